Context: an optimization exercise on an open-source flow, tuned for small area, a short achievable clock period and few clock cycles. The choices shown serve that exercise and are no tape-out recipe.
Where RTL was checked, it was by simulation tests only, not by an equivalence proof against the original.
Runs are listed by start time; runs that overlapped did not see each other's results, and the first one shown may already differ from the original design.
The series may have gaps, and a smaller design here may also do less where the tests do not look.
Function not checked in runs 4, 5 and 7: the RTL went through the layout flow alone.

[flow/config.mk]
export PLATFORM = sky130hd
export DESIGN_NAME = doublecrack
export DESIGN_NICKNAME = doublecrack
export VERILOG_FILES = /design/flow/design.v
export SDC_FILE = /design/flow/constraint.sdc
export NUM_CORES = 4
export LEC_CHECK = 0
export CAP_MARGIN = 20
export CORE_MARGIN = 2
export CORE_UTILIZATION = 30
export SLEW_MARGIN = 20
export SYNTH_MEMORY_MAX_BITS = 8192
[flow/constraint.sdc]
create_clock -name core_clock -period 10.0 [get_ports {clk}]
set_input_delay 2.0000 -clock core_clock [delete_from_list [all_inputs] [get_ports {clk}]]
set_output_delay 2.0000 -clock core_clock [all_outputs]
set_load 0.01 [all_outputs]
[flow/design.v]
module doublecrack #(
    parameter int         KEY_W = 24,
    parameter logic [7:0] PT_LO = 8'h20,
    parameter logic [7:0] PT_HI = 8'h7E
) (
    input  logic             clk,
    input  logic             rst_n,
    input  logic             en,
    input  logic [KEY_W-1:0] key_start,
    output logic             rdy,
    output logic [KEY_W-1:0] key,
    output logic             key_valid,
    output logic [7:0]       ct_addr,
    input  logic [7:0]       ct_rddata
);
    typedef enum logic [2:0] {
        S_RST, S_IDLE, S_LEN0, S_LEN1, S_INIT, S_KSA, S_PRGA, S_JUDGE
    } state_t;
    localparam logic [KEY_W-1:0] K_LAST = {{(KEY_W-1){1'b1}}, 1'b0};
    state_t           r_state, w_next;
    logic [KEY_W-1:0] r_k, r_key;
    logic             r_kv;
    logic [7:0]       r_addr, r_len, r_i, r_cnt;
    logic [1:0]       r_m, r_ph, r_fail;
    logic [7:0]       r_j [2];
    logic [7:0]       r_si[2];
    logic [7:0]       r_sj[2];
    logic [7:0]       r_t [2];
    logic [7:0]       r_s [2][256];
    logic [7:0]       w_ra[2];
    logic [7:0]       w_rd[2];
    logic [7:0]       w_wa[2];
    logic [7:0]       w_wd[2];
    logic [7:0]       w_kb[2];
    logic [7:0]       w_pt[2];
    logic [1:0]       w_we, w_bad;
    logic [KEY_W-1:0] w_ek[2];
    logic             w_prga_end;
    logic             w_last, w_found;
    always_ff @(posedge clk) begin
        if (rst_n) r_state <= S_RST;
        else       r_state <= w_next;
    end
    always_comb begin
        w_next = r_state;
        case (r_state)
            S_RST:  w_next = S_IDLE;
            S_IDLE: if (en) w_next = S_LEN0;
            S_LEN0: w_next = S_LEN1;
            S_LEN1: w_next = S_INIT;
            S_INIT: if (r_i == 8'hFF) w_next = S_KSA;
            S_KSA:  if (r_ph == 2'd2 && r_i == 8'hFF) w_next = S_PRGA;
            S_PRGA: if (r_ph == 2'd0 && w_prga_end) w_next = S_JUDGE;
            S_JUDGE: begin
                if (w_found || w_last) w_next = S_IDLE;
                else                                  w_next = S_INIT;
            end
            default: w_next = S_RST;
        endcase
    end
    always_comb begin
        rdy       = (r_state == S_IDLE);
        key       = r_key;
        key_valid = r_kv;
        ct_addr   = r_addr;
    end
    assign w_last  = (r_k >= K_LAST);
    assign w_found = !r_fail[0] || (!r_fail[1] && (r_k != '1));
    assign w_prga_end = (r_cnt == r_len);
    always_comb begin
        for (int e = 0; e < 2; e++) begin
            w_ek[e] = (e == 0) ? r_k : (r_k + KEY_W'(1));
            case (r_m)
                2'd0:    w_kb[e] = w_ek[e][23:16];
                2'd1:    w_kb[e] = w_ek[e][15:8];
                default: w_kb[e] = w_ek[e][7:0];
            endcase
            w_rd[e]  = r_s[e][w_ra[e]];
            w_pt[e]  = ct_rddata ^ w_rd[e];
            w_bad[e] = (w_pt[e] < PT_LO) || (w_pt[e] > PT_HI);
        end
    end
    always_comb begin
        for (int e = 0; e < 2; e++) begin
            w_ra[e] = r_i;
            if (r_state == S_KSA || r_state == S_PRGA) begin
                case (r_ph)
                    2'd0:    w_ra[e] = (r_state == S_PRGA) ? r_i + 8'd1 : r_i;
                    2'd1:    w_ra[e] = r_j[e];
                    2'd3:    w_ra[e] = r_t[e];
                    default: w_ra[e] = r_i;
                endcase
            end
        end
    end
    always_comb begin
        for (int e = 0; e < 2; e++) begin
            w_we[e] = 1'b0;
            w_wa[e] = r_i;
            w_wd[e] = r_i;
            if (r_state == S_INIT) begin
                w_we[e] = 1'b1;
            end else if ((r_state == S_KSA || r_state == S_PRGA) && r_ph == 2'd1) begin
                w_we[e] = 1'b1;
                w_wd[e] = w_rd[e];
            end else if ((r_state == S_KSA || r_state == S_PRGA) && r_ph == 2'd2) begin
                w_we[e] = 1'b1;
                w_wa[e] = r_j[e];
                w_wd[e] = r_si[e];
            end
        end
    end
    always_ff @(posedge clk) begin
        for (int e = 0; e < 2; e++)
            if (w_we[e]) r_s[e][w_wa[e]] <= w_wd[e];
    end
    always_ff @(posedge clk) begin
        if (rst_n) begin
            r_k <= '0; r_key <= '0; r_kv <= 1'b0;
            r_addr <= 8'd1; r_len <= '0; r_i <= '0; r_cnt <= '0;
            r_m <= '0; r_ph <= '0; r_fail <= '0;
            for (int e = 0; e < 2; e++) begin
                r_j[e] <= '0; r_si[e] <= '0; r_sj[e] <= '0; r_t[e] <= '0;
            end
        end else begin
            case (r_state)
                S_IDLE: if (en) begin
                    r_kv <= 1'b0; r_key <= '0; r_k <= key_start; r_addr <= 8'd0;
                end
                S_LEN1: begin
                    r_len <= ct_rddata; r_addr <= 8'd1; r_i <= '0;
                end
                S_INIT: begin
                    r_i <= r_i + 8'd1;
                    r_ph <= '0; r_m <= '0;
                    for (int e = 0; e < 2; e++) r_j[e] <= '0;
                end
                S_KSA: case (r_ph)
                    2'd0: begin
                        for (int e = 0; e < 2; e++) begin
                            r_si[e] <= w_rd[e];
                            r_j[e]  <= r_j[e] + w_rd[e] + w_kb[e];
                        end
                        r_ph <= 2'd1;
                    end
                    2'd1: r_ph <= 2'd2;
                    default: begin
                        r_ph <= 2'd0;
                        r_i  <= r_i + 8'd1;
                        r_m  <= (r_m == 2'd2) ? 2'd0 : r_m + 2'd1;
                        if (r_i == 8'hFF) begin
                            for (int e = 0; e < 2; e++) r_j[e] <= '0;
                            r_cnt <= '0; r_fail <= '0;
                        end
                    end
                endcase
                S_PRGA: case (r_ph)
                    2'd0: if (!w_prga_end) begin
                        r_i <= r_i + 8'd1;
                        for (int e = 0; e < 2; e++) begin
                            r_si[e] <= w_rd[e];
                            r_j[e]  <= r_j[e] + w_rd[e];
                        end
                        r_ph <= 2'd1;
                    end
                    2'd1: begin
                        for (int e = 0; e < 2; e++) r_sj[e] <= w_rd[e];
                        r_ph <= 2'd2;
                    end
                    2'd2: begin
                        for (int e = 0; e < 2; e++) r_t[e] <= r_si[e] + r_sj[e];
                        r_ph <= 2'd3;
                    end
                    default: begin
                        for (int e = 0; e < 2; e++)
                            if (w_bad[e]) r_fail[e] <= 1'b1;
                        r_cnt  <= r_cnt + 8'd1;
                        r_addr <= r_addr + 8'd1;
                        r_ph   <= 2'd0;
                    end
                endcase
                S_JUDGE: begin
                    r_addr <= 8'd1; r_i <= '0;
                    if (!r_fail[0]) begin
                        r_key <= r_k; r_kv <= 1'b1;
                    end else if (!r_fail[1] && (r_k != '1)) begin
                        r_key <= r_k + KEY_W'(1); r_kv <= 1'b1;
                    end else if (w_last) begin
                        r_key <= '0; r_kv <= 1'b0;
                    end else begin
                        r_k <= r_k + KEY_W'(2);
                    end
                end
                default: ;
            endcase
        end
    end
endmodule
[flow/run.sh]
#!/bin/bash
# synth_recipe.tcl (not shown) runs the flow's synth.tcl, then flattens the netlist and writes it again
# the make line also repeats each setting of config.mk as NAME=value (left out here)
make -C /OpenROAD-flow-scripts/flow DESIGN_CONFIG=/design/flow/config.mk WORK_HOME=/design/flow/orfs CLKGATE_MAP_FILE= SYNTH_SCRIPT=/design/flow/synth_recipe.tcl finish
==> run summary, run 1 <==
status=timing/DRC/antenna clean; via count of the first global-routing pass=106.0k; synthesis warning total=12; Area contributors post-synth=edfxtp_1 71%, nand2_1 5.6%, mux4_2 3.3%, nand3_1 2.0%, nor2_1 1.8%; postcts setup bufs=0; Clock Tree Buf Depth=4; Synth-to-Final Area Change=13.76%; drt via density=5.597; CTS Hold Bufs=0; Die X=765.9 um; drt wl/cell=29.11 um; Worst EP arrival=10.21 ns; DP Wirelength=370,500 um; worst-margin pin slew=1.273 ns; number of distinct library cells after synthesis=100; #FFs+latches synth=4,250; Num CTS Buffers=402; share of cells above drive strength 1=10.99%; Max-cap violations=0; grt ovf=0; clk sinks=4,250; DRT iter0 DRCs=18.92k; Final Slew Violations=0; die area=0.5866 mm^2; clock latency (worst-skew pair)=1.06 ns; Final setup viols=0; Max stage delay on crit path=0.71 ns; final hold vios=0; Port Buffers=68; DRT antenna net count=0; post-route minimum period=9.260 ns; die height=765.9 um; post-cts sizing count=0; Synth Area per Inst=14.01 um^2; HP Class=reg -> reg; Yosys top cell by area=edfxtp_1; slowest CP cell=a22o_4; DRC violations left=0; Post-Syn Instances=12.43k; number of antenna violations at the first check in global routing=23; critical path type=reg -> reg; Clock Tree Root=clkbuf_16; wirelength, routed=598,600 um; Critical Path RT=10.95 ns; Starting Density=30.14%; post-synth net total=12.52k; most used cell, CP=inv_1; clock tree from TritonCTS=built; routability cong.=0.9367; Fmax=0.1080 GHz; Reg clk slew, reported paths=0.06 ns; row count=279; sequential share of the synthesized area=72.40%; NumNets Final=12.57k; GRT Util Overall=19.58%; Worst slew margin=14.58%; Filler Cell Count=55.31k; RSZ-0062 raised after global routing=no; Post-synth ARST share=0%; number of flops mapped to enable cells by yosys=4,096; Core ar.=0.5777 mm^2; drt first pass iters=9; Hold WS=0.4563 ns; H-tree levels=5; fin crit share=92.60%; pin count of the biggest net entering global routing=199; vias post-DR=115.1k; top_reg_cell synth=edfxtp_1; Startpoint Class=flip-flop; top cell type's share of synthesized area=70.63%; CP max FO=29; Cell Area, Synth=0.1741 mm^2; Setup Skew=0.06903 ns; first-pass GRT wire length=833,900 um; element type at the critical path end=flip-flop; Top Ports=69
## sequential cells by signal, summed over array words and instances (netlist names), 16 cells and up
signal,cells
r_key,24
r_j,16
r_t,16
r_k,24
r_s,4096
r_sj,16
r_si,16
## cell usage in the layout (no fill, tap or decap), types with 82 or more instances in the layout
cell       count
nand3_1      704
a211oi_1     244
edfxtp_1    4096
dfxtp_1      154
mux2i_1      272
a311oi_1     176
a22oi_1      146
nand4_1      101
a32oi_1      137
a31oi_1      239
o21ai_0      126
a21oi_1      276
nand2_1     2593
clkbuf_1      82
clkinv_1      97
clkbuf_16    405
mux4_2       252
nor2_1       828
buf_4        360
and3_1       305
## metrics by stage
stage	setup slack (ns)	cells	instance area [um^2]	setup TNS [ns]	utilization, %
4_1_cts	1.017	20540	198000	0	34.27
2_1_floorplan	-1.973	12430	174200	-4790.50	-
5_1_grt	0.4051	20540	198100	0	34.28
6_report	0.7396	20560	198100	0	34.29
3_3_place_gp	1.070	19800	184900	0	32.00
3_5_place_dp	1.069	19800	185000	0	32.02
## cell usage after synthesis (all sizes together) (32+ instances only)
| cell type | instances |
|---|---|
| a211oi | 246 |
| a21oi | 289 |
| a221oi | 41 |
| a22oi | 148 |
| a311oi | 177 |
| a31oi | 239 |
| a32oi | 137 |
| and3 | 305 |
| buf | 566 |
| clkbuf | 293 |
| dfxtp | 154 |
| edfxtp | 4096 |
| ha | 53 |
| inv | 46 |
| mux2i | 272 |
| mux4 | 252 |
| nand2 | 2602 |
| nand3 | 704 |
| nand4 | 101 |
| nor2 | 863 |
| nor3 | 79 |
| nor4 | 32 |
| o21ai | 142 |
| o22ai | 55 |
| xnor2 | 61 |
| xor2 | 55 |
## kinds of logic (layout without fill, tap and decap cells)
group	after synthesis	after routing	share of synthesized area (%)
AO/OA/AOI/OAI	1768	1768	7.279
XOR/XNOR	116	116	0.5921
flip-flops	4250	4250	72.40
buffers and inverters	906	1294	2.638
multiplexers	539	539	4.920
AND/OR/NAND/NOR	4786	4786	11.71
adder cells (fa/ha/maj)	60	60	0.4556
other	0	20	0
## critical path, delay by kind of cell, from the launching register on
family / cells / cell delay (ns)
mux: 2 / 0.55
compound gates: 13 / 4.32
simple gates: 6 / 0.97
fa+ha+maj: 4 / 1.67
buf+inv: 5 / 1.06
xor+xnor: 1 / 0.16
flops: 1 / 0.35
## cell type report
cell class / instances / area [um^2] / share of cell area [%]
antenna: 20 / 50.05 / 0.02526
clock buffer: 490 / 10480 / 5.292
clock inverter: 248 / 2531 / 1.278
inverter: 47 / 176.4 / 0.08906
multi-input combinational: 7269 / 44090 / 22.26
sequential: 4250 / 126100 / 63.65
tap: 7727 / 9668 / 4.880
timing repair buffer: 509 / 5022 / 2.535
## final timing paths
check | from | to | slack (ns) | depth (start not counted)
setup reg to reg | r_ph[1] | r_j[1][7] | 0.74 | 31
setup / recovery | r_ph[1] | r_j[1][7] | 0.74 | 31
hold / removal | r_t[0][0] | r_t[0][0] | 0.46 | 2
hold reg to reg | r_t[0][0] | r_t[0][0] | 0.46 | 2
## layer usage
layer  part of all wire [%]  vias up  track usage (%)  routed length [um]
met5                  0.012        -                0                  71
met4                    5.1       10            8.586               30730
met3                     12     1407            5.032               73710
met2                     44     7831            29.59              264500
met1                     38    58430            26.61              229600
li1                       -    47410                -                   -
Testbench counts, summed over its fixed seeds: cycles 876,308.
Power of run 1 is not shown: the default activity estimate is doubtful for this run.
==> inputs of run 2 (changes only) <==
==> flow/design.v (replaced) <==
module doublecrack #(
    parameter int         KEY_W = 24,
    parameter logic [7:0] PT_LO = 8'h20,
    parameter logic [7:0] PT_HI = 8'h7E
) (
    input  logic             clk,
    input  logic             rst_n,
    input  logic             en,
    input  logic [KEY_W-1:0] key_start,
    output logic             rdy,
    output logic [KEY_W-1:0] key,
    output logic             key_valid,
    output logic [7:0]       ct_addr,
    input  logic [7:0]       ct_rddata
);
    typedef enum logic [2:0] {
        S_RST, S_IDLE, S_INIT, S_KSA, S_DUM, S_P1, S_P2, S_PD
    } state_t;
    state_t           r_state;
    logic             r_rdy, r_kv;
    logic [KEY_W-1:0] r_k, r_kn, r_key;
    logic [7:0]       r_q [256];
    logic [7:0]       r_d;         
    logic [7:0]       r_i;         
    logic [23:0]      r_kr;        
    logic [7:0]       r_len, r_c, r_z, r_ct;
    logic [7:0]       w_h, w_sj, w_sn, w_term, w_dn, w_pt, w_n;
    logic [7:0]       w_bus1, w_bus0;
    logic             w_bad, w_acc, w_rej, w_last, w_load;
    logic [KEY_W-1:0] w_kl;
    assign rdy       = r_rdy;
    assign key       = r_key;
    assign key_valid = r_kv;
    assign ct_addr   = r_i;
    assign w_pt   = r_z ^ r_ct;
    assign w_bad  = (w_pt < PT_LO) || (w_pt > PT_HI);
    assign w_n    = r_i - 8'd2;
    assign w_acc  = (r_state == S_PD) && ((r_len == 8'd0) || (!w_bad && w_n == r_len));
    assign w_rej  = (r_state == S_PD) && (r_len != 8'd0) && w_bad;
    assign w_last = (r_k == '1);
    assign w_load = (r_state == S_INIT) || (w_rej && !w_last);
    assign w_kl   = r_kn;
    assign w_h  = r_q[0];
    assign w_sj = r_q[r_d];
    assign w_sn = (r_d == 8'd1) ? r_q[0] : r_q[1];      
    assign w_term = (r_state == S_KSA) ? r_kr[23:16] : 8'hFF;
    assign w_dn = r_d + w_sn + w_term;
    assign w_bus1 = w_h | {8{w_load}};
    assign w_bus0 = w_h & ~{8{w_load}};
    always_ff @(posedge clk) begin
        for (int p = 0; p < 255; p++) begin
            for (int b = 0; b < 8; b++) begin
                if (w_load || r_d == 8'(p + 1))
                    r_q[p][b] <= p[b] ? w_bus1[b] : w_bus0[b];
                else
                    r_q[p][b] <= r_q[p + 1][b];
            end
        end
        r_q[255] <= w_load ? 8'hFF : w_sj;
    end
    always_ff @(posedge clk) begin
        r_c  <= w_h + ~r_i;
        r_z  <= r_q[8'(r_q[255] + r_c)];
        r_ct <= ct_rddata;
        r_kn <= (r_state == S_IDLE) ? key_start : r_k + KEY_W'(1);
    end
    always_ff @(posedge clk) begin
        if (w_load) begin
            r_d  <= w_kl[23:16];
            r_kr <= {w_kl[15:8] - 8'd1, w_kl[7:0] - 8'd1, w_kl[23:16] - 8'd1};
            r_i  <= 8'd0;
        end else begin
            r_d  <= (r_state == S_KSA && r_i == 8'hFF) ? 8'd0 : w_dn;
            r_kr <= {r_kr[15:0], r_kr[23:16]};
            r_i  <= r_i + 8'd1;
        end
    end
    always_ff @(posedge clk) begin
        if (rst_n) begin
            r_state <= S_RST;
            r_rdy   <= 1'b0;
            r_kv    <= 1'b0;
            r_key   <= '0;
            r_k     <= '0;
            r_len   <= '0;
        end else begin
            if (r_state == S_P1) r_len <= ct_rddata;
            if (w_load) r_k <= w_kl;
            case (r_state)
                S_RST: begin
                    r_state <= S_IDLE;
                    r_rdy   <= 1'b1;
                end
                S_IDLE: if (en) begin
                    r_state <= S_INIT;
                    r_rdy   <= 1'b0;
                    r_kv    <= 1'b0;
                    r_key   <= '0;
                end
                S_INIT: r_state <= S_KSA;
                S_KSA:  if (r_i == 8'hFF) r_state <= S_DUM;
                S_DUM:  r_state <= S_P1;
                S_P1:   r_state <= S_P2;
                S_P2:   r_state <= S_PD;
                S_PD: begin
                    if (w_acc) begin
                        r_state <= S_IDLE;
                        r_rdy   <= 1'b1;
                        r_kv    <= 1'b1;
                        r_key   <= r_k;
                    end else if (w_rej) begin
                        if (w_last) begin
                            r_state <= S_IDLE;
                            r_rdy   <= 1'b1;
                            r_kv    <= 1'b0;
                            r_key   <= '0;
                        end else begin
                            r_state <= S_KSA;
                        end
                    end
                end
                default: r_state <= S_RST;
            endcase
        end
    end
endmodule
==> run 2 against run 1 <==
Effect of this change:
- the run now fails in global routing (5_1_grt)
- area after synthesis is 37% lower
- synthesized cell count increased by 22%
==> run summary, run 2 <==
Clock Tree Buf Depth=4; placed cell area=0.1240 mm^2; #FFs+latches synth=2,197; GRT Util Overall=104.9%; Cell Area, Synth=0.1091 mm^2; Area contributors post-synth=dfxtp_1 40%, nand2_1 17%, a22oi_1 7.6%, nand3_1 7.1%, a21oi_1 6.0%; Commonest cells post-synth=4,856 x nand2_1, 2,197 x dfxtp_1, 1,539 x nand3_1; top_reg_cell synth=dfxtp_1; top cell type's share of synthesized area=40.32%; simple-gate portion of the synthesized area=30.09%; grt ovf=35.63k; via count of the first global-routing pass=185.3k; pin count of the biggest net entering global routing=187; compound-gate portion of the synthesized area=22.92%; tool error=[ERROR GRT-0116] Global routing finished with congestion. Check the congestion regions in the DRC Viewer.; post-cts sizing count=0; Placed Cells=20.08k; routability cong.=1.843; Post-synth ARST share=0%; multiplexer area fraction after synthesis=0.5609%; Clock Tree Root=clkbuf_16; CTS Hold Bufs=0; row count=221; status=stopped before the end; clk sinks=2,197; Die X=607.0 um; xor/xnor share of the synthesized area=0.7295%; top-count cell post-synth=nand2_1; Halt Stage=global routing (5_1_grt); first-pass GRT wire length=2,541,000 um; postcts setup bufs=0; DP Wirelength=1,402,000 um; post-synth net total=15.22k; number of distinct library cells after synthesis=94; number of flops mapped to enable cells by yosys=0; Post-Syn Instances=15.15k; synthesis warning total=2; largest family of logic cells by synthesized area=simple AND/OR/NAND/NOR gates; Yosys top cell by area=dfxtp_1; Starting Density=30.11%; Top Ports=69; Synth Area per Inst=7.201 um^2; Num CTS Buffers=245; sequential share of the synthesized area=40.32%; Adder-Cell Fraction of Synth Area=0.4932%; Port Buffers=68; die height=607.0 um; H-tree levels=4
[run 2: cell types whose count changed after synthesis, moves of 835 or more]
cell and change:
dfxtp_1 +2043, a21oi_1 +1009, a22oi_1 +955, edfxtp_1 -4096, nand2_1 +2255, nand3_1 +835
[run 2: how the worst max path moves through the flow]
stage                startpoint      to  slack [ns]  cells past startpoint
floorplan                r_d[0]  r_d[7]        5.04                     18
global placement    r_q[255][6]  r_z[5]        3.20                     13
detailed placement  r_q[255][6]  r_z[0]        3.12                     13
CTS                 r_q[255][5]  r_z[5]        3.16                     14
[run 2: metal layers]
metal  GRT overflow  global-route usage [%]
met5            397                   88.39
met4           4953                   101.1
met3           4528                   96.57
met2          19310                   120.5
met1           6442                   100.2
[run 2: metrics by stage]
stage                     setup WS, ns  hold WS, ns
after floorplan                  5.045       0.4014
after global placement           3.204       0.4091
after detailed placement         3.116       0.4125
after CTS                        3.163       0.4243
[run 2: cells by family after synthesis]
group | Yosys count
mux | 60
compound gates | 3719
xor+xnor | 90
fa+ha+maj | 37
simple gates | 7694
buf+inv | 1351
flops | 2197
Testbench counts for the RTL of run 2, summed over its fixed seeds: cycles 418,945.
==> inputs of run 3 (changes only) <==
--- a/flow/config.mk
+++ b/flow/config.mk
@@ -7,6 +7,6 @@
 export LEC_CHECK = 0
 export CAP_MARGIN = 20
 export CORE_MARGIN = 2
-export CORE_UTILIZATION = 30
+export CORE_UTILIZATION = 15
 export SLEW_MARGIN = 20
 export SYNTH_MEMORY_MAX_BITS = 8192
==> run 3 against run 2 <==
Effect of this change:
- the run again fails in global routing (5_1_grt)
- synthesized cell count did not move
- area after synthesis did not move
==> run summary, run 3 <==
DP Wirelength=2,208,000 um; Top Ports=69; post-synth net total=15.22k; routability cong.=1.448; pin count of the biggest net entering global routing=150; Halt Stage=global routing (5_1_grt); DP Worst Slack=2.435 ns; tool error=[ERROR GRT-0116] Global routing finished with congestion. Check the congestion regions in the DRC Viewer.; postcts setup bufs=0; Placed Cells=25.74k; number of flops mapped to enable cells by yosys=0; status=stopped before the end; Yosys top cell by area=dfxtp_1; first-pass GRT wire length=3,712,000 um; Post-Syn Instances=15.15k; grt ovf=2,897; CTS Hold Bufs=0; #FFs+latches synth=2,197; row count=313; H-tree levels=5; Area contributors post-synth=dfxtp_1 40%, nand2_1 17%, a22oi_1 7.6%, nand3_1 7.1%, a21oi_1 6.0%; Num CTS Buffers=304; Port Buffers=68; Cell Area, Synth=0.1091 mm^2; Die X=856.8 um; clk sinks=2,197; sequential share of the synthesized area=40.32%; Starting Density=15.03%; synthesis warning total=2; Synth Area per Inst=7.201 um^2; GRT Util Overall=79.12%; top cell type's share of synthesized area=40.32%; top-count cell post-synth=nand2_1; Clock Tree Root=clkbuf_16; top_reg_cell synth=dfxtp_1; post-cts sizing count=0; number of distinct library cells after synthesis=94; Commonest cells post-synth=4,856 x nand2_1, 2,197 x dfxtp_1, 1,539 x nand3_1; Post-synth ARST share=0%; Clock Tree Buf Depth=4; via count of the first global-routing pass=205.9k; placed cell area=0.1389 mm^2; die height=856.8 um
## run 3: how the worst max path moves through the flow
stage	start	end	slack (ns)
after CTS	r_q[255][1]	r_z[5]	2.37
after detailed placement	r_q[255][1]	r_z[5]	2.43
after global placement	r_q[255][1]	r_z[5]	-0.25
after floorplan	r_d[0]	r_d[7]	5.04
## run 3: logic make-up after synthesis
group / share of synthesized area, %
and+or+nand+nor: 30.09
buffers and inverters: 4.882
xor gates and xnor gates: 0.7295
adders and majority gates: 0.4932
DFF: 40.32
AOI/OAI and AO/OA: 22.92
muxes: 0.5609
## run 3: through the flow
step,hold slack [ns],setup TNS (ns)
after global placement,0.4163,-0.2533
after detailed placement,0.4115,0
after CTS,0.4240,0
after floorplan,0.4014,0
## run 3: metal layers
layer	GRT usage, %	GRT overflow
met1	83.06	72
met2	87.80	1634
met3	69.78	110
met4	71.16	1075
met5	52.56	6
==> inputs of run 4 (changes only) <==
==> flow/design.v (replaced) <==
module doublecrack #(
    parameter int         KEY_W = 24,
    parameter logic [7:0] PT_LO = 8'h20,
    parameter logic [7:0] PT_HI = 8'h7E
) (
    input  logic             clk,
    input  logic             rst_n,
    input  logic             en,
    input  logic [KEY_W-1:0] key_start,
    output logic             rdy,
    output logic [KEY_W-1:0] key,
    output logic             key_valid,
    output logic [7:0]       ct_addr,
    input  logic [7:0]       ct_rddata
);
    typedef enum logic [3:0] {
        S_RST, S_IDLE, S_INIT, S_KSA, S_P1, S_P2, S_P3, S_PD, S_C2, S_C3, S_C4, S_C5
    } state_t;
    state_t           r_state;
    logic             r_rdy, r_kv;
    logic [KEY_W-1:0] r_k, r_kn, r_key;
    logic [7:0]       r_q [256];
    logic [7:0]       r_a, r_b;    
    logic [7:0]       r_base;      
    logic [23:0]      r_kr;        
    logic [7:0]       r_addr, r_len, r_c, r_z, r_ct, r_h, r_w, r_j;
    logic             w_ds, w_rot, w_wa, w_load, w_bad, w_acc, w_rej, w_last, w_kend;
    logic [7:0]       w_m1, w_m2, w_busa, w_busb, w_pt;
    logic [7:0]       w_s2, w_s3, w_s31, w_an, w_bn, w_k2, w_k3;
    logic [7:0]       w_d254, w_d255;
    logic [KEY_W-1:0] w_kl;
    assign rdy       = r_rdy;
    assign key       = r_key;
    assign key_valid = r_kv;
    assign ct_addr   = r_addr;
    assign w_ds  = (r_state == S_KSA) || (r_state == S_P1);
    assign w_rot = !w_ds;
    assign w_wa  = (r_state == S_C3) || (r_state == S_C4);
    assign w_pt   = r_z ^ r_ct;
    assign w_bad  = (w_pt < PT_LO) || (w_pt > PT_HI);
    assign w_acc  = (r_state == S_PD) && ((r_len == 8'd0) || (!w_bad && r_addr == r_len));
    assign w_rej  = (r_state == S_PD) && (r_len != 8'd0) && w_bad;
    assign w_last = (r_k == '1);
    assign w_load = (r_state == S_INIT) || (w_rej && !w_last);
    assign w_kl   = r_kn;
    assign w_kend = (r_base == 8'd254);
    logic [255:0]     w_da, w_db;               
    logic [255:0]     w_na, w_nb, w_nn;         
    logic [7:0]       w_m1r, w_m2r, w_q2, w_q3;
    logic [7:0]       w_bv [4];                 
    logic [7:0]       w_bbv [2];                
    always_comb begin
        for (int x = 0; x < 256; x++) begin
            w_da[x] = (r_a == 8'(x));
            w_db[x] = (r_b == 8'(x));
        end
        for (int x = 0; x < 256; x++) begin
            w_nb[x] = w_ds && !w_load && w_db[x];
            w_na[x] = (w_load || ((w_ds || w_wa) && w_da[x])) && !w_nb[x];
            w_nn[x] = !w_na[x] && !w_nb[x];
        end
        for (int b = 0; b < 8; b++) begin
            w_m1r[b] = 1'b0;
            w_m2r[b] = 1'b0;
            for (int x = 0; x < 256; x++) begin
                w_m1r[b] = w_m1r[b] | (w_da[x] & r_q[x][b]);
                w_m2r[b] = w_m2r[b] | (w_db[x] & r_q[x][b]);
            end
        end
    end
    assign w_m1   = w_m1r ^ {8{r_a[1]}};
    assign w_m2   = w_m2r ^ {8{r_b[1]}};
    assign w_q2   = ~r_q[2];
    assign w_q3   = ~r_q[3];
    assign w_busa = w_ds ? r_q[0] : r_w;
    assign w_busb = (r_a == 8'd1) ? r_q[0] : r_q[1];
    assign w_bv[0]  = ~w_busa | {8{w_load}};
    assign w_bv[1]  = ~w_busa & ~{8{w_load}};
    assign w_bv[2]  = w_busa & ~{8{w_load}};
    assign w_bv[3]  = w_busa | {8{w_load}};
    assign w_bbv[0] = ~w_busb;
    assign w_bbv[1] = w_busb;
    assign w_k2  = (r_state == S_KSA && !w_kend) ? r_kr[23:16] : 8'd0;
    assign w_k3  = (r_state == S_KSA && !w_kend) ? r_kr[15:8]  : 8'd0;
    assign w_s2  = (r_b == 8'd2) ? w_busb : (r_a == 8'd2) ? r_q[0] : w_q2;
    assign w_s3  = (r_b == 8'd3) ? w_busb : (r_a == 8'd3) ? r_q[0] : w_q3;
    assign w_an  = (r_state == S_KSA && w_kend) ? 8'd0 : r_b + w_s2 + w_k2 - 8'd2;
    assign w_s31 = (w_an == 8'd1) ? w_s2 : w_s3;
    assign w_bn  = w_an + w_s31 + w_k3;
    always_comb begin
        if (w_load) begin
            w_d254 = 8'd254;
            w_d255 = 8'd255;
        end else if (w_rot) begin
            w_d254 = (w_wa && r_a == 8'd0) ? w_busa : r_q[0];
            w_d255 = (w_wa && r_a == 8'd1) ? w_busa : r_q[1];
        end else begin
            w_d254 = (r_b == 8'd0) ? w_busb : w_m1;
            w_d255 = (r_b == 8'd0) ? w_m1 : (r_b == r_a) ? r_q[0] : w_m2;
        end
    end
    always_ff @(posedge clk) begin
        for (int p = 0; p < 254; p++) begin
            for (int b = 0; b < 8; b++) begin
                r_q[p][b] <= ~((w_nb[p + 2] & w_bbv[(p >> 1) & 1][b]) |
                               (w_na[p + 2] & w_bv[2 * ((p >> 1) & 1) + ((p >> b) & 1)][b]) |
                               (w_nn[p + 2] & r_q[p + 2][b]));
            end
        end
        r_q[254] <= ~w_d254;
        r_q[255] <= ~w_d255;
    end
    always_ff @(posedge clk) begin
        r_c  <= r_q[1] - 8'd4;
        r_ct <= ct_rddata;
        r_kn <= (r_state == S_IDLE) ? key_start : r_k + KEY_W'(1);
    end
    always_ff @(posedge clk) begin
        r_base <= w_load ? 8'd0 : r_base + 8'd2;
        if (w_load) begin
            r_a  <= w_kl[23:16];
            r_b  <= w_kl[23:16] + ((w_kl[23:16] == 8'd1) ? 8'd0 : 8'd1) + w_kl[15:8];
            r_kr <= {w_kl[7:0], w_kl[23:16], w_kl[15:8]};
        end else begin
            r_kr <= {r_kr[7:0], r_kr[23:16], r_kr[15:8]};
            case (r_state)
                S_KSA, S_P1: begin
                    r_a <= w_an;
                    r_b <= w_bn;
                end
                S_P2: r_a <= ~r_q[255] + r_c;                     
                S_P3: r_a <= 8'd2 - (r_base + 8'd2);              
                S_PD: ;
                S_C2: r_a <= r_j + r_h - (r_base + 8'd2);         
                S_C3: r_a <= r_addr - (r_base + 8'd2);            
                S_C4: r_a <= r_h + r_w - (r_base + 8'd2);         
                S_C5: r_a <= r_addr + 8'd1 - (r_base + 8'd2);     
                default: ;
            endcase
        end
        case (r_state)
            S_P1: r_j <= r_b;
            S_C2: begin
                r_j <= r_j + r_h;
                r_w <= r_h;
            end
            S_C3: r_w <= w_m1;
            S_PD: r_h <= w_m1;
            S_P3, S_C5: r_z <= w_m1;
            default: ;
        endcase
    end
    always_ff @(posedge clk) begin
        if (rst_n) begin
            r_state <= S_RST;
            r_rdy   <= 1'b0;
            r_kv    <= 1'b0;
            r_key   <= '0;
            r_k     <= '0;
            r_len   <= '0;
            r_addr  <= '0;
        end else begin
            if (r_state == S_P1) r_len <= ct_rddata;
            if (w_load) begin
                r_k    <= w_kl;
                r_addr <= 8'd0;
            end else if (r_state == S_P1 || r_state == S_PD) begin
                r_addr <= r_addr + 8'd1;
            end
            case (r_state)
                S_RST: begin
                    r_state <= S_IDLE;
                    r_rdy   <= 1'b1;
                end
                S_IDLE: if (en) begin
                    r_state <= S_INIT;
                    r_rdy   <= 1'b0;
                    r_kv    <= 1'b0;
                    r_key   <= '0;
                end
                S_INIT: r_state <= S_KSA;
                S_KSA:  if (w_kend) r_state <= S_P1;
                S_P1:   r_state <= S_P2;
                S_P2:   r_state <= S_P3;
                S_P3:   r_state <= S_PD;
                S_PD: begin
                    if (w_acc) begin
                        r_state <= S_IDLE;
                        r_rdy   <= 1'b1;
                        r_kv    <= 1'b1;
                        r_key   <= r_k;
                    end else if (w_rej) begin
                        if (w_last) begin
                            r_state <= S_IDLE;
                            r_rdy   <= 1'b1;
                            r_kv    <= 1'b0;
                            r_key   <= '0;
                        end else begin
                            r_state <= S_KSA;
                        end
                    end else begin
                        r_state <= S_C2;
                    end
                end
                S_C2: r_state <= S_C3;
                S_C3: r_state <= S_C4;
                S_C4: r_state <= S_C5;
                S_C5: r_state <= S_PD;
                default: r_state <= S_RST;
            endcase
        end
    end
endmodule
--- a/flow/config.mk
+++ b/flow/config.mk
@@ -7,6 +7,7 @@
 export LEC_CHECK = 0
 export CAP_MARGIN = 20
 export CORE_MARGIN = 2
-export CORE_UTILIZATION = 15
+export CORE_UTILIZATION = 20
+export PLACE_DENSITY = 0.35
 export SLEW_MARGIN = 20
 export SYNTH_MEMORY_MAX_BITS = 8192
==> run 4 against run 3 <==
Effect of this change:
- the run again fails in global routing (5_1_grt)
- synthesized cell count is 7.9% higher
- area after synthesis is 14% higher
==> run summary, run 4 <==
top-count cell post-synth=nand2_1; Starting Density=20.03%; status=stopped before the end; Die X=793.7 um; H-tree levels=5; post-cts sizing count=0; placed cell area=0.1488 mm^2; postcts setup bufs=0; via count of the first global-routing pass=210.6k; Halt Stage=global routing (5_1_grt); Post-Syn Instances=16.35k; Num CTS Buffers=306; clk sinks=2,237; Top Ports=69; die height=793.7 um; Commonest cells post-synth=2,207 x nand2_1, 2,189 x dfxtp_1, 1,904 x o21ai_0; top_reg_cell synth=dfxtp_1; tool error=[ERROR GRT-0116] Global routing finished with congestion. Check the congestion regions in the DRC Viewer.; Cell Area, Synth=0.1247 mm^2; post-synth net total=16.46k; GRT Util Overall=83.68%; Port Buffers=68; Post-synth ARST share=0%; top cell type's share of synthesized area=35.13%; synthesis warning total=4; DP Wirelength=1,980,000 um; sequential share of the synthesized area=36.29%; Clock Tree Buf Depth=4; Clock Tree Root=clkbuf_16; Area contributors post-synth=dfxtp_1 35%, mux2i_1 9.4%, o21ai_0 7.6%, nand2_1 6.6%, a21oi_1 5.8%; number of distinct library cells after synthesis=76; #FFs+latches synth=2,237; first-pass GRT wire length=3,440,000 um; number of flops mapped to enable cells by yosys=48; routability cong.=1.370; CTS Hold Bufs=0; Yosys top cell by area=dfxtp_1; pin count of the biggest net entering global routing=98; row count=290; grt ovf=3,319; Placed Cells=24.93k; Synth Area per Inst=7.631 um^2
## run 4: worst min path at each step
stage,from,depth (start not counted),endpoint
after floorplan,r_q[1][0],0,r_c[0]
after global placement,r_kr[4],2,r_kr[20]
after detailed placement,r_kr[4],2,r_kr[20]
after CTS,r_kr[3],2,r_kr[19]
## run 4: cells by family after synthesis
kind of cell | count (synthesis) | synth area share (%)
AOI/OAI and AO/OA | 5689 | 28.29
xor gates and xnor gates | 134 | 0.9519
adders and majority gates | 81 | 0.9750
buffers and inverters | 1802 | 5.668
DFF | 2237 | 36.29
muxes | 1191 | 9.573
and+or+nand+nor | 5213 | 18.25
## run 4: layer usage
metal / GRT usage (%) / GRT overflow
met2: 91.16 / 1950
met4: 78.66 / 1235
met1: 85.69 / 53
met5: 60.94 / 5
met3: 76.69 / 76
## run 4: through the flow
stage	worst slack, ns	hold slack [ns]	utilization (%)
after floorplan	2.380	0.3802	-
after global placement	0.3369	0.4193	23.78
after detailed placement	1.241	0.4134	23.90
after CTS	1.178	0.4289	25.63
==> inputs of run 5 (changes only) <==
--- a/flow/design.v
+++ b/flow/design.v
@@ -56,7 +56,7 @@
         end
         for (int x = 0; x < 256; x++) begin
             w_nb[x] = w_ds && !w_load && w_db[x];
-            w_na[x] = (w_load || ((w_ds || w_wa) && w_da[x])) && !w_nb[x];
+            w_na[x] = w_load || ((w_ds || w_wa) && w_da[x]);
             w_nn[x] = !w_na[x] && !w_nb[x];
         end
         for (int b = 0; b < 8; b++) begin
@@ -72,7 +72,7 @@
     assign w_m2   = w_m2r ^ {8{r_b[1]}};
     assign w_q2   = ~r_q[2];
     assign w_q3   = ~r_q[3];
-    assign w_busa = w_ds ? r_q[0] : r_w;
+    assign w_busa = !w_ds ? r_w : (r_a == r_b) ? w_busb : r_q[0];
     assign w_busb = (r_a == 8'd1) ? r_q[0] : r_q[1];
     assign w_bv[0]  = ~w_busa | {8{w_load}};
     assign w_bv[1]  = ~w_busa & ~{8{w_load}};
@@ -99,14 +99,20 @@
             w_d255 = (r_b == 8'd0) ? w_m1 : (r_b == r_a) ? r_q[0] : w_m2;
         end
     end
-    always_ff @(posedge clk) begin
-        for (int p = 0; p < 254; p++) begin
-            for (int b = 0; b < 8; b++) begin
-                r_q[p][b] <= ~((w_nb[p + 2] & w_bbv[(p >> 1) & 1][b]) |
-                               (w_na[p + 2] & w_bv[2 * ((p >> 1) & 1) + ((p >> b) & 1)][b]) |
-                               (w_nn[p + 2] & r_q[p + 2][b]));
-            end
-        end
+    logic [7:0]       w_d [254];
+    for (genvar p = 0; p < 254; p++) begin : g_slot
+        logic [7:0] w_ba, w_bb;
+        for (genvar b = 0; b < 8; b++) begin : g_bit
+            assign w_ba[b] = w_bv[2 * ((p >> 1) & 1) + ((p >> b) & 1)][b];
+            assign w_bb[b] = w_bbv[(p >> 1) & 1][b];
+        end
+        doublecrack_slot u_slot (
+            .nb(w_nb[p + 2]), .na(w_na[p + 2]), .nn(w_nn[p + 2]),
+            .bb(w_bb), .ba(w_ba), .q(r_q[p + 2]), .d(w_d[p])
+        );
+    end
+    always_ff @(posedge clk) begin
+        for (int p = 0; p < 254; p++) r_q[p] <= w_d[p];
         r_q[254] <= ~w_d254;
         r_q[255] <= ~w_d255;
     end
@@ -211,3 +217,14 @@
         end
     end
 endmodule
+module doublecrack_slot (
+    input  logic       nb,
+    input  logic       na,
+    input  logic       nn,
+    input  logic [7:0] bb,
+    input  logic [7:0] ba,
+    input  logic [7:0] q,
+    output logic [7:0] d
+);
+    assign d = ~(({8{nb}} & bb) | ({8{na}} & ba) | ({8{nn}} & q));
+endmodule
--- a/flow/config.mk
+++ b/flow/config.mk
@@ -10,4 +10,6 @@
 export CORE_UTILIZATION = 20
 export PLACE_DENSITY = 0.35
 export SLEW_MARGIN = 20
+export SYNTH_HIERARCHICAL = 1
 export SYNTH_MEMORY_MAX_BITS = 8192
+export SYNTH_MINIMUM_KEEP_SIZE = 0
==> run 5 against run 4 <==
Effect of this change:
- area after synthesis is 12% lower
- synthesized cell count is 29% lower
- the flow again stops in global routing (5_1_grt)
==> run summary, run 5 <==
row count=271; GRT Util Overall=94.06%; first-pass GRT wire length=3,490,000 um; routability cong.=1.622; status=stopped before the end; CTS Hold Bufs=0; top cell type's share of synthesized area=40.01%; Halt Stage=global routing (5_1_grt); #FFs+latches synth=2,237; pin count of the biggest net entering global routing=82; Starting Density=20.09%; Area contributors post-synth=dfxtp_1 40%, a222oi_1 19%, a22oi_1 5.6%, nand3_1 3.4%, a32oi_1 3.2%; Num CTS Buffers=271; post-synth net total=11.76k; Port Buffers=68; H-tree levels=5; compound-gate portion of the synthesized area=36.10%; Commonest cells post-synth=2,189 x dfxtp_1, 2,123 x a222oi_1, 822 x nor2_1; tool error=[ERROR GRT-0116] Global routing finished with congestion. Check the congestion regions in the DRC Viewer.; simple-gate portion of the synthesized area=14.01%; Post-Syn Instances=11.65k; die height=744.0 um; number of distinct library cells after synthesis=92; Top Ports=69; Cell Area, Synth=0.1095 mm^2; synthesis warning total=14; Clock Tree Buf Depth=4; Post-synth ARST share=0%; Clock Tree Root=clkbuf_16; Adder-Cell Fraction of Synth Area=1.110%; via count of the first global-routing pass=235.0k; top_reg_cell synth=dfxtp_1; Synth Area per Inst=9.403 um^2; number of flops mapped to enable cells by yosys=48; DP Wirelength=1,678,000 um; Yosys top cell by area=dfxtp_1; Die X=744.0 um; largest family of logic cells by synthesized area=compound AO/OA/AOI/OAI gates; grt ovf=26.42k; sequential share of the synthesized area=41.33%; clk sinks=2,237; xor/xnor share of the synthesized area=1.004%; multiplexer area fraction after synthesis=0.5826%; top-count cell post-synth=dfxtp_1
[run 5: changes by cell type after synthesis, moves of 75 or more]
cell	change
clkbuf_2	+511
a222oi_1	+2012
nand3_1	+196
a22oi_1	-88
nand4_1	+75
nor2_1	-796
o21ai_0	-1647
mux2i_1	-1134
clkbuf_1	-816
a21oi_1	-1235
nand2_1	-1679
[run 5: per-layer routing]
metal | GRT overflow | global-route usage, %
met5 | 470 | 78.61
met4 | 4616 | 89.84
met3 | 3554 | 89.42
met2 | 13490 | 103.4
met1 | 4288 | 92.26
[run 5: how the worst max path moves through the flow]
stage            from     end  slack [ns]  cells past startpoint
2_1_floorplan  r_a[1]  r_b[7]       -0.06                     34
3_3_place_gp   r_a[7]  r_b[7]       -4.07                     48
3_5_place_dp   r_a[7]  r_b[7]       -2.85                     48
4_1_cts        r_a[5]  r_b[6]        0.04                     48
[run 5: cell families after synthesis]
group	count (synthesis)
mux	61
simple gates	3064
buf+inv	1459
fa+ha+maj	81
xor+xnor	124
flops	2237
compound gates	4622
[run 5: Yosys stat by module, one instance, submodules excluded]
module            times used  flops+latches  cells  cell area [um^2]
doublecrack                1           2237   9108             86640
doublecrack_slot         254              0     10             90.09
[run 5: what timing repair did]
item                       CTS
gates resized for setup     82
setup buffers               16
pin swaps                   17
setup endpoints to repair    7
gates cloned                 0
[run 5: through the flow]
step	hold slack [ns]	TNS, ns	cell area, um^2	setup slack (ns)	instances
floorplan	0.3816	-0.06259	109600	-0.06259	11650
global placement	0.4400	-21.03	132100	-4.072	19530
detailed placement	0.4216	-10.03	134200	-2.848	19640
CTS	0.4355	0	144000	0.03686	20150
==> inputs of run 6 (changes only) <==
==> flow/design.v (replaced) <==
module doublecrack #(
    parameter int         KEY_W = 24,
    parameter logic [7:0] PT_LO = 8'h20,
    parameter logic [7:0] PT_HI = 8'h7E
) (
    input  logic             clk,
    input  logic             rst_n,
    input  logic             en,
    input  logic [KEY_W-1:0] key_start,
    output logic             rdy,
    output logic [KEY_W-1:0] key,
    output logic             key_valid,
    output logic [7:0]       ct_addr,
    input  logic [7:0]       ct_rddata
);
    typedef enum logic [3:0] {
        S_RST, S_IDLE, S_INIT, S_KSA, S_P1, S_P2, S_P3, S_PD, S_C2, S_C3, S_C4, S_C5
    } state_t;
    state_t           r_state;
    logic             r_rdy, r_kv;
    logic [KEY_W-1:0] r_k, r_kn, r_key;
    logic [7:0]       r_q [256];
    logic [7:0]       r_a, r_b;    
    logic [7:0]       r_base;      
    logic [23:0]      r_kr;        
    logic [7:0]       r_kc1, r_kc2, r_kc3;    
    logic             r_fa0, r_fa1, r_fa2, r_fa3, r_fb0, r_fb2, r_fb3, r_fab;   
    logic [7:0]       r_addr, r_len, r_c, r_z, r_ct, r_h, r_w, r_j;
    logic             w_ds, w_wa, w_load, w_bad, w_acc, w_rej, w_last, w_kend;
    logic [7:0]       w_m1, w_m2, w_busa, w_busb, w_pt;
    logic [7:0]       w_s2, w_s3, w_s23, w_an, w_bn, w_u, w_v, w_ka, w_kb;
    logic             w_sel;
    logic [7:0]       w_an2, w_bn2;
    logic             w_fa0, w_fa1, w_fa2, w_fa3, w_fb0, w_fb2, w_fb3, w_fab;
    logic [7:0]       w_d254, w_d255;
    logic [23:0]      w_kr;
    logic [KEY_W-1:0] w_kl;
    assign rdy       = r_rdy;
    assign key       = r_key;
    assign key_valid = r_kv;
    assign ct_addr   = r_addr;
    assign w_ds  = (r_state == S_KSA) || (r_state == S_P1);
    assign w_wa  = (r_state == S_C3) || (r_state == S_C4);
    assign w_pt   = r_z ^ r_ct;
    assign w_bad  = (w_pt < PT_LO) || (w_pt > PT_HI);
    assign w_acc  = (r_state == S_PD) && ((r_len == 8'd0) || (!w_bad && r_addr == r_len));
    assign w_rej  = (r_state == S_PD) && (r_len != 8'd0) && w_bad;
    assign w_last = (r_k == '1);
    assign w_load = (r_state == S_INIT) || (w_rej && !w_last);
    assign w_kl   = r_kn;
    assign w_kend = (r_base == 8'd254);
    logic [15:0]      w_loa, w_lob, w_hia, w_hib;
    logic [7:0]       w_bv [4];                 
    logic [7:0]       w_bbv [2];                
    logic [7:0]       w_dx [256];               
    logic [7:0]       w_ma [16], w_mb [16];
    logic [7:0]       w_m1r, w_m2r;
    always_comb begin
        for (int k = 0; k < 16; k++) begin
            w_loa[k] = (r_a[3:0] == 4'(k));
            w_hia[k] = (r_a[7:4] == 4'(k));
            w_lob[k] = (r_b[3:0] == 4'(k));
            w_hib[k] = (r_b[7:4] == 4'(k));
        end
    end
    assign w_busa = !w_ds ? r_w : r_fab ? w_busb : r_q[0];
    assign w_busb = r_fa1 ? r_q[0] : r_q[1];
    assign w_bv[0]  = ~w_busa | {8{w_load}};
    assign w_bv[1]  = ~w_busa & ~{8{w_load}};
    assign w_bv[2]  = w_busa & ~{8{w_load}};
    assign w_bv[3]  = w_busa | {8{w_load}};
    assign w_bbv[0] = ~w_busb;
    assign w_bbv[1] = w_busb;
    for (genvar g = 0; g < 16; g++) begin : g_grp
        logic [127:0] w_q, w_ba, w_bb, w_d;
        for (genvar k = 0; k < 16; k++) begin : g_pos
            localparam int P = (16 * g + k + 254) % 256;
            assign w_q[8 * k +: 8] = r_q[16 * g + k];
            assign w_dx[16 * g + k] = w_d[8 * k +: 8];
            for (genvar b = 0; b < 8; b++) begin : g_bit
                assign w_ba[8 * k + b] = w_bv[2 * ((P >> 1) & 1) + ((P >> b) & 1)][b];
                assign w_bb[8 * k + b] = w_bbv[(P >> 1) & 1][b];
            end
        end
        doublecrack_grp u_grp (
            .hia(w_hia[g]), .hib(w_hib[g]), .hibw(w_hib[g] && w_ds && !w_load),
            .loa(w_loa), .lob(w_lob), .ld(w_load),
            .ba(w_ba), .bb(w_bb), .q(w_q), .d(w_d), .ma(w_ma[g]), .mb(w_mb[g])
        );
    end
    always_comb begin
        w_m1r = '0;
        w_m2r = '0;
        for (int g = 0; g < 16; g++) begin
            w_m1r = w_m1r | w_ma[g];
            w_m2r = w_m2r | w_mb[g];
        end
    end
    assign w_m1 = w_m1r ^ {8{r_a[1]}};
    assign w_m2 = w_m2r ^ {8{r_b[1]}};
    always_comb begin
        if (w_load) begin
            w_d254 = 8'd254;
            w_d255 = 8'd255;
        end else if (!w_ds) begin
            w_d254 = (w_wa && r_fa0) ? w_busa : r_q[0];
            w_d255 = (w_wa && r_fa1) ? w_busa : r_q[1];
        end else begin
            w_d254 = r_fb0 ? w_busb : w_m1;
            w_d255 = r_fb0 ? w_m1 : r_fab ? r_q[0] : w_m2;
        end
    end
    always_ff @(posedge clk) begin
        for (int p = 0; p < 254; p++) r_q[p] <= w_dx[p + 2];
        r_q[254] <= ~w_d254;
        r_q[255] <= ~w_d255;
    end
    assign w_s2  = r_fb2 ? w_busb : r_fa2 ? r_q[0] : ~r_q[2];
    assign w_s3  = r_fb3 ? w_busb : r_fa3 ? r_q[0] : ~r_q[3];
    assign w_s23 = w_s2 + w_s3;
    assign w_ka  = r_b + r_kc1;
    assign w_kb  = r_b + r_kc2;
    assign w_u   = 8'd0 - w_ka;                          
    assign w_v   = 8'd0 - w_kb;                          
    assign w_sel = (w_s2 == w_u + 8'd1);                 
    assign w_an  = w_kend ? 8'd0 : w_ka + w_s2;
    assign w_bn  = w_kend ? w_s3 : w_sel ? w_s2 + r_kc3 : w_kb + w_s23;
    always_comb begin
        if (w_kend) begin
            w_fa0 = 1'b1;
            w_fa1 = 1'b0;
            w_fa2 = 1'b0;
            w_fa3 = 1'b0;
            w_fb0 = (w_s3 == 8'd0);
            w_fb2 = (w_s3 == 8'd2);
            w_fb3 = (w_s3 == 8'd3);
            w_fab = (w_s3 == 8'd0);
        end else begin
            w_fa0 = (w_s2 == w_u);
            w_fa1 = w_sel;
            w_fa2 = (w_s2 == w_u + 8'd2);
            w_fa3 = (w_s2 == w_u + 8'd3);
            w_fb0 = w_sel ? (w_s2 == 8'd0 - r_kc3) : (w_s23 == w_v);
            w_fb2 = w_sel ? (w_s2 == 8'd2 - r_kc3) : (w_s23 == w_v + 8'd2);
            w_fb3 = w_sel ? (w_s2 == 8'd3 - r_kc3) : (w_s23 == w_v + 8'd3);
            w_fab = w_sel ? (w_s2 == 8'd1 - r_kc3) : (w_s3 == 8'd1 - r_kc3);
        end
    end
    always_comb begin
        w_an2 = r_a;
        w_bn2 = r_b;
        if (w_load) begin
            w_an2 = w_kl[23:16];
            w_bn2 = w_kl[23:16] + ((w_kl[23:16] == 8'd1) ? 8'd0 : 8'd1) + w_kl[15:8];
        end else begin
            case (r_state)
                S_KSA: begin
                    w_an2 = w_an;
                    w_bn2 = w_bn;
                end
                S_P1: begin
                    w_an2 = 8'd0;
                    w_bn2 = w_bn;
                end
                S_P2: begin
                    w_an2 = 8'd0;
                    w_bn2 = ~r_q[255] + r_c;                      
                end
                S_P3: begin
                    w_an2 = 8'd0;
                    w_bn2 = 8'd2 - (r_base + 8'd2);               
                end
                S_PD: w_an2 = 8'd0;
                S_C2: begin
                    w_an2 = r_j + r_h - (r_base + 8'd2);          
                    w_bn2 = w_an2;
                end
                S_C3: w_an2 = r_addr - (r_base + 8'd2);           
                S_C4: begin
                    w_an2 = 8'd0;
                    w_bn2 = r_h + r_w - (r_base + 8'd2);          
                end
                S_C5: begin
                    w_an2 = 8'd0;
                    w_bn2 = r_addr + 8'd1 - (r_base + 8'd2);      
                end
                default: ;
            endcase
        end
    end
    assign w_kr = w_load ? {w_kl[7:0], w_kl[23:16], w_kl[15:8]} :
                           {r_kr[7:0], r_kr[23:16], r_kr[15:8]};
    always_ff @(posedge clk) begin
        r_c   <= r_q[1] - 8'd4;
        r_ct  <= ct_rddata;
        r_kn  <= (r_state == S_IDLE) ? key_start : r_k + KEY_W'(1);
        r_kr  <= w_kr;
        r_kc1 <= w_kr[23:16] - 8'd2;
        r_kc2 <= w_kr[23:16] + w_kr[15:8] - 8'd2;
        r_kc3 <= w_kr[15:8] + 8'd1;
    end
    always_ff @(posedge clk) begin
        r_base <= w_load ? 8'd0 : r_base + 8'd2;
        r_a   <= w_an2;
        r_b   <= w_bn2;
        if (w_load || w_ds) begin
            r_fa0 <= w_load ? (w_an2 == 8'd0) : w_fa0;
            r_fa1 <= w_load ? (w_an2 == 8'd1) : w_fa1;
            r_fa2 <= w_load ? (w_an2 == 8'd2) : w_fa2;
            r_fa3 <= w_load ? (w_an2 == 8'd3) : w_fa3;
            r_fb0 <= w_load ? (w_bn2 == 8'd0) : w_fb0;
            r_fb2 <= w_load ? (w_bn2 == 8'd2) : w_fb2;
            r_fb3 <= w_load ? (w_bn2 == 8'd3) : w_fb3;
            r_fab <= w_load ? (w_an2 == w_bn2) : w_fab;
        end else begin
            r_fa0 <= (w_an2 == 8'd0);
            r_fa1 <= (w_an2 == 8'd1);
        end
        case (r_state)
            S_P1: r_j <= r_b;
            S_C2: begin
                r_j <= r_j + r_h;
                r_w <= r_h;
            end
            S_C3: r_w <= w_m2;
            S_PD: r_h <= w_m2;
            S_P3, S_C5: r_z <= w_m2;
            default: ;
        endcase
    end
    always_ff @(posedge clk) begin
        if (rst_n) begin
            r_state <= S_RST;
            r_rdy   <= 1'b0;
            r_kv    <= 1'b0;
            r_key   <= '0;
            r_k     <= '0;
            r_len   <= '0;
            r_addr  <= '0;
        end else begin
            if (r_state == S_P1) r_len <= ct_rddata;
            if (w_load) begin
                r_k    <= w_kl;
                r_addr <= 8'd0;
            end else if (r_state == S_P1 || r_state == S_PD) begin
                r_addr <= r_addr + 8'd1;
            end
            case (r_state)
                S_RST: begin
                    r_state <= S_IDLE;
                    r_rdy   <= 1'b1;
                end
                S_IDLE: if (en) begin
                    r_state <= S_INIT;
                    r_rdy   <= 1'b0;
                    r_kv    <= 1'b0;
                    r_key   <= '0;
                end
                S_INIT: r_state <= S_KSA;
                S_KSA:  if (w_kend) r_state <= S_P1;
                S_P1:   r_state <= S_P2;
                S_P2:   r_state <= S_P3;
                S_P3:   r_state <= S_PD;
                S_PD: begin
                    if (w_acc) begin
                        r_state <= S_IDLE;
                        r_rdy   <= 1'b1;
                        r_kv    <= 1'b1;
                        r_key   <= r_k;
                    end else if (w_rej) begin
                        if (w_last) begin
                            r_state <= S_IDLE;
                            r_rdy   <= 1'b1;
                            r_kv    <= 1'b0;
                            r_key   <= '0;
                        end else begin
                            r_state <= S_KSA;
                        end
                    end else begin
                        r_state <= S_C2;
                    end
                end
                S_C2: r_state <= S_C3;
                S_C3: r_state <= S_C4;
                S_C4: r_state <= S_C5;
                S_C5: r_state <= S_PD;
                default: r_state <= S_RST;
            endcase
        end
    end
endmodule
module doublecrack_grp (
    input  logic         hia,
    input  logic         hib,
    input  logic         hibw,
    input  logic [15:0]  loa,
    input  logic [15:0]  lob,
    input  logic         ld,
    input  logic [127:0] ba,
    input  logic [127:0] bb,
    input  logic [127:0] q,
    output logic [127:0] d,
    output logic [7:0]   ma,
    output logic [7:0]   mb
);
    logic [15:0] na, nb, nn, db;
    assign na = {16{ld}} | ({16{hia}} & loa);
    assign db = {16{hib}} & lob;
    assign nb = {16{hibw}} & lob;
    assign nn = ~(na | nb);
    for (genvar k = 0; k < 16; k++) begin : g_pos
        for (genvar b = 0; b < 8; b++) begin : g_bit
            doublecrack_aoi222 u_d (
                .a1(nb[k]), .a2(bb[8 * k + b]), .b1(na[k]), .b2(ba[8 * k + b]),
                .c1(nn[k]), .c2(q[8 * k + b]), .y(d[8 * k + b])
            );
        end
    end
    doublecrack_sel16 u_ma (.sel(na), .q(q), .y(ma));
    doublecrack_sel16 u_mb (.sel(db), .q(q), .y(mb));
endmodule
module doublecrack_sel16 (
    input  logic [15:0]  sel,
    input  logic [127:0] q,
    output logic [7:0]   y
);
    for (genvar b = 0; b < 8; b++) begin : g_bit
        logic [4:0] t;
        for (genvar m = 0; m < 5; m++) begin : g_t
            doublecrack_aoi222 u_t (
                .a1(sel[3 * m]),     .a2(q[8 * (3 * m) + b]),
                .b1(sel[3 * m + 1]), .b2(q[8 * (3 * m + 1) + b]),
                .c1(sel[3 * m + 2]), .c2(q[8 * (3 * m + 2) + b]),
                .y(t[m])
            );
        end
        assign y[b] = ~(&t) | (sel[15] & q[8 * 15 + b]);
    end
endmodule
module doublecrack_aoi222 (
    input  logic a1,
    input  logic a2,
    input  logic b1,
    input  logic b2,
    input  logic c1,
    input  logic c2,
    output logic y
);
    assign y = ~((a1 & a2) | (b1 & b2) | (c1 & c2));
endmodule
--- a/flow/config.mk
+++ b/flow/config.mk
@@ -9,6 +9,7 @@
 export CORE_MARGIN = 2
 export CORE_UTILIZATION = 20
 export PLACE_DENSITY = 0.35
+export SETUP_SLACK_MARGIN = 5
 export SLEW_MARGIN = 20
 export SYNTH_HIERARCHICAL = 1
 export SYNTH_MEMORY_MAX_BITS = 8192
==> run 6 against run 5 <==
Effect of this change:
- now clean on timing, DRC and antenna
- area after synthesis decreased by 3.6%
- synthesized cell count decreased by 18%
==> run summary, run 6 <==
vias post-DR=122.9k; kind of cell adding the most delay to the critical path=simple AND/OR/NAND/NOR gates; R2R cell count=23; drt via density=7.068; R2R Setup Slk=4.49 ns; Starting Density=20.10%; CTS Hold Bufs=0; worst-margin pin slew=1.291 ns; share of cells above drive strength 1=16.96%; status=timing/DRC/antenna clean; Worst EP arrival=6.44 ns; met2 Usage GRT=42.18%; Max-cap violations=0; final hold vios=0; CP max FO=32; Num CTS Buffers=291; Synth Area per Inst=11.10 um^2; most used cell, CP=buf_12; GR peak layer=met2; Final Slew Violations=0; Setup Skew=0.08001 ns; commonest non-fill, non-tap cell in the layout=a222oi_1; wirelength, routed=809,400 um; grt ovf=0; Worst R2R Start=r_k[1]; Finished Core Util=25.27%; Placed Cells=16.58k; DRC violations left=0; DRT antenna net count=0; Total Negative Setup Slacks=0 ns; routability cong.=0.9609; clk sinks=2,268; Post-Layout Cell Count=17.39k; CP bufs+invs=7; Post-Syn Instances=9,515; Worst slew margin=13.95%; pin count of the biggest net entering global routing=80; most frequent cells in the layout=3,313 x a222oi_1, 2,203 x dfxtp_1, 503 x nand2_1, 503 x and2_1, 432 x buf_4; Final setup viols=0; Reg clk slew, reported paths=0.06 ns; element type at the critical path end=flip-flop; number of antenna violations at the first check in global routing=68; post-synth net total=9,692; Clock Tree Root=clkbuf_16; clock latency (worst-skew pair)=1.02 ns; drt first pass iters=22; Reg-to-Reg End=r_q[254][0]; critical path type=reg -> reg; clock tree from TritonCTS=built; Top Ports=69; synthesis warning total=17; Hold Path Sink=r_kr[6]; Die X=730.7 um; row count=266; GRT Util Overall=28.21%; Port Buffers=68; PnR worst setup slack=4.494 ns; die height=730.7 um; met1 usage=35.89%; GRT met3 Usage=8.180%; drt wl/cell=46.54 um; RSZ-0062 raised after global routing=yes; Clock Tree Buf Depth=4; max reg flops=2,048; hold wc startpoint=r_kr[14]; fin crit share=55.06%; DP Wirelength=499,800 um; Startpoint Class=flip-flop; NumNets Final=10.32k; first-pass GRT wire length=1,050,000 um; HP Class=reg -> reg; via count of the first global-routing pass=113.2k; Cell Area, Synth=0.1056 mm^2; Synth-to-Final Area Change=25.70%; hold depth=2; H-tree levels=5; CP Cell Sequence=ha_4 -> nand2_1 -> nor2_4 -> and3_4 -> and4b_2 -> nor2_4 -> a21oi_4 -> clkbuf_16 -> buf_12 -> buf_12 -> clkinv_16 -> buf_12 -> buf_12 -> a21o_4 -> a222oi_1 -> and3_1 -> nand4_1 -> nor4_2 -> buf_4 -> nand4_1 -> xnor2_2 -> mux2i_1 -> o211ai_1; Core ar.=0.5255 mm^2; Critical Path RT=10.94 ns; DP Worst Slack=2.654 ns; post-route minimum period=5.506 ns; Max stage delay on crit path=0.65 ns; Fmax=0.1816 GHz; DRT iter0 DRCs=38.06k; slowest CP cell=a222oi_1; die area=0.5340 mm^2
-- run 6: worst max path at each step --
stage,from,to,slack [ns],cells after the start
finish,r_k[1],r_q[254][0],4.49,23
global route,r_k[1],r_q[254][4],4.47,23
CTS,r_k[10],r_q[254][0],4.67,20
detailed placement,r_state[3],r_q[254][4],2.65,20
global placement,r_k[0],r_q[255][6],2.55,19
floorplan,r_fa1,r_fb0,2.49,20
-- run 6: what timing repair did --
action,CTS,global route
pin swaps,205,114
setup buffers,101,99
cloned,39,5
gates resized for setup,415,160
setup endpoints to repair,1044,142
-- run 6: layer usage --
metal	wire length (um)	share of wire [%]
met5	207	0.026
met2	338900	42
met1	311400	38
met4	58200	7.2
met3	100600	12
-- run 6: layout make-up --
cell class | count | area (um^2)
Fill cell | 54900 | 392700
Sequential cell | 2268 | 45850
Inverter | 153 | 759.5
Timing Repair Buffer | 623 | 6628
Tap cell | 6968 | 8718
Clock inverter | 141 | 2128
Timing Repair inverter | 5 | 90.09
Clock buffer | 388 | 8222
Antenna cell | 39 | 97.59
Multi-Input combinational cell | 6805 | 60280
-- run 6: through the flow --
stage | area (um^2) | hold WS, ns
2_1_floorplan | 105800 | 0.3847
3_3_place_gp | 117100 | 0.4192
3_5_place_dp | 117200 | 0.4150
4_1_cts | 131200 | 0.4109
5_1_grt | 132700 | 0.4428
6_report | 132800 | 0.4146
-- run 6: worst register-to-register path: stages, from the launching register on --
cell and delay (ns):
dfxtp_4 0.38, ha_4 0.15, nand2_1 0.08, nor2_4 0.13, and3_4 0.22, and4b_2 0.28
nor2_4 0.06, a21oi_4 0.14, clkbuf_16 0.18, buf_12 0.11, buf_12 0.16, clkinv_16 0.09
buf_12 0.16, buf_12 0.18, a21o_4 0.30, a222oi_1 0.65, and3_1 0.30, nand4_1 0.35
nor4_2 0.40, buf_4 0.22, nand4_1 0.30, xnor2_2 0.33, mux2i_1 0.12, o211ai_1 0.17
Testbench counts for the RTL of run 6, summed over its fixed seeds: cycles 220,485.
Power of run 6 is not shown: the default activity estimate is doubtful for this run.
==> inputs of run 7 (changes only) <==
--- a/flow/design.v
+++ b/flow/design.v
@@ -26,6 +26,7 @@
     logic [7:0]       r_kc1, r_kc2, r_kc3;    
     logic             r_fa0, r_fa1, r_fa2, r_fa3, r_fb0, r_fb2, r_fb3, r_fab;   
     logic [7:0]       r_addr, r_len, r_c, r_z, r_ct, r_h, r_w, r_j;
+    logic             r_last;
     logic             w_ds, w_wa, w_load, w_bad, w_acc, w_rej, w_last, w_kend;
     logic [7:0]       w_m1, w_m2, w_busa, w_busb, w_pt;
     logic [7:0]       w_s2, w_s3, w_s23, w_an, w_bn, w_u, w_v, w_ka, w_kb;
@@ -45,7 +46,7 @@
     assign w_bad  = (w_pt < PT_LO) || (w_pt > PT_HI);
     assign w_acc  = (r_state == S_PD) && ((r_len == 8'd0) || (!w_bad && r_addr == r_len));
     assign w_rej  = (r_state == S_PD) && (r_len != 8'd0) && w_bad;
-    assign w_last = (r_k == '1);
+    assign w_last = r_last;
     assign w_load = (r_state == S_INIT) || (w_rej && !w_last);
     assign w_kl   = r_kn;
     assign w_kend = (r_base == 8'd254);
@@ -83,19 +84,18 @@
             end
         end
         doublecrack_grp u_grp (
-            .hia(w_hia[g]), .hib(w_hib[g]), .hibw(w_hib[g] && w_ds && !w_load),
+            .hia(w_hia[g]), .hibw(w_hib[g] && w_ds && !w_load),
             .loa(w_loa), .lob(w_lob), .ld(w_load),
             .ba(w_ba), .bb(w_bb), .q(w_q), .d(w_d), .ma(w_ma[g]), .mb(w_mb[g])
         );
     end
-    always_comb begin
-        w_m1r = '0;
-        w_m2r = '0;
-        for (int g = 0; g < 16; g++) begin
-            w_m1r = w_m1r | w_ma[g];
-            w_m2r = w_m2r | w_mb[g];
-        end
+    logic [127:0] w_mav, w_mbv;
+    for (genvar g = 0; g < 16; g++) begin : g_mv
+        assign w_mav[8 * g +: 8] = w_ma[g];
+        assign w_mbv[8 * g +: 8] = w_mb[g];
     end
+    doublecrack_sel16 u_m1 (.sel(w_hia), .q(w_mav), .y(w_m1r));
+    doublecrack_sel16 u_m2 (.sel(w_hib), .q(w_mbv), .y(w_m2r));
     assign w_m1 = w_m1r ^ {8{r_a[1]}};
     assign w_m2 = w_m2r ^ {8{r_b[1]}};
     always_comb begin
@@ -235,12 +235,14 @@
             r_kv    <= 1'b0;
             r_key   <= '0;
             r_k     <= '0;
+            r_last  <= 1'b0;
             r_len   <= '0;
             r_addr  <= '0;
         end else begin
             if (r_state == S_P1) r_len <= ct_rddata;
             if (w_load) begin
                 r_k    <= w_kl;
+                r_last <= (w_kl == '1);
                 r_addr <= 8'd0;
             end else if (r_state == S_P1 || r_state == S_PD) begin
                 r_addr <= r_addr + 8'd1;
@@ -291,7 +293,6 @@
 endmodule
 module doublecrack_grp (
     input  logic         hia,
-    input  logic         hib,
     input  logic         hibw,
     input  logic [15:0]  loa,
     input  logic [15:0]  lob,
@@ -303,9 +304,8 @@
     output logic [7:0]   ma,
     output logic [7:0]   mb
 );
-    logic [15:0] na, nb, nn, db;
+    logic [15:0] na, nb, nn;
     assign na = {16{ld}} | ({16{hia}} & loa);
-    assign db = {16{hib}} & lob;
     assign nb = {16{hibw}} & lob;
     assign nn = ~(na | nb);
     for (genvar k = 0; k < 16; k++) begin : g_pos
@@ -316,8 +316,8 @@
             );
         end
     end
-    doublecrack_sel16 u_ma (.sel(na), .q(q), .y(ma));
-    doublecrack_sel16 u_mb (.sel(db), .q(q), .y(mb));
+    doublecrack_sel16 u_ma (.sel(loa), .q(q), .y(ma));
+    doublecrack_sel16 u_mb (.sel(lob), .q(q), .y(mb));
 endmodule
 module doublecrack_sel16 (
     input  logic [15:0]  sel,
==> flow/flow/run.sh (new file) <==
#!/bin/bash
# The standard layout, with timing repair aimed at a shorter period than its default
# margin allows; each tool's log stays under orfs/logs, make's output in standard.log.
set -euo pipefail
bash standard.sh SETUP_SLACK_MARGIN=5.8 finish > standard.log 2>&1
==> flow/standard.sh (new file) <==
#!/bin/bash
# synth_recipe.tcl (not shown) runs the flow's synth.tcl, then flattens the netlist and writes it again
# the make line also repeats each setting of config.mk as NAME=value (left out here)
make -C /OpenROAD-flow-scripts/flow DESIGN_CONFIG=/design/flow/config.mk WORK_HOME=/design/flow/orfs CLKGATE_MAP_FILE= SYNTH_SCRIPT=/design/flow/synth_recipe.tcl "${@:-finish}"
--- a/flow/config.mk
+++ b/flow/config.mk
@@ -6,9 +6,14 @@
 export NUM_CORES = 4
 export LEC_CHECK = 0
 export CAP_MARGIN = 20
+export CELL_PAD_IN_SITES_DETAIL_PLACEMENT = 1
+export CELL_PAD_IN_SITES_GLOBAL_PLACEMENT = 2
 export CORE_MARGIN = 2
-export CORE_UTILIZATION = 20
-export PLACE_DENSITY = 0.35
+export CORE_UTILIZATION = 25
+export CTS_CLUSTER_DIAMETER = 100
+export CTS_CLUSTER_SIZE = 30
+export MIN_ROUTING_LAYER = met2
+export PLACE_DENSITY = 0.4
 export SETUP_SLACK_MARGIN = 5
 export SLEW_MARGIN = 20
 export SYNTH_HIERARCHICAL = 1
removed: flow/run.sh
==> run 7 against run 6 <==
Effect of this change:
- the flow now stops in global routing (5_1_grt)
- synthesized cell count shrank 1.7%
- area after synthesis decreased by 0.75%
==> run summary, run 7 <==
synthesis warning total=17; die height=651.6 um; Halt Stage=global routing (5_1_grt); Post-Syn Instances=9,350; Clock Tree Root=clkbuf_16; DP Wirelength=549,400 um; Cell Area, Synth=0.1048 mm^2; Die X=651.6 um; grt ovf=4; Num CTS Buffers=141; clk sinks=2,269; H-tree levels=4; Synth Area per Inst=11.21 um^2; Port Buffers=68; GRT Util Overall=68.29%; Top Ports=69; row count=237; status=stopped before the end; pin count of the biggest net entering global routing=105; routability cong.=1.070; post-synth net total=9,527; Starting Density=25.13%; Clock Tree Buf Depth=4; tool error=[ERROR GRT-0232] Routing congestion too high. Check the congestion heatmap in the GUI.
run 7: per-stage QoR:
step / instances / utilization, % / cell area, um^2 / hold slack (ns) / setup slack, ns
global placement: 15030 / 27.61 / 115200 / 0.4108 / 3.212
detailed placement: 15040 / 27.62 / 115200 / 0.4108 / 3.710
floorplan: 9350 / - / 105300 / 0.3847 / 2.645
CTS: 15690 / 30.74 / 128200 / 0.4192 / 5.167
run 7: timing repair:
action	4_1_cts
endpoints found under the hold margin	0
gates resized for setup	633
setup endpoints to repair	2094
setup buffers	309
pin swaps	276
hold buffers	0
gates cloned	85
run 7: worst max path at each step:
stage | end | slack, ns | depth (start not counted)
CTS | r_q[254][1] | 5.17 | 14
detailed placement | r_q[255][0] | 3.71 | 15
global placement | r_q[254][6] | 3.21 | 13
floorplan | r_fb0 | 2.64 | 16
run 7: metal layers:
layer	GRT usage, %	GRT overflow
met5	62.77	0
met3	79.33	1
met1	-	-
met4	49.63	1
met2	68.98	2
==> inputs of run 8 (changes only) <==
--- a/flow/design.v
+++ b/flow/design.v
@@ -26,14 +26,17 @@
     logic [7:0]       r_kc1, r_kc2, r_kc3;    
     logic             r_fa0, r_fa1, r_fa2, r_fa3, r_fb0, r_fb2, r_fb3, r_fab;   
     logic [7:0]       r_addr, r_len, r_c, r_z, r_ct, r_h, r_w, r_j;
+    logic             r_zp, r_hp, r_wp;     
     logic             r_last;
+    logic [7:0]       r_m1, r_m2, r_vb, r_vq;
+    logic             r_p1, r_p2, r_s0, r_s1a, r_s1b;
+    logic [7:0]       w_v254, w_v255, w_h, w_w;
     logic             w_ds, w_wa, w_load, w_bad, w_acc, w_rej, w_last, w_kend;
-    logic [7:0]       w_m1, w_m2, w_busa, w_busb, w_pt;
-    logic [7:0]       w_s2, w_s3, w_s23, w_an, w_bn, w_u, w_v, w_ka, w_kb;
+    logic [7:0]       w_busa, w_busb, w_pt;
+    logic [7:0]       w_s2, w_s3, w_s23, w_an, w_bn, w_ka, w_kb;
     logic             w_sel;
     logic [7:0]       w_an2, w_bn2;
     logic             w_fa0, w_fa1, w_fa2, w_fa3, w_fb0, w_fb2, w_fb3, w_fab;
-    logic [7:0]       w_d254, w_d255;
     logic [23:0]      w_kr;
     logic [KEY_W-1:0] w_kl;
     assign rdy       = r_rdy;
@@ -42,7 +45,7 @@
     assign ct_addr   = r_addr;
     assign w_ds  = (r_state == S_KSA) || (r_state == S_P1);
     assign w_wa  = (r_state == S_C3) || (r_state == S_C4);
-    assign w_pt   = r_z ^ r_ct;
+    assign w_pt   = r_z ^ {8{r_zp}} ^ r_ct;
     assign w_bad  = (w_pt < PT_LO) || (w_pt > PT_HI);
     assign w_acc  = (r_state == S_PD) && ((r_len == 8'd0) || (!w_bad && r_addr == r_len));
     assign w_rej  = (r_state == S_PD) && (r_len != 8'd0) && w_bad;
@@ -64,7 +67,7 @@
             w_hib[k] = (r_b[7:4] == 4'(k));
         end
     end
-    assign w_busa = !w_ds ? r_w : r_fab ? w_busb : r_q[0];
+    assign w_busa = !w_ds ? w_w : r_fab ? w_busb : r_q[0];
     assign w_busb = r_fa1 ? r_q[0] : r_q[1];
     assign w_bv[0]  = ~w_busa | {8{w_load}};
     assign w_bv[1]  = ~w_busa & ~{8{w_load}};
@@ -76,7 +79,9 @@
         logic [127:0] w_q, w_ba, w_bb, w_d;
         for (genvar k = 0; k < 16; k++) begin : g_pos
             localparam int P = (16 * g + k + 254) % 256;
-            assign w_q[8 * k +: 8] = r_q[16 * g + k];
+            if (16 * g + k == 254)      assign w_q[8 * k +: 8] = ~w_v254;
+            else if (16 * g + k == 255) assign w_q[8 * k +: 8] = ~w_v255;
+            else                        assign w_q[8 * k +: 8] = r_q[16 * g + k];
             assign w_dx[16 * g + k] = w_d[8 * k +: 8];
             for (genvar b = 0; b < 8; b++) begin : g_bit
                 assign w_ba[8 * k + b] = w_bv[2 * ((P >> 1) & 1) + ((P >> b) & 1)][b];
@@ -96,33 +101,66 @@
     end
     doublecrack_sel16 u_m1 (.sel(w_hia), .q(w_mav), .y(w_m1r));
     doublecrack_sel16 u_m2 (.sel(w_hib), .q(w_mbv), .y(w_m2r));
-    assign w_m1 = w_m1r ^ {8{r_a[1]}};
-    assign w_m2 = w_m2r ^ {8{r_b[1]}};
-    always_comb begin
-        if (w_load) begin
-            w_d254 = 8'd254;
-            w_d255 = 8'd255;
-        end else if (!w_ds) begin
-            w_d254 = (w_wa && r_fa0) ? w_busa : r_q[0];
-            w_d255 = (w_wa && r_fa1) ? w_busa : r_q[1];
-        end else begin
-            w_d254 = r_fb0 ? w_busb : w_m1;
-            w_d255 = r_fb0 ? w_m1 : r_fab ? r_q[0] : w_m2;
-        end
-    end
+    assign w_v254 = r_s0 ? r_vb : (r_m1 ^ {8{r_p1}});
+    assign w_v255 = r_s1a ? (r_m1 ^ {8{r_p1}}) : r_s1b ? r_vq : (r_m2 ^ {8{r_p2}});
+    assign w_h    = r_h ^ {8{r_hp}};
+    assign w_w    = r_w ^ {8{r_wp}};
     always_ff @(posedge clk) begin
         for (int p = 0; p < 254; p++) r_q[p] <= w_dx[p + 2];
-        r_q[254] <= ~w_d254;
-        r_q[255] <= ~w_d255;
-    end
+        r_m1 <= w_m1r;
+        r_m2 <= w_m2r;
+        r_p1 <= r_a[1];
+        r_p2 <= r_b[1];
+        if (w_load) begin
+            r_vb  <= 8'd254;
+            r_vq  <= 8'd255;
+            r_s0  <= 1'b1;
+            r_s1a <= 1'b0;
+            r_s1b <= 1'b1;
+        end else if (w_ds) begin
+            r_vb  <= w_busb;
+            r_vq  <= r_q[0];
+            r_s0  <= r_fb0;
+            r_s1a <= r_fb0;
+            r_s1b <= r_fab;
+        end else begin
+            r_vb  <= (w_wa && r_fa0) ? w_busa : r_q[0];
+            r_vq  <= (w_wa && r_fa1) ? w_busa : r_q[1];
+            r_s0  <= 1'b1;
+            r_s1a <= 1'b0;
+            r_s1b <= 1'b1;
+        end
+    end
+    function automatic logic eq2(input logic [7:0] x, input logic [7:0] y,
+                                 input logic [7:0] k);
+        logic [7:0] p, g, cin, cout;
+        p = x ^ y;
+        g = x & y;
+        cout = g | (p & ~k);
+        cin = {cout[6:0], 1'b0};
+        eq2 = ((p ^ k) == cin);
+    endfunction
+    function automatic logic eq3(input logic [7:0] x, input logic [7:0] y,
+                                 input logic [7:0] z, input logic [7:0] k);
+        logic [7:0] s, c;
+        s = x ^ y ^ z;
+        c = {((x[6:0] & y[6:0]) | (x[6:0] & z[6:0]) | (y[6:0] & z[6:0])), 1'b0};
+        eq3 = eq2(s, c, k);
+    endfunction
+    function automatic logic eq4(input logic [7:0] w, input logic [7:0] x,
+                                 input logic [7:0] y, input logic [7:0] z,
+                                 input logic [7:0] k);
+        logic [7:0] s, c;
+        s = w ^ x ^ y;
+        c = {((w[6:0] & x[6:0]) | (w[6:0] & y[6:0]) | (x[6:0] & y[6:0])), 1'b0};
+        eq4 = eq3(s, c, z, k);
+    endfunction
     assign w_s2  = r_fb2 ? w_busb : r_fa2 ? r_q[0] : ~r_q[2];
     assign w_s3  = r_fb3 ? w_busb : r_fa3 ? r_q[0] : ~r_q[3];
     assign w_s23 = w_s2 + w_s3;
     assign w_ka  = r_b + r_kc1;
     assign w_kb  = r_b + r_kc2;
-    assign w_u   = 8'd0 - w_ka;                          
-    assign w_v   = 8'd0 - w_kb;                          
-    assign w_sel = (w_s2 == w_u + 8'd1);                 
+    assign w_sel = eq3(w_s2, r_b, r_kc1, 8'd1);              
     assign w_an  = w_kend ? 8'd0 : w_ka + w_s2;
     assign w_bn  = w_kend ? w_s3 : w_sel ? w_s2 + r_kc3 : w_kb + w_s23;
     always_comb begin
@@ -136,14 +174,14 @@
             w_fb3 = (w_s3 == 8'd3);
             w_fab = (w_s3 == 8'd0);
         end else begin
-            w_fa0 = (w_s2 == w_u);
+            w_fa0 = eq3(w_s2, r_b, r_kc1, 8'd0);
             w_fa1 = w_sel;
-            w_fa2 = (w_s2 == w_u + 8'd2);
-            w_fa3 = (w_s2 == w_u + 8'd3);
-            w_fb0 = w_sel ? (w_s2 == 8'd0 - r_kc3) : (w_s23 == w_v);
-            w_fb2 = w_sel ? (w_s2 == 8'd2 - r_kc3) : (w_s23 == w_v + 8'd2);
-            w_fb3 = w_sel ? (w_s2 == 8'd3 - r_kc3) : (w_s23 == w_v + 8'd3);
-            w_fab = w_sel ? (w_s2 == 8'd1 - r_kc3) : (w_s3 == 8'd1 - r_kc3);
+            w_fa2 = eq3(w_s2, r_b, r_kc1, 8'd2);
+            w_fa3 = eq3(w_s2, r_b, r_kc1, 8'd3);
+            w_fb0 = w_sel ? eq2(w_s2, r_kc3, 8'd0) : eq4(w_s2, w_s3, r_b, r_kc2, 8'd0);
+            w_fb2 = w_sel ? eq2(w_s2, r_kc3, 8'd2) : eq4(w_s2, w_s3, r_b, r_kc2, 8'd2);
+            w_fb3 = w_sel ? eq2(w_s2, r_kc3, 8'd3) : eq4(w_s2, w_s3, r_b, r_kc2, 8'd3);
+            w_fab = w_sel ? eq2(w_s2, r_kc3, 8'd1) : eq2(w_s3, r_kc3, 8'd1);
         end
     end
     always_comb begin
@@ -164,7 +202,7 @@
                 end
                 S_P2: begin
                     w_an2 = 8'd0;
-                    w_bn2 = ~r_q[255] + r_c;                      
+                    w_bn2 = w_v255 + r_c;                      
                 end
                 S_P3: begin
                     w_an2 = 8'd0;
@@ -172,13 +210,13 @@
                 end
                 S_PD: w_an2 = 8'd0;
                 S_C2: begin
-                    w_an2 = r_j + r_h - (r_base + 8'd2);          
+                    w_an2 = r_j + w_h - (r_base + 8'd2);          
                     w_bn2 = w_an2;
                 end
                 S_C3: w_an2 = r_addr - (r_base + 8'd2);           
                 S_C4: begin
                     w_an2 = 8'd0;
-                    w_bn2 = r_h + r_w - (r_base + 8'd2);          
+                    w_bn2 = w_h + w_w - (r_base + 8'd2);          
                 end
                 S_C5: begin
                     w_an2 = 8'd0;
@@ -219,12 +257,22 @@
         case (r_state)
             S_P1: r_j <= r_b;
             S_C2: begin
-                r_j <= r_j + r_h;
-                r_w <= r_h;
+                r_j  <= r_j + w_h;
+                r_w  <= w_h;
+                r_wp <= 1'b0;
+            end
+            S_C3: begin
+                r_w  <= w_m2r;
+                r_wp <= r_b[1];
+            end
+            S_PD: begin
+                r_h  <= w_m2r;
+                r_hp <= r_b[1];
+            end
+            S_P3, S_C5: begin
+                r_z  <= w_m2r;
+                r_zp <= r_b[1];
             end
-            S_C3: r_w <= w_m2;
-            S_PD: r_h <= w_m2;
-            S_P3, S_C5: r_z <= w_m2;
             default: ;
         endcase
     end
==> run 8 against run 7 <==
Effect of this change:
- the run again fails in global routing (5_1_grt)
- synthesized cell count shrank 1.2%
- area after synthesis shrank 0.21%
==> run summary, run 8 <==
pin count of the biggest net entering global routing=87; clk sinks=2,293; row count=237; synthesis warning total=17; Clock Tree Buf Depth=4; Starting Density=25.11%; post-synth net total=9,435; Top Ports=69; Clock Tree Root=clkbuf_16; H-tree levels=4; Num CTS Buffers=143; status=stopped before the end; Die X=650.9 um; grt ovf=3; GRT Util Overall=65.58%; DP Wirelength=534,100 um; Cell Area, Synth=0.1046 mm^2; Synth Area per Inst=11.33 um^2; Port Buffers=68; routability cong.=1.058; Halt Stage=global routing (5_1_grt); CTS Hold Bufs=0; tool error=[ERROR GRT-0232] Routing congestion too high. Check the congestion heatmap in the GUI.; Post-Syn Instances=9,236; die height=650.9 um
## run 8: repair_timing
item / in CTS
pin swaps: 217
setup endpoints to repair: 2044
gates resized for setup: 479
cloned: 67
setup buffers: 241
## run 8: per-stage QoR
step	area (um^2)	instances	hold WS, ns	worst slack (ns)	util, %
global placement	114800	14900	0.4135	4.199	27.56
detailed placement	114900	14910	0.4110	4.079	27.59
CTS	126000	15480	0.4280	5.150	30.25
floorplan	105100	9236	0.3548	1.919	-
## run 8: how the worst max path moves through the flow
| stage | from | endpoint | slack [ns] | cells after the start |
|---|---|---|---|---|
| 2_1_floorplan | r_fa1 | r_fb2 | 1.92 | 17 |
| 3_3_place_gp | r_fb2 | r_fb2 | 4.20 | 15 |
| 3_5_place_dp | r_state[1] | r_q[78][0] | 4.08 | 10 |
| 4_1_cts | r_fb2 | r_fb2 | 5.15 | 16 |
## run 8: routing by layer
layer,GRT overflow,GRT usage [%]
met1,-,-
met2,0,67.99
met3,0,77.08
met4,3,43.16
met5,0,56.68
Testbench counts for the RTL of run 8, summed over its fixed seeds: cycles 220,485.
==> inputs of run 9 (changes only) <==
==> flow/run.sh (new file) <==
#!/bin/bash
# synth_recipe.tcl (not shown) runs the flow's synth.tcl, then flattens the netlist and writes it again
# the make line also repeats each setting of config.mk as NAME=value (left out here)
make -C /OpenROAD-flow-scripts/flow DESIGN_CONFIG=/design/flow/config.mk WORK_HOME=/design/flow/orfs CLKGATE_MAP_FILE= SYNTH_SCRIPT=/design/flow/synth_recipe.tcl finish
==> flow/config.mk (replaced) <==
export PLATFORM = sky130hd
export DESIGN_NAME = doublecrack
export DESIGN_NICKNAME = doublecrack
export VERILOG_FILES = /design/flow/design.v
export SDC_FILE = /design/flow/constraint.sdc
export NUM_CORES = 4
export LEC_CHECK = 0
export CAP_MARGIN = 20
export CORE_MARGIN = 2
export CORE_UTILIZATION = 20
export PLACE_DENSITY = 0.35
export SETUP_SLACK_MARGIN = 5
export SLEW_MARGIN = 20
export SYNTH_HIERARCHICAL = 1
export SYNTH_MEMORY_MAX_BITS = 8192
export SYNTH_MINIMUM_KEEP_SIZE = 0
removed: flow/flow/run.sh
removed: flow/standard.sh
==> run 9 against run 8 <==
Effect of this change:
- the run now finishes clean
- area after synthesis stayed put
- synthesized cell count stayed put
==> run summary, run 9 <==
Final setup viols=0; CTS Hold Bufs=0; Finished Core Util=24.32%; R2R Setup Slk=4.56 ns; worst-margin pin slew=1.427 ns; DP Wirelength=465,700 um; via count of the first global-routing pass=112.7k; drt first pass iters=23; Startpoint Class=flip-flop; first-pass GRT wire length=1,000,000 um; Setup Skew=0.1373 ns; post-synth net total=9,435; Max-cap violations=0; Critical Path RT=10.71 ns; number of antenna violations at the first check in global routing=51; drt wl/cell=44.83 um; most frequent cells in the layout=3,394 x a222oi_1, 2,238 x dfxtp_1, 487 x nand2_1; Top Ports=69; Fmax=0.1839 GHz; GRT Util Overall=26.64%; H-tree levels=5; final hold vios=0; Worst EP arrival=6.15 ns; RSZ-0062 raised after global routing=yes; Cell Area, Synth=0.1046 mm^2; clk sinks=2,293; Hold WS=0.4229 ns; drt via density=7.158; Synth-to-Final Area Change=21.12%; Post-Syn Instances=9,236; post-route minimum period=5.439 ns; Final Slew Violations=0; pin count of the biggest net entering global routing=116; die area=0.5288 mm^2; R2R cell count=9; share of cells above drive strength 1=12.72%; Port Buffers=68; post-route cell area=0.1267 mm^2; max reg flops=2,032; die height=727.2 um; HP Class=reg -> reg; CP max FO=68; Starting Density=20.08%; DRT iter0 DRCs=39.01k; Num CTS Buffers=287; element type at the critical path end=flip-flop; hold depth=2; critical path type=reg -> reg; fin crit share=54.39%; Worst R2R Start=r_a[0]; routability cong.=0.9196; clock tree from TritonCTS=built; Die X=727.2 um; Reg clk slew, reported paths=0.07 ns; clock latency (worst-skew pair)=1.05 ns; Core ar.=0.5209 mm^2; placed cell area=0.1161 mm^2; hold wc startpoint=r_kr[12]; Worst slew margin=4.843%; vias post-DR=120.7k; DRC violations left=0; Clock Tree Buf Depth=4; row count=265; synthesis warning total=17; grt ovf=0; Hold Path Sink=r_kr[4]; Total Negative Setup Slacks=0 ns; Reg-to-Reg End=r_m1[5]; status=timing/DRC/antenna clean; Clock Tree Root=clkbuf_16; Synth Area per Inst=11.33 um^2; DRT antenna net count=0; commonest non-fill, non-tap cell in the layout=a222oi_1; NumNets Final=9,889; wirelength, routed=756,200 um
-- run 9: critical path: stages (launching register included) --
cell and delay [ns]:
dfxtp_2 0.57, nand2b_2 0.34, nor2_4 0.08, buf_12 0.24
buf_4 0.46, a222oi_1 0.86, nand4_1 0.52, a222oi_1 1.03
and3_2 0.55, nand4_1 0.28
-- run 9: cell type report --
| class | instances | area (um^2) |
|---|---|---|
| flip-flops and latches | 2293 | 46350 |
| inverters | 198 | 890.9 |
| fillers | 54890 | 394200 |
| repair inverters | 2 | 17.52 |
| multi-input cells | 6478 | 57030 |
| repair buffers | 430 | 4031 |
| clock buffers | 411 | 8334 |
| clock inverters | 94 | 1320 |
| diodes | 18 | 45.04 |
| well taps | 6942 | 8686 |
-- run 9: repair_timing --
action | 4_1_cts | 5_1_grt
setup endpoints to repair | 759 | 120
endpoints found under the hold margin | 0 | 0
gates cloned | 5 | 1
setup buffers | 29 | 22
gates resized for setup | 60 | 36
pin swaps | 26 | 25
-- run 9: metrics by stage --
step	std cells	worst slack [ns]
floorplan	9236	1.911
global placement	16280	4.156
detailed placement	16280	4.116
CTS	16820	4.911
global route	16850	4.920
finish	16870	4.561
-- run 9: how the worst max path moves through the flow --
stage               start           to  slack (ns)
2_1_floorplan       r_fa1        r_fb2        1.91
3_3_place_gp       r_z[0]     r_kc2[7]        4.16
3_5_place_dp   r_state[2]  r_q[142][2]        4.12
4_1_cts            r_b[0]       r_w[0]        4.91
5_1_grt            r_a[0]      r_m1[5]        4.92
6_report           r_a[0]      r_m1[5]        4.56
-- run 9: layer usage --
layer  track usage (%)  vias to the layer above  part of all wire, %
met2             40.13                    11920                   43
met4             15.66                       14                  6.8
met1             34.06                    60930                   37
li1                  -                    45300                    -
met3             7.102                     2571                   13
met5           0.05443                        -                0.013
Power of run 9 is not shown: the default activity estimate is doubtful for this run.

-- afterwards: timing with drivers on the ports --
The results above use ideal ports. As a check the final layouts listed here were re-extracted and re-timed, cells and wires unchanged.
Step 1, drivers: a clkbuf_16 drives clk and a buf_2 each remaining input, both assumed.
Step 2 adds t to the input delays and takes it off the output delays; t is the mean of the earliest and latest rising clock arrival at the registers after step 1. Input paths then give back, and output paths get back, about the clock's delay inside the block.
a / b / c = ideal ports / drivers / drivers and shift; a / b = the first two.
run	t, ns	slack for setup (ns)	worst setup path after step 2	slew at the worst register clock pin (ns)	worst data-port slew with drivers (ns)
run 1	1.137	0.740 / 0.740 / 0.740	register to register	0.07 / 0.07	0.12
run 6	1.113	4.494 / 4.494 / 4.494	register to register	0.07 / 0.07	0.07
run 9	1.109	4.561 / 4.561 / 4.561	register to register	0.07 / 0.07	0.06
After both steps setup and hold are still met in every run listed.
